Source: an optimization exercise on an open RTL-to-GDS flow (aim: small area and a short achievable clock period). Production flows keep margins and buffers that such runs may drop. At most, simulation tests tie the RTL to the original design; equivalence was not proved. The runs stand in the order in which they began. Some may have run side by side, so a run need not build on the results above it, and the first need not be the original design. Some runs may be left out. An edit can pass the tests and still lose a function that they never use. No functional check of the RTL was part of run 2. The clock port is modelled as an ideal driver; clocking choices that lean on that would not hold on a real chip. No activity file was given, so power comes from the tool's default toggle rates.

<file path="design.v">
`timescale 1ns/1ps
package exu_pkg;
    typedef enum logic [4-1:0] {
        alu_add   = 4'b0000,
        alu_sub   = 4'b0001,
        alu_sll   = 4'b0010,
        alu_slt   = 4'b0011,
        alu_sltu  = 4'b0100,
        alu_xor   = 4'b0101,
        alu_srl   = 4'b0110,
        alu_sra   = 4'b0111,
        alu_or    = 4'b1000,
        alu_and   = 4'b1001,
        alu_auipc = 4'b1010,
        alu_lui   = 4'b1011,
        alu_jalr  = 4'b1100
    } alu_op_e;
    typedef enum logic [3-1:0] {
        bcu_none = 3'b000,
        bcu_beq  = 3'b001,
        bcu_bne  = 3'b010,
        bcu_blt  = 3'b011,
        bcu_bge  = 3'b100,
        bcu_bltu = 3'b101,
        bcu_bgeu = 3'b110,
        bcu_jal  = 3'b111
    } bcu_op_e;
    typedef enum logic [2-1:0] {
        opsel_reg = 2'b00,
        opsel_imm = 2'b01
    } opsel_e;
    typedef struct packed {
        alu_op_e              aluop;
        bcu_op_e              bcuop;
        logic [64-1:0] op1;
        logic [64-1:0] op2;
        logic [64-1:0] pc;
        logic [64-1:0] offset;
        opsel_e               opsel;
        logic                 word;
        logic                 shift_word;
    } ex_in_t;
    typedef struct packed {
        logic [64-1:0] result;
        logic [64-1:0] dnpc;
        logic                 jump;
        logic [64-1:0] mdata;
    } ex_out_t;
    typedef struct packed {
        logic lt;
        logic ltu;
        logic zero;
    } alu_flags_t;
endpackage
`timescale 1ns/1ps
module exu_alu (
    input  exu_pkg::alu_op_e              aluop,
    input  logic [64-1:0] a,
    input  logic [64-1:0] b,
    input  logic                 shift_word,
    output logic [64-1:0] result,
    output exu_pkg::alu_flags_t           flags
);
    logic [64:0]   diff;
    logic                 lt;
    logic [5:0]           shamt;
    logic [64-1:0] srl_src;
    logic [64-1:0] sra_src;
    assign diff = {1'b0, a} - {1'b0, b};
    assign lt = (a[64-1] ^ b[64-1]) ? a[64-1] : diff[64-1];
    always_comb begin
        flags.lt   = lt;
        flags.ltu  = diff[64];
        flags.zero = (diff[64-1:0] == '0);
    end
    assign shamt = shift_word ? {1'b0, b[4:0]} : b[5:0];
    assign srl_src = shift_word ? {{(64-32){1'b0}}, a[31:0]} : a;
    assign sra_src = shift_word ? {{(64-32){a[31]}}, a[31:0]} : a;
    always_comb begin
        case (aluop)
            exu_pkg::alu_add: begin
                result = a + b;
            end
            exu_pkg::alu_sub: begin
                result = diff[64-1:0];
            end
            exu_pkg::alu_sll: begin
                result = a << shamt;
            end
            exu_pkg::alu_slt: begin
                result = {{(64-1){1'b0}}, lt};
            end
            exu_pkg::alu_sltu: begin
                result = {{(64-1){1'b0}}, diff[64]};
            end
            exu_pkg::alu_xor: begin
                result = a ^ b;
            end
            exu_pkg::alu_srl: begin
                result = srl_src >> shamt;
            end
            exu_pkg::alu_sra: begin
                result = $signed(sra_src) >>> shamt;
            end
            exu_pkg::alu_or: begin
                result = a | b;
            end
            exu_pkg::alu_and: begin
                result = a & b;
            end
            default: begin
                result = '0;
            end
        endcase
    end
endmodule
`timescale 1ns/1ps
module exu_bcu (
    input  exu_pkg::bcu_op_e              bcuop,
    input  exu_pkg::alu_flags_t           flags,
    input  logic [64-1:0] pc,
    input  logic [64-1:0] offset,
    output logic                 jump,
    output logic [64-1:0] dnpc
);
    logic [64-1:0] taken_pc;
    logic [64-1:0] next_pc;
    assign taken_pc = pc + offset;
    assign next_pc  = pc + 4;
    always_comb begin
        case (bcuop)
            exu_pkg::bcu_beq: begin
                jump = flags.zero;
            end
            exu_pkg::bcu_bne: begin
                jump = !flags.zero;
            end
            exu_pkg::bcu_blt: begin
                jump = flags.lt;
            end
            exu_pkg::bcu_bge: begin
                jump = !flags.lt;
            end
            exu_pkg::bcu_bltu: begin
                jump = flags.ltu;
            end
            exu_pkg::bcu_bgeu: begin
                jump = !flags.ltu;
            end
            exu_pkg::bcu_jal: begin
                jump = 1'b1;
            end
            default: begin
                jump = 1'b0;
            end
        endcase
    end
    assign dnpc = jump ? taken_pc : next_pc;
endmodule
`timescale 1ns/1ps
module exu_core (
    input  exu_pkg::ex_in_t  in,
    output exu_pkg::ex_out_t out
);
    logic [64-1:0] alu_b;
    logic [64-1:0] alu_result;
    exu_pkg::alu_flags_t           flags;
    logic                 bcu_jump;
    logic [64-1:0] bcu_dnpc;
    logic                 is_auipc;
    logic                 is_lui;
    logic                 is_jalr;
    logic                 is_jal;
    logic [64-1:0] adder_a;
    logic [64-1:0] adder_b;
    logic [64-1:0] adder_result;
    logic [64-1:0] jalr_sum;
    assign alu_b = (in.opsel == exu_pkg::opsel_imm) ? in.offset : in.op2;
    exu_alu u_alu (
        .aluop      (in.aluop),
        .a          (in.op1),
        .b          (alu_b),
        .shift_word (in.shift_word),
        .result     (alu_result),
        .flags      (flags)
    );
    exu_bcu u_bcu (
        .bcuop  (in.bcuop),
        .flags  (flags),
        .pc     (in.pc),
        .offset (in.offset),
        .jump   (bcu_jump),
        .dnpc   (bcu_dnpc)
    );
    assign is_auipc = (in.aluop == exu_pkg::alu_auipc);
    assign is_lui   = (in.aluop == exu_pkg::alu_lui);
    assign is_jalr  = (in.aluop == exu_pkg::alu_jalr);
    assign is_jal   = (in.bcuop == exu_pkg::bcu_jal);
    assign adder_a      = is_lui ? '0 : in.pc;
    assign adder_b      = (is_auipc || is_lui) ? (in.op2 << 12) : 4;
    assign adder_result = adder_a + adder_b;
    assign jalr_sum = in.op1 + in.offset;
    always_comb begin
        if (is_auipc || is_lui || is_jal || is_jalr) begin
            out.result = adder_result;
        end else if (in.word) begin
            out.result = {{(64-32){alu_result[31]}}, alu_result[31:0]};
        end else begin
            out.result = alu_result;
        end
        out.jump  = is_jalr || bcu_jump;
        out.dnpc  = is_jalr ? {jalr_sum[64-1:1], 1'b0} : bcu_dnpc;
        out.mdata = in.op2;
    end
endmodule
`timescale 1ns/1ps
module exu_stage (
    input  logic    clk,
    input  logic    arst_n,
    input  logic    in_valid,
    input  exu_pkg::ex_in_t  in,
    output logic    out_valid,
    output exu_pkg::ex_out_t out
);
    exu_pkg::ex_out_t core_out;
    exu_core u_core (
        .in  (in),
        .out (core_out)
    );
    always_ff @(posedge clk or negedge arst_n) begin
        if (!arst_n) begin
            out_valid <= 1'b0;
        end else begin
            out_valid <= in_valid;
        end
    end
    always_ff @(posedge clk or negedge arst_n) begin
        if (!arst_n) begin
            out <= '0;
        end else if (in_valid) begin
            out <= core_out;
        end
    end
endmodule
`timescale 1ns/1ps
module exu_top (
    input  logic                 clk,
    input  logic                 arst_n,
    input  logic                 in_valid,
    input  logic [3:0]           in_aluop,
    input  logic [2:0]           in_bcuop,
    input  logic [64-1:0] in_op1,
    input  logic [64-1:0] in_op2,
    input  logic [64-1:0] in_pc,
    input  logic [64-1:0] in_offset,
    input  logic [1:0]           in_opsel,
    input  logic                 in_word,
    input  logic                 in_shift_word,
    output logic                 out_valid,
    output logic [64-1:0] out_result,
    output logic [64-1:0] out_dnpc,
    output logic                 out_jump,
    output logic [64-1:0] out_mdata
);
    exu_pkg::ex_in_t  in_bundle;
    exu_pkg::ex_out_t out_bundle;
    assign in_bundle.aluop      = exu_pkg::alu_op_e'(in_aluop);
    assign in_bundle.bcuop      = exu_pkg::bcu_op_e'(in_bcuop);
    assign in_bundle.op1        = in_op1;
    assign in_bundle.op2        = in_op2;
    assign in_bundle.pc         = in_pc;
    assign in_bundle.offset     = in_offset;
    assign in_bundle.opsel      = exu_pkg::opsel_e'(in_opsel);
    assign in_bundle.word       = in_word;
    assign in_bundle.shift_word = in_shift_word;
    exu_stage u_stage (
        .clk       (clk),
        .arst_n    (arst_n),
        .in_valid  (in_valid),
        .in        (in_bundle),
        .out_valid (out_valid),
        .out       (out_bundle)
    );
    assign out_result = out_bundle.result;
    assign out_dnpc   = out_bundle.dnpc;
    assign out_jump   = out_bundle.jump;
    assign out_mdata  = out_bundle.mdata;
endmodule
</file>
<file path="config.mk">
export PLATFORM = sky130hd
export DESIGN_NAME = exu_top
export DESIGN_NICKNAME = exu_top
export VERILOG_FILES = /design/flow/design.v
export SDC_FILE = /design/flow/constraint.sdc
export NUM_CORES = 4
export LEC_CHECK = 0
export CAP_MARGIN = 20
export CORE_MARGIN = 2
export CORE_UTILIZATION = 30
export SLEW_MARGIN = 20
</file>
<file path="run.sh">
#!/bin/bash
# synth_recipe.tcl (not shown) runs the flow's synth.tcl, then flattens the netlist and writes it again
# the make line also repeats each setting of config.mk as NAME=value (left out here)
make -C /OpenROAD-flow-scripts/flow DESIGN_CONFIG=/design/flow/config.mk WORK_HOME=/design/flow/orfs CLKGATE_MAP_FILE= SYNTH_SCRIPT=/design/flow/synth_recipe.tcl finish
</file>
<file path="constraint.sdc">
create_clock -name core_clock -period 11.0 [get_ports {clk}]
set_input_delay 2.2000 -clock core_clock [delete_from_list [all_inputs] [get_ports {clk}]]
set_output_delay 2.2000 -clock core_clock [all_outputs]
set_load 0.01 [all_outputs]
</file>
==> results of run 1 <==
==> sequential cells by signal, indices dropped and copies added (netlist names) <==
| signal | count |
|---|---|
| u_stage.out | 193 |
| u_stage.out_valid | 1 |
==> per-layer routing <==
layer | vias up | GRT usage | share of wire
li1 | 23014 | - | -
met1 | 25967 | 0.520 | 0.42
met2 | 3714 | 0.543 | 0.41
met3 | 525 | 0.101 | 0.13
met4 | 16 | 0.151 | 0.047
met5 | - | 0 | 0.00032
==> power breakdown <==
part / total [mW] / leakage, nW / internal, mW / switching [mW]
clock network: 0.659 / 0.272 / 0.303 / 0.356
logic: 3.52 / 18.2 / 1.21 / 2.30
registers: 0.931 / 2.30 / 0.823 / 0.108
==> cell usage in the layout (no fill, tap or decap), drive strengths merged, types with 55 or more instances in the layout <==
cell / instances
nand2: 665
a21oi: 659
nor2: 540
clkdlybuf4s50: 460
o21ai: 455
ha: 365
inv: 265
mux2i: 238
buf: 223
xnor2: 211
dfrtp: 194
nand3: 183
a21o: 140
nor3: 119
and3: 101
xor2: 89
a31oi: 88
and2: 86
o22ai: 83
o21bai: 80
o211ai: 79
mux2: 79
nor4: 72
a211oi: 67
nand4: 65
nor2b: 56
a22oi: 55
==> synth_stat cells (79+ instances only) <==
master	number	area [um2]
xnor2_1	211	1850
clkbuf_1	326	1220
o21ai_0	420	2100
nand2_1	665	2500
mux2_2	79	890
dfrtp_1	194	4850
a31oi_1	88	551
inv_1	256	961
and3_1	101	632
a21o_1	140	1050
and2_1	85	532
o21bai_1	80	601
a21oi_1	657	3290
nor3_1	116	581
ha_1	365	4570
mux2i_1	238	2380
nand3_1	183	916
o22ai_1	83	519
nor2_1	539	2020
xor2_1	89	780
==> cells by family (layout without fill, tap and decap cells) <==
logic type / after synthesis / in the layout / share of synthesized area
fa+ha+maj: 369 / 369 / 0.111
simple gates: 2044 / 2044 / 0.229
compound gates: 2154 / 2154 / 0.329
other cells: 0 / 6 / 0
buf+inv: 664 / 978 / 0.0610
flops: 194 / 194 / 0.116
xor+xnor: 300 / 300 / 0.0628
mux: 340 / 340 / 0.0906
==> worst max-delay path by stage <==
stage / from / endpoint / slack [ps] / cells past startpoint
after global routing: in_opsel[1] / u_stage.out[122]$_DFFE_PN0P_ / 420 / 36
after CTS: in_opsel[1] / u_stage.out[122]$_DFFE_PN0P_ / 1000 / 37
after detailed placement: in_opsel[1] / u_stage.out[122]$_DFFE_PN0P_ / 440 / 37
final: in_opsel[0] / u_stage.out[122]$_DFFE_PN0P_ / 770 / 36
after global placement: in_opsel[0] / u_stage.out[122]$_DFFE_PN0P_ / 630 / 37
after floorplan: in_opsel[0] / u_stage.out[68]$_DFFE_PN0P_ / 810 / 39
==> final cells by class <==
cell class,instances,share of cell area
sequential,194,0.0978
clock buffer,18,0.00885
inverter,262,0.0200
multi-input combinational,5207,0.697
clock inverter,14,0.00252
tap,1794,0.0452
timing repair buffer,684,0.129
antenna,6,0.000303
==> metrics by stage <==
step / hold slack (ps) / instance area, um2 / utilization
after floorplan: 516 / 41800 / -
after global placement: 464 / 49000 / 0.356
after detailed placement: 470 / 49000 / 0.356
after CTS: 493 / 49600 / 0.360
after global routing: 516 / 49600 / 0.360
final: 485 / 49600 / 0.360
==> worst reg2reg max path: stages, from the launching register on <==
cell and delay [ps]:
dfrtp_1 410, a221oi_1 400, o21ai_1 130
==> results.txt, run 1 <==
outcome=no timing/DRC/antenna violations; port bufs=463; PwrDens=103 nW/um2; Residual DRC=0; Seq. cell area=4850 um2; Site Rows=136; Pleak=20.8 nW; endpoints failing hold=0; CTS buffer count=17; Core ar.=138000 um2; sequential-to-total area share from yosys stat=0.116; Crit-path slowest cell=o31ai_1; hold wc startpoint=u_stage.out[159]$_DFFE_PN0P_; Clock Path Buffers=2; CP Capture Type=register; Gate Count Post-Synth=6065; Post-DRT Antenna Nets=0; worst path bufs/invs=6; setup_tns=0 ps; max cap viols=0; non-filler instance count after layout=8179; asr flop ratio synth=1.00; Final Max Tran Viols=0; Tcrit/Tclk final=0.930; Syn Area/Cell=6.89 um2; number of global-route vias before repair=49.6k; share of cells above drive strength 1=0.0683; Worst Tran Pin Value=1180 ps; final setup violation count=0; crit start category=input pin; Min-Delay Endpoint=u_stage.out[159]$_DFFE_PN0P_; reg2reg start=u_stage.out[122]$_DFFE_PN0P_; First-pass DRT Iterations=6; Initial DRC Count=7976; Nets=7005; Post CTS Setup Buffer Count=0; worst r2r path cells=2; largest net degree at the start of global routing=120; Syn-to-layout area delta=18.7%; final wirelength=278000 um; Clock Latency Late Sink=530 ps; min cycle time layout=10230 ps; largest fanout on the critical path=19; FF-to-FF End=u_stage.out[122]$_DFFE_PN0P_; CTS tree=built; Die Wd=377 um; skew final=0 ps; placed cell count=8140; FMAX=0.0978 GHz; wire per inst=34.0 um; filler cell count=14.9k; area of the multi-input gates=34600 um2; DP Worst Slack=443 ps; # hold bufs at CTS=0; GPL Wtd Cong=1.10; first-pass GRT wire length=384000 um; Peak VDD IR=0.124 mV; Crit Path Category=input pin to register; detail-routed via count per cell=6.51; depth of the worst hold-timing path=1; gr usage total=0.375; ys flop type=dfrtp_1; antenna violations before repair=20; R2R setup slack=9930 ps; I/O pin cnt=464; post-CTS sizing=0; GR Overflow Total=0; min-delay worst type=register to register; RSZ-0062 raised after global routing=false; worst setup margin=771 ps; Rel. slew slack=0.208; die height=377 um; data arrival time of the worst path=10670 ps; Unique masters post-synth=104; die area=142000 um2; Ys Warns=4; #FFs+latches synth=194; cell area after synthesis=41800 um2; clk slew on worst S/H paths=80 ps; root buf cell=clkbuf_16; overall power=5.11 mW; via count=53.2k; Final HPWL DP=229000 um; Post-Syn Nets=6704; initial core utilization=0.303; H-tree depth=4; Post-synth EDFFs=0; CP max stage delay=820 ps; Top delay family on crit path=simple AND/OR/NAND/NOR gates; worst path required time=11440 ps; CTS sink count=194
==> inputs of run 2 (changes only) <==
==> design.v (replaced) <==
`timescale 1ns/1ps
package exu_pkg;
    localparam logic [3:0] ALU_ADD   = 4'd0;
    localparam logic [3:0] ALU_SUB   = 4'd1;
    localparam logic [3:0] ALU_SLL   = 4'd2;
    localparam logic [3:0] ALU_SLT   = 4'd3;
    localparam logic [3:0] ALU_SLTU  = 4'd4;
    localparam logic [3:0] ALU_XOR   = 4'd5;
    localparam logic [3:0] ALU_SRL   = 4'd6;
    localparam logic [3:0] ALU_SRA   = 4'd7;
    localparam logic [3:0] ALU_OR    = 4'd8;
    localparam logic [3:0] ALU_AND   = 4'd9;
    localparam logic [3:0] ALU_AUIPC = 4'd10;
    localparam logic [3:0] ALU_LUI   = 4'd11;
    localparam logic [3:0] ALU_JALR  = 4'd12;
    localparam logic [2:0] BCU_NONE = 3'd0;
    localparam logic [2:0] BCU_BEQ  = 3'd1;
    localparam logic [2:0] BCU_BNE  = 3'd2;
    localparam logic [2:0] BCU_BLT  = 3'd3;
    localparam logic [2:0] BCU_BGE  = 3'd4;
    localparam logic [2:0] BCU_BLTU = 3'd5;
    localparam logic [2:0] BCU_BGEU = 3'd6;
    localparam logic [2:0] BCU_JAL  = 3'd7;
endpackage
`timescale 1ns/1ps
module exu_alu (
    input  logic [63:0] a,
    input  logic [5:0]  amt,
    input  logic        left,
    input  logic        arith,
    input  logic        word,
    output logic [63:0] y
);
    logic [63:0] src;
    logic [63:0] ar;
    logic [63:0] sh;
    logic        fill;
    always_comb begin
        for (int i = 0; i < 64; i++) ar[i] = a[63-i];
    end
    assign fill = arith & (word ? a[31] : a[63]);
    always_comb begin
        if (left) begin
            src = ar;
        end else if (word) begin
            src = {{32{fill}}, a[31:0]};
        end else begin
            src = a;
        end
    end
    assign sh = $signed({fill, src}) >>> amt;
    always_comb begin
        for (int i = 0; i < 64; i++) y[i] = left ? sh[63-i] : sh[i];
    end
endmodule
`timescale 1ns/1ps
module exu_bcu (
    input  logic [63:0] a,
    input  logic [63:0] b,
    output logic        eq,
    output logic        lt,
    output logic        ltu
);
    assign eq  = (a == b);
    assign ltu = (a < b);
    assign lt  = ($signed(a) < $signed(b));
endmodule
`timescale 1ns/1ps
module exu_core (
    input  logic [3:0]  aluop,
    input  logic [2:0]  bcuop,
    input  logic [63:0] op1,
    input  logic [63:0] op2,
    input  logic [63:0] pc,
    input  logic [63:0] offset,
    input  logic [1:0]  opsel,
    input  logic        word,
    input  logic        shift_word,
    output logic [63:0] result,
    output logic [63:0] dnpc,
    output logic        jump
);
    logic        is_add, is_sub, is_sll, is_slt, is_sltu, is_xor, is_srl, is_sra;
    logic        is_or, is_and, is_auipc, is_lui, is_jalr, is_jal, is_link;
    logic [63:0] a;
    logic [63:0] b;
    logic [63:0] sum;
    logic [63:0] shres;
    logic [63:0] alu;
    logic [63:0] inc;
    logic [51:0] upper;
    logic [63:0] taken;
    logic        eq, lt, ltu, cond;
    assign is_add   = (aluop == exu_pkg::ALU_ADD);
    assign is_sub   = (aluop == exu_pkg::ALU_SUB);
    assign is_sll   = (aluop == exu_pkg::ALU_SLL);
    assign is_slt   = (aluop == exu_pkg::ALU_SLT);
    assign is_sltu  = (aluop == exu_pkg::ALU_SLTU);
    assign is_xor   = (aluop == exu_pkg::ALU_XOR);
    assign is_srl   = (aluop == exu_pkg::ALU_SRL);
    assign is_sra   = (aluop == exu_pkg::ALU_SRA);
    assign is_or    = (aluop == exu_pkg::ALU_OR);
    assign is_and   = (aluop == exu_pkg::ALU_AND);
    assign is_auipc = (aluop == exu_pkg::ALU_AUIPC);
    assign is_lui   = (aluop == exu_pkg::ALU_LUI);
    assign is_jalr  = (aluop == exu_pkg::ALU_JALR);
    assign is_jal   = (bcuop == exu_pkg::BCU_JAL);
    assign is_link  = is_jalr | is_jal;
    assign a = op1;
    assign b = (opsel == 2'b01 || is_jalr) ? offset : op2;
    assign sum = a + (b ^ {64{is_sub}}) + {63'd0, is_sub};
    exu_bcu u_cmp (
        .a   (a),
        .b   (b),
        .eq  (eq),
        .lt  (lt),
        .ltu (ltu)
    );
    exu_alu u_shift (
        .a     (a),
        .amt   ({b[5] & ~shift_word, b[4:0]}),
        .left  (is_sll),
        .arith (is_sra),
        .word  (shift_word),
        .y     (shres)
    );
    always_comb begin
        alu = ({64{is_add | is_sub}} & sum)
            | ({64{is_sll | is_srl | is_sra}} & shres)
            | ({64{is_xor}} & (a ^ b))
            | ({64{is_or}} & (a | b))
            | ({64{is_and}} & (a & b));
        alu[0] = alu[0] | (is_slt & lt) | (is_sltu & ltu);
    end
    assign inc   = {pc[63:2] + 62'd1, pc[1:0]};
    assign upper = (is_lui ? 52'd0 : pc[63:12]) + op2[51:0];
    assign taken = pc + offset;
    always_comb begin
        if (is_lui || is_auipc) begin
            result = {upper, is_lui ? 12'd0 : pc[11:0]};
        end else if (is_link) begin
            result = inc;
        end else if (word) begin
            result = {{32{alu[31]}}, alu[31:0]};
        end else begin
            result = alu;
        end
    end
    always_comb begin
        case (bcuop)
            exu_pkg::BCU_BEQ:  cond = eq;
            exu_pkg::BCU_BNE:  cond = ~eq;
            exu_pkg::BCU_BLT:  cond = lt;
            exu_pkg::BCU_BGE:  cond = ~lt;
            exu_pkg::BCU_BLTU: cond = ltu;
            exu_pkg::BCU_BGEU: cond = ~ltu;
            exu_pkg::BCU_JAL:  cond = 1'b1;
            default:           cond = 1'b0;
        endcase
    end
    assign jump = cond | is_jalr;
    always_comb begin
        if (is_jalr) begin
            dnpc = {sum[63:1], 1'b0};
        end else if (cond) begin
            dnpc = taken;
        end else begin
            dnpc = inc;
        end
    end
endmodule
`timescale 1ns/1ps
module exu_stage (
    input  logic        clk,
    input  logic        arst_n,
    input  logic        in_valid,
    input  logic [63:0] result_d,
    input  logic [63:0] dnpc_d,
    input  logic        jump_d,
    input  logic [63:0] mdata_d,
    output logic        out_valid,
    output logic [63:0] out_result,
    output logic [63:0] out_dnpc,
    output logic        out_jump,
    output logic [63:0] out_mdata
);
    always_ff @(posedge clk or negedge arst_n) begin
        if (!arst_n) begin
            out_valid <= 1'b0;
        end else begin
            out_valid <= in_valid;
        end
    end
    always_ff @(posedge clk or negedge arst_n) begin
        if (!arst_n) begin
            out_result <= '0;
            out_dnpc   <= '0;
            out_jump   <= 1'b0;
            out_mdata  <= '0;
        end else if (in_valid) begin
            out_result <= result_d;
            out_dnpc   <= dnpc_d;
            out_jump   <= jump_d;
            out_mdata  <= mdata_d;
        end
    end
endmodule
`timescale 1ns/1ps
module exu_top (
    input  logic        clk,
    input  logic        arst_n,
    input  logic        in_valid,
    input  logic [3:0]  in_aluop,
    input  logic [2:0]  in_bcuop,
    input  logic [63:0] in_op1,
    input  logic [63:0] in_op2,
    input  logic [63:0] in_pc,
    input  logic [63:0] in_offset,
    input  logic [1:0]  in_opsel,
    input  logic        in_word,
    input  logic        in_shift_word,
    output logic        out_valid,
    output logic [63:0] out_result,
    output logic [63:0] out_dnpc,
    output logic        out_jump,
    output logic [63:0] out_mdata
);
    logic [63:0] result_d;
    logic [63:0] dnpc_d;
    logic        jump_d;
    exu_core u_core (
        .aluop      (in_aluop),
        .bcuop      (in_bcuop),
        .op1        (in_op1),
        .op2        (in_op2),
        .pc         (in_pc),
        .offset     (in_offset),
        .opsel      (in_opsel),
        .word       (in_word),
        .shift_word (in_shift_word),
        .result     (result_d),
        .dnpc       (dnpc_d),
        .jump       (jump_d)
    );
    exu_stage u_stage (
        .clk        (clk),
        .arst_n     (arst_n),
        .in_valid   (in_valid),
        .result_d   (result_d),
        .dnpc_d     (dnpc_d),
        .jump_d     (jump_d),
        .mdata_d    (in_op2),
        .out_valid  (out_valid),
        .out_result (out_result),
        .out_dnpc   (out_dnpc),
        .out_jump   (out_jump),
        .out_mdata  (out_mdata)
    );
endmodule
==> run 2 against run 1 <==
  * Core utilization shrank 0.078 points
  * Routed wire length is 20% lower
  * Largest power group unchanged
  * Final cell count down 22%
  * Critical path depth decreased by 18
  * Power down 7.2%
  * Synthesized area fell by 16%
  * Sequential cell count did not move
  * First-iteration DRC count decreased by 20%
  * Via count shrank 21%
  * Highest routed layer unchanged
  * Sequential share of layout area rose by 1.9 points
  * Worst setup slack improved by 1100 ps
  * Register-to-register slack worse by 450 ps
  * Still clean
==> results.txt, run 2 <==
outcome=no timing/DRC/antenna violations (unchanged); filler cell count=12.3k (was 14.9k); Post-synth EDFFs=0 (unchanged); wire per inst=34.7 um (was 34.0 um); PwrDens=114 nW/um2 (was 103 nW/um2); port bufs=463 (unchanged); Peak VDD IR=0.149 mV (was 0.124 mV); final wirelength=223000 um (was 278000 um); CP max stage delay=880 ps (was 820 ps); Post CTS Setup Buffer Count=0 (unchanged); Pleak=17.3 nW (was 20.8 nW); commonest cells in the netlist=a21oi_1 (421), nor2_1 (379), ha_1 (361) (was nand2_1 (665), a21oi_1 (657), nor2_1 (539)); worst path required time=11430 ps (was 11440 ps); share of the synthesized area in the top cell type=0.139 (was 0.116); Clock Path Buffers=2 (unchanged); Ys Warns=3 (was 4); M1 GR Usage=0.478 (was 0.520); root buf cell=clkbuf_16 (unchanged); final setup violation count=0 (unchanged); crit start category=input pin (unchanged); data arrival time of the worst path=9550 ps (was 10670 ps); largest fanout on the critical path=34 (was 19); sequential-to-total area share from yosys stat=0.139 (was 0.116); synth top area cells=dfrtp_1 (14%), ha_1 (13%), mux2i_1 (6.5%), a21oi_1 (6.0%), xnor2_1 (4.9%) (was dfrtp_1 (12%), ha_1 (11%), a21oi_1 (7.9%), nand2_1 (6.0%), mux2i_1 (5.7%)); Syn Area/Cell=7.62 um2 (was 6.89 um2); #FFs+latches synth=194 (unchanged); Final Max Tran Viols=0 (unchanged); Gate Count Post-Synth=4586 (was 6065); antenna violations before repair=13 (was 20); initial core utilization=0.302 (was 0.303); CP Cell Sequence=clkdlybuf4s50_1 > and4bb_1 > nor2_4 > buf_12 > mux2i_1 > ha_1 > nor4_1 > nand4_1 > or3_1 > nor4_1 > nand4_1 > mux2i_1 > a211oi_1 > a2bb2oi_2 > nand2_4 > buf_4 > mux2_1 > a221o_1; most frequent cells in the layout=clkdlybuf4s50_1 (460), a21oi_1 (420), nor2_1 (374) (was nand2_1 (663), a21oi_1 (656), nor2_1 (536)); Crit-path slowest cell=nor2_4 (was o31ai_1); DP Worst Slack=1520 ps (was 443 ps); skew final=0 ps (unchanged); CTS tree=built (unchanged); WHS=503 ps (was 485 ps); post-CTS sizing=0 (unchanged); CTS sink count=194 (unchanged); Core ar.=116000 um2 (was 138000 um2); die height=345 um (was 377 um); met3 Use GR=0.0950 (was 0.101); commonest non-fill, non-tap cell in the layout=clkdlybuf4s50_1 (was nand2_1); RSZ-0062 raised after global routing=false (unchanged); non-filler instance count after layout=6415 (was 8179); # hold bufs at CTS=0 (unchanged); Seq. cell area=4850 um2 (unchanged); I/O pin cnt=464 (unchanged); Nets=5508 (was 7005); Post-Syn Nets=5220 (was 6704); area of the multi-input gates=28000 um2 (was 34600 um2); overall power=4.74 mW (was 5.11 mW); via count=41.9k (was 53.2k); Unique masters post-synth=108 (was 104); Clock Latency Late Sink=560 ps (was 530 ps); min-delay worst type=register to register (unchanged); gr usage total=0.356 (was 0.375); Residual DRC=0 (unchanged); setup_tns=0 ps (unchanged); CP Capture Type=register (unchanged); H-tree depth=4 (unchanged); Post-DRT Antenna Nets=0 (unchanged); endpoints failing hold=0 (unchanged); Crit Path Category=input pin to register (unchanged); GRT busiest layer=met2 (unchanged); first-pass GRT wire length=306000 um (was 384000 um); Final Cell Area=41600 um2 (was 49600 um2); biggest regs=u_stage.out_dnpc (64), u_stage.out_mdata (64), u_stage.out_result (64) (was u_stage.out (193), u_stage.out_valid (1)); max cap viols=0 (unchanged); Worst Tran Pin Value=1410 ps (was 1180 ps); Final HPWL DP=180000 um (was 229000 um); ys flop type=dfrtp_1 (unchanged); Tcrit/Tclk final=0.829 (was 0.930); clk slew on worst S/H paths=90 ps (was 80 ps); Site Rows=125 (was 136); worst r2r path cells=5 (was 2); CTS buffer count=17 (unchanged); cell area after synthesis=35000 um2 (was 41800 um2); placed cell count=6378 (was 8140); Rel. slew slack=0.0625 (was 0.208); Syn-to-layout area delta=19.1% (was 18.7%); min cycle time layout=9110 ps (was 10230 ps); Die Wd=345 um (was 377 um); GR Overflow Total=0 (unchanged); dominant cell type by area after synthesis=dfrtp_1 (unchanged); asr flop ratio synth=1.00 (unchanged); most common cell in the synthesized netlist=a21oi_1 (was nand2_1); GPL Wtd Cong=1.12 (was 1.10); depth of the worst hold-timing path=1 (unchanged); Initial DRC Count=6379 (was 7976); share of cells above drive strength 1=0.0714 (was 0.0683); Final Util=0.359 (was 0.360); largest net degree at the start of global routing=143 (was 120); worst setup margin=1890 ps (was 771 ps); FMAX=0.110 GHz (was 0.0978 GHz); detail-routed via count per cell=6.53 (was 6.51); First-pass DRT Iterations=8 (was 6); number of global-route vias before repair=38.9k (was 49.6k); die area=119000 um2 (was 142000 um2); Area after DPL=41000 um2 (was 49000 um2); grt met2 use=0.513 (was 0.543)
## run 2: changes by cell type in the layout (fill, tap and decap cells not counted), sizes merged, moves of 30 or more
cell and change:
a2111oi +30, a21oi -234, a31oi -43, and3 -66, buf -115, inv -40
mux2 +30, nand2 -318, nand3 -84, nor2 -161, nor3 -42, nor4 -34
o21ai -167, o22ai -62
## run 2: per-layer routing
metal	part of all wire	vias up	wire length, um
met5	0.00049	-	108
met4	0.067	18	15000
met3	0.12	587	27100
met2	0.41	2990	90500
met1	0.40	20532	89900
li1	-	17736	-
## run 2: logic make-up (layout without fill, tap and decap cells)
family,count (synthesis),after routing,synth area share
other,0,4,0
adder cells (fa/ha/maj),364,364,0.131
AND/OR/NAND/NOR,1255,1255,0.171
buffers and inverters,518,819,0.0624
AO/OA/AOI/OAI,1615,1615,0.313
flip-flops,194,194,0.139
multiplexers,356,356,0.113
XOR/XNOR,284,284,0.0712
## run 2: path summary, 6_finish.rpt
path	startpoint	to	slack, ps
worst max-delay path	in_aluop[2]	u_stage.out_dnpc[52]$_DFFE_PN0P_	1890
worst min-delay path	u_stage.out_result[1]$_DFFE_PN0P_	u_stage.out_result[1]$_DFFE_PN0P_	500
worst max register to register	u_stage.out_result[33]$_DFFE_PN0P_	u_stage.out_result[33]$_DFFE_PN0P_	9480
worst min register to register	u_stage.out_result[1]$_DFFE_PN0P_	u_stage.out_result[1]$_DFFE_PN0P_	500
max in group asynchronous	arst_n	u_stage.out_dnpc[13]$_DFFE_PN0P_	7920
min in group asynchronous	arst_n	u_stage.out_mdata[39]$_DFFE_PN0P_	1630
## run 2: final cells by class
cell class | count | share of cell area
sequential | 194 | 0.117
antenna | 4 | 0.000240
clock buffer | 17 | 0.0102
timing repair buffer | 569 | 0.131
multi-input combinational | 3874 | 0.673
tap | 1524 | 0.0458
inverter | 218 | 0.0200
clock inverter | 15 | 0.00331
## run 2: where the power goes
group / internal [mW] / switching (mW)
clock: 0.299 / 0.379
combinational: 1.12 / 1.97
sequential: 0.832 / 0.138
total: 2.25 / 2.49
## run 2: critical path, delay by kind of cell
family	cells	cell delay, ps
AO/OA/AOI/OAI	3	870
adder cells (fa/ha/maj)	1	340
AND/OR/NAND/NOR	8	3670
multiplexers	3	980
buffers and inverters	3	1370
==> inputs of run 3 (changes only) <==
--- a/design.v
+++ b/design.v
@@ -24,4 +24,35 @@
 endpackage
 `timescale 1ns/1ps
+module exu_add #(
+    parameter int W = 64,
+    parameter int L = 6
+) (
+    input  logic [W-1:0] a,
+    input  logic [W-1:0] b,
+    input  logic         cin,
+    output logic [W-1:0] y
+);
+    logic [W-1:0] g [0:L];
+    logic [W-1:0] p [0:L];
+    logic [W-1:0] h;
+    always_comb begin
+        h    = a ^ b;
+        g[0] = a & b;
+        p[0] = h;
+        g[0][0] = (a[0] & b[0]) | (h[0] & cin);
+        for (int l = 0; l < L; l++) begin
+            for (int i = 0; i < W; i++) begin
+                if (((i >> l) & 1) == 1) begin
+                    g[l+1][i] = g[l][i] | (p[l][i] & g[l][((i >> l) << l) - 1]);
+                    p[l+1][i] = p[l][i] & p[l][((i >> l) << l) - 1];
+                end else begin
+                    g[l+1][i] = g[l][i];
+                    p[l+1][i] = p[l][i];
+                end
+            end
+        end
+    end
+    assign y = h ^ {g[L][W-2:0], cin};
+endmodule
 module exu_alu (
     input  logic [63:0] a,
@@ -34,5 +65,4 @@
     logic [63:0] src;
     logic [63:0] ar;
-    logic [63:0] sh;
     logic        fill;
     always_comb begin
@@ -49,8 +79,5 @@
         end
     end
-    assign sh = $signed({fill, src}) >>> amt;
-    always_comb begin
-        for (int i = 0; i < 64; i++) y[i] = left ? sh[63-i] : sh[i];
-    end
+    assign y = 64'($signed({fill, src}) >>> amt);
 endmodule
 `timescale 1ns/1ps
@@ -62,10 +89,44 @@
     output logic        ltu
 );
-    assign eq  = (a == b);
-    assign ltu = (a < b);
-    assign lt  = ($signed(a) < $signed(b));
+    logic [63:0] g0, p0;
+    logic [31:0] g1, p1;
+    logic [15:0] g2, p2;
+    logic [7:0]  g3, p3;
+    logic [3:0]  g4, p4;
+    logic [1:0]  g5, p5;
+    logic        g6, p6;
+    assign g0 = a & ~b;
+    assign p0 = ~(a ^ b);
+    always_comb begin
+        for (int i = 0; i < 32; i++) begin
+            g1[i] = g0[2*i+1] | (p0[2*i+1] & g0[2*i]);
+            p1[i] = p0[2*i+1] & p0[2*i];
+        end
+        for (int i = 0; i < 16; i++) begin
+            g2[i] = g1[2*i+1] | (p1[2*i+1] & g1[2*i]);
+            p2[i] = p1[2*i+1] & p1[2*i];
+        end
+        for (int i = 0; i < 8; i++) begin
+            g3[i] = g2[2*i+1] | (p2[2*i+1] & g2[2*i]);
+            p3[i] = p2[2*i+1] & p2[2*i];
+        end
+        for (int i = 0; i < 4; i++) begin
+            g4[i] = g3[2*i+1] | (p3[2*i+1] & g3[2*i]);
+            p4[i] = p3[2*i+1] & p3[2*i];
+        end
+        for (int i = 0; i < 2; i++) begin
+            g5[i] = g4[2*i+1] | (p4[2*i+1] & g4[2*i]);
+            p5[i] = p4[2*i+1] & p4[2*i];
+        end
+        g6 = g5[1] | (p5[1] & g5[0]);
+        p6 = p5[1] & p5[0];
+    end
+    assign eq  = p6;
+    assign ltu = ~(g6 | p6);
+    assign lt  = ltu ^ a[63] ^ b[63];
 endmodule
 `timescale 1ns/1ps
 module exu_core (
+    input  logic        valid,
     input  logic [3:0]  aluop,
     input  logic [2:0]  bcuop,
@@ -77,4 +138,7 @@
     input  logic        word,
     input  logic        shift_word,
+    input  logic [63:0] result_q,
+    input  logic [63:0] dnpc_q,
+    input  logic        jump_q,
     output logic [63:0] result,
     output logic [63:0] dnpc,
@@ -82,14 +146,20 @@
 );
     logic        is_add, is_sub, is_sll, is_slt, is_sltu, is_xor, is_srl, is_sra;
-    logic        is_or, is_and, is_auipc, is_lui, is_jalr, is_jal, is_link;
+    logic        is_or, is_and, is_auipc, is_lui, is_jalr, is_jal;
+    logic        is_u, is_link, alu_op, sel_off, sel_op2;
+    logic        s_sum_lo, s_sum_hi, s_shr_lo, s_shr_hi, s_shl_lo, s_shl_hi;
+    logic        s_xor_lo, s_xor_hi, s_or_lo, s_or_hi, s_and_lo, s_and_hi;
+    logic        s_slt, s_sltu, s_inc, s_word, s_hold;
+    logic        s_jalr, s_taken, s_fall;
     logic [63:0] a;
     logic [63:0] b;
+    logic [63:0] add_a;
+    logic [63:0] add_b;
     logic [63:0] sum;
-    logic [63:0] shres;
-    logic [63:0] alu;
+    logic [63:0] sh;
     logic [63:0] inc;
-    logic [51:0] upper;
     logic [63:0] taken;
     logic        eq, lt, ltu, cond;
+    logic        alu31;
     assign is_add   = (aluop == exu_pkg::ALU_ADD);
     assign is_sub   = (aluop == exu_pkg::ALU_SUB);
@@ -106,8 +176,22 @@
     assign is_jalr  = (aluop == exu_pkg::ALU_JALR);
     assign is_jal   = (bcuop == exu_pkg::BCU_JAL);
-    assign is_link  = is_jalr | is_jal;
+    assign is_u    = is_auipc | is_lui;
+    assign is_link = (is_jalr | is_jal) & ~is_u;
+    assign alu_op  = ~is_u & ~is_jalr & ~is_jal;
     assign a = op1;
-    assign b = (opsel == 2'b01 || is_jalr) ? offset : op2;
-    assign sum = a + (b ^ {64{is_sub}}) + {63'd0, is_sub};
+    assign sel_off = (opsel == 2'b01) | is_jalr;
+    assign b = sel_off ? offset : op2;
+    assign sel_op2 = ~sel_off & ~is_u;
+    always_comb begin
+        add_a = ({64{is_auipc}} & pc) | ({64{~is_u}} & op1);
+        add_b = ({64{sel_off & ~is_u}} & offset) | ({64{sel_op2}} & op2)
+              | ({64{is_u}} & {op2[51:0], 12'd0});
+    end
+    exu_add #(.W(64)) u_add (
+        .a   (add_a),
+        .b   (add_b ^ {64{is_sub}}),
+        .cin (is_sub),
+        .y   (sum)
+    );
     exu_bcu u_cmp (
         .a   (a),
@@ -123,27 +207,49 @@
         .arith (is_sra),
         .word  (shift_word),
-        .y     (shres)
+        .y     (sh)
+    );
+    exu_add #(.W(64)) u_taken (
+        .a   (pc),
+        .b   (offset),
+        .cin (1'b0),
+        .y   (taken)
     );
+    assign inc = {pc[63:2] + 62'd1, pc[1:0]};
+    assign s_hold   = ~valid;
+    assign s_sum_lo = valid & (is_u | (alu_op & (is_add | is_sub)));
+    assign s_sum_hi = valid & (is_u | (alu_op & ~word & (is_add | is_sub)));
+    assign s_shr_lo = valid & alu_op & (is_srl | is_sra);
+    assign s_shr_hi = s_shr_lo & ~word;
+    assign s_shl_lo = valid & alu_op & is_sll;
+    assign s_shl_hi = s_shl_lo & ~word;
+    assign s_xor_lo = valid & alu_op & is_xor;
+    assign s_xor_hi = s_xor_lo & ~word;
+    assign s_or_lo  = valid & alu_op & is_or;
+    assign s_or_hi  = s_or_lo & ~word;
+    assign s_and_lo = valid & alu_op & is_and;
+    assign s_and_hi = s_and_lo & ~word;
+    assign s_slt    = valid & alu_op & is_slt;
+    assign s_sltu   = valid & alu_op & is_sltu;
+    assign s_inc    = valid & is_link;
+    assign s_word   = valid & alu_op & word;
+    assign alu31 = ((is_add | is_sub) & sum[31])
+                 | ((is_srl | is_sra) & sh[31])
+                 | (is_sll & sh[32])
+                 | (is_xor & (a[31] ^ b[31]))
+                 | (is_or & (a[31] | b[31]))
+                 | (is_and & (a[31] & b[31]));
     always_comb begin
-        alu = ({64{is_add | is_sub}} & sum)
-            | ({64{is_sll | is_srl | is_sra}} & shres)
-            | ({64{is_xor}} & (a ^ b))
-            | ({64{is_or}} & (a | b))
-            | ({64{is_and}} & (a & b));
-        alu[0] = alu[0] | (is_slt & lt) | (is_sltu & ltu);
-    end
-    assign inc   = {pc[63:2] + 62'd1, pc[1:0]};
-    assign upper = (is_lui ? 52'd0 : pc[63:12]) + op2[51:0];
-    assign taken = pc + offset;
-    always_comb begin
-        if (is_lui || is_auipc) begin
-            result = {upper, is_lui ? 12'd0 : pc[11:0]};
-        end else if (is_link) begin
-            result = inc;
-        end else if (word) begin
-            result = {{32{alu[31]}}, alu[31:0]};
-        end else begin
-            result = alu;
+        for (int i = 0; i < 32; i++) begin
+            result[i] = (s_sum_lo & sum[i]) | (s_shr_lo & sh[i]) | (s_shl_lo & sh[63-i])
+                      | (s_xor_lo & (a[i] ^ b[i])) | (s_or_lo & (a[i] | b[i]))
+                      | (s_and_lo & (a[i] & b[i])) | (s_inc & inc[i]) | (s_hold & result_q[i]);
         end
+        for (int i = 32; i < 64; i++) begin
+            result[i] = (s_sum_hi & sum[i]) | (s_shr_hi & sh[i]) | (s_shl_hi & sh[63-i])
+                      | (s_xor_hi & (a[i] ^ b[i])) | (s_or_hi & (a[i] | b[i]))
+                      | (s_and_hi & (a[i] & b[i])) | (s_inc & inc[i]) | (s_word & alu31)
+                      | (s_hold & result_q[i]);
+        end
+        result[0] = result[0] | (s_slt & lt) | (s_sltu & ltu);
     end
     always_comb begin
@@ -159,13 +265,11 @@
         endcase
     end
-    assign jump = cond | is_jalr;
+    assign jump = valid ? (cond | is_jalr) : jump_q;
+    assign s_jalr  = valid & is_jalr;
+    assign s_taken = valid & ~is_jalr & cond;
+    assign s_fall  = valid & ~is_jalr & ~cond;
     always_comb begin
-        if (is_jalr) begin
-            dnpc = {sum[63:1], 1'b0};
-        end else if (cond) begin
-            dnpc = taken;
-        end else begin
-            dnpc = inc;
-        end
+        dnpc = ({64{s_jalr}} & {sum[63:1], 1'b0}) | ({64{s_taken}} & taken)
+             | ({64{s_fall}} & inc) | ({64{s_hold}} & dnpc_q);
     end
 endmodule
@@ -197,10 +301,15 @@
             out_dnpc   <= '0;
             out_jump   <= 1'b0;
-            out_mdata  <= '0;
-        end else if (in_valid) begin
+        end else begin
             out_result <= result_d;
             out_dnpc   <= dnpc_d;
             out_jump   <= jump_d;
-            out_mdata  <= mdata_d;
+        end
+    end
+    always_ff @(posedge clk or negedge arst_n) begin
+        if (!arst_n) begin
+            out_mdata <= '0;
+        end else if (in_valid) begin
+            out_mdata <= mdata_d;
         end
     end
@@ -230,4 +339,8 @@
     logic        jump_d;
     exu_core u_core (
+        .valid      (in_valid),
+        .result_q   (out_result),
+        .dnpc_q     (out_dnpc),
+        .jump_q     (out_jump),
         .aluop      (in_aluop),
         .bcuop      (in_bcuop),
==> flow/run.sh (new file) <==
#!/bin/bash
# The standard layout (standard.sh, standard synthesis unchanged),
# with the port buffers made from the smallest plain buffer instead of the
# default delay buffer. Settings come from config.mk via config.mk.
set -euo pipefail
export BUFFER_PORTS_ARGS="-buffer_cell sky130_fd_sc_hd__buf_1"
bash standard.sh > standard.log 2>&1
==> standard.sh (new file) <==
#!/bin/bash
# synth_recipe.tcl (not shown) runs the flow's synth.tcl, then flattens the netlist and writes it again
# the make line also repeats each setting of config.mk as NAME=value (left out here)
make -C /OpenROAD-flow-scripts/flow DESIGN_CONFIG=/design/flow/config.mk WORK_HOME=/design/flow/orfs CLKGATE_MAP_FILE= SYNTH_SCRIPT=/design/flow/synth_recipe.tcl "${@:-finish}"
--- a/config.mk
+++ b/config.mk
@@ -6,6 +6,8 @@
 export NUM_CORES = 4
 export LEC_CHECK = 0
+export ABC_AREA = 1
 export CAP_MARGIN = 20
 export CORE_MARGIN = 2
-export CORE_UTILIZATION = 30
+export CORE_UTILIZATION = 45
+export SETUP_SLACK_MARGIN = 5
 export SLEW_MARGIN = 20
removed: run.sh
==> run 3 against run 2 <==
  * Still clean
  * Clock skew unchanged
  * Clock-buffer cell count did not move
  * Worst hold slack lost 24 ps
  * Combinational power shrank 27%
  * Non-clock buffer count up 7
  * Global-route usage is 13 points higher
  * Sequential share of layout area up 2.2 points
  * Power down 16%
  * First-iteration DRC count is 8.6% lower
  * Via count is 4.5% lower
  * Worst setup slack better by 3100 ps
  * Sequential cell count did not move
  * Critical path type unchanged
  * Critical endpoint is now u_stage.out_result[36]$_DFF_PN0_
==> results.txt, run 3 <==
outcome=no timing/DRC/antenna violations (unchanged); root buf cell=clkbuf_16 (unchanged); Clock Path Buffers=2 (unchanged); share of cells above drive strength 1=0.0607 (was 0.0714); CTS sink count=194 (unchanged); Seq. cell area=4850 um2 (unchanged); dominant cell type by area after synthesis=nand2_1 (was dfrtp_1); Gate Count Post-Synth=5067 (was 4586); largest fanout on the critical path=38 (was 34); GR Overflow Total=0 (unchanged); most common cell in the synthesized netlist=nand2_1 (was a21oi_1); CTS tree=built (unchanged); number of global-route vias before repair=36.0k (was 38.9k); Final Max Tran Viols=0 (unchanged); #FFs+latches synth=194 (unchanged); final wirelength=180000 um (was 223000 um); Site Rows=95 (was 125); detail-routed via count per cell=6.34 (was 6.53); most frequent cells in the layout=nand2_1 (1302), nand3_1 (802), inv_1 (596) (was clkdlybuf4s50_1 (460), a21oi_1 (420), nor2_1 (374)); overall power=3.95 mW (was 4.74 mW); die area=70300 um2 (was 119000 um2); sequential-to-total area share from yosys stat=0.158 (was 0.139); skew final=0 ps (unchanged); Final HPWL DP=135000 um (was 180000 um); die height=265 um (was 345 um); Core ar.=67300 um2 (was 116000 um2); Post-DRT Antenna Nets=0 (unchanged); area of the multi-input gates=22900 um2 (was 28000 um2); GPL Wtd Cong=1.10 (was 1.12); endpoints failing hold=0 (unchanged); Ys Warns=7 (was 3); Initial DRC Count=5832 (was 6379); Tcrit/Tclk final=0.550 (was 0.829); CP Capture Type=register (unchanged); Die Wd=265 um (was 345 um); filler cell count=7274 (was 12.3k); Final Cell Area=35000 um2 (was 41600 um2); cell area after synthesis=30700 um2 (was 35000 um2); clk slew on worst S/H paths=100 ps (was 90 ps); crit start category=input pin (unchanged); Pleak=17.5 nW (was 17.3 nW); Area after DPL=32900 um2 (was 41000 um2); Post-Syn Nets=5661 (was 5220); share of the synthesized area in the top cell type=0.161 (was 0.139); port bufs=463 (unchanged); Syn Area/Cell=6.06 um2 (was 7.62 um2); initial core utilization=0.456 (was 0.302); largest net degree at the start of global routing=112 (was 143); Post-synth EDFFs=0 (unchanged); data arrival time of the worst path=6530 ps (was 9550 ps); CTS buffer count=17 (unchanged); Worst Tran Pin Value=1160 ps (was 1410 ps); FMAX=0.165 GHz (was 0.110 GHz); gr usage total=0.483 (was 0.356); worst path required time=11480 ps (was 11430 ps); RSZ-0062 raised after global routing=true (was false); First-pass DRT Iterations=10 (was 8); PwrDens=113 nW/um2 (was 114 nW/um2); first-pass GRT wire length=248000 um (was 306000 um); via count=40.0k (was 41.9k); Unique masters post-synth=57 (was 108); Residual DRC=0 (unchanged); commonest cells in the netlist=nand2_1 (1312), nand3_1 (810), inv_1 (598) (was a21oi_1 (421), nor2_1 (379), ha_1 (361)); antenna violations before repair=19 (was 13); min-delay worst type=register to register (unchanged); Rel. slew slack=0.218 (was 0.0625); Clock Latency Late Sink=530 ps (was 560 ps); Crit Path Category=input pin to register (unchanged); final setup violation count=0 (unchanged); ys flop type=dfrtp_1 (unchanged); min cycle time layout=6050 ps (was 9110 ps); asr flop ratio synth=1.00 (unchanged); wire per inst=28.6 um (was 34.7 um); biggest regs=u_stage.out_dnpc (64), u_stage.out_mdata (64), u_stage.out_result (64) (unchanged); setup_tns=0 ps (unchanged); Syn-to-layout area delta=14.0% (was 19.1%); Peak VDD IR=0.108 mV (was 0.149 mV); max cap viols=0 (unchanged); synth top area cells=nand2_1 (16%), dfrtp_1 (16%), nand3_1 (13%), ha_1 (13%), inv_1 (7.3%) (was dfrtp_1 (14%), ha_1 (13%), mux2i_1 (6.5%), a21oi_1 (6.0%), xnor2_1 (4.9%)); H-tree depth=4 (unchanged); commonest non-fill, non-tap cell in the layout=nand2_1 (was clkdlybuf4s50_1); Nets=6003 (was 5508); I/O pin cnt=464 (unchanged)
-- run 3: kinds of logic (layout without fill, tap and decap cells) --
family,after synthesis,after routing,synth area share
AO/OA/AOI/OAI,769,769,0.147
other,0,11,0
buffers and inverters,878,1226,0.115
adder cells (fa/ha/maj),324,324,0.135
flip-flops,194,194,0.158
multiplexers,1,1,0.000326
AND/OR/NAND/NOR,2753,2760,0.401
XOR/XNOR,148,148,0.0422
-- run 3: critical path: stages --
cell and delay (ps):
clkbuf_4 200, nor2_4 70, nand2_8 140, nand2_8 130
buf_16 190, nand2_4 160, nand2_8 70, buf_4 250
buf_4 260, inv_2 290, buf_4 470, nand3_1 230
nand3_1 190, nand3_1 90, nand2_1 130, o21ai_0 80
o21ai_0 870, nand2_1 120, nand2_1 100, nor2_1 110
nand3_2 90
-- run 3: where the power goes --
| part | internal, mW | leakage [nW] | switching, mW |
|---|---|---|---|
| Sequential | 0.837 | 2.41 | 0.119 |
| Combinational | 0.686 | 14.8 | 1.57 |
| Clock | 0.329 | 0.299 | 0.418 |
-- run 3: final cells by class --
| cell class | instances | share of cell area |
|---|---|---|
| Antenna cell | 11 | 0.000787 |
| Clock buffer | 17 | 0.0122 |
| Clock inverter | 15 | 0.00519 |
| Inverter | 618 | 0.0668 |
| Multi-Input combinational cell | 4002 | 0.656 |
| Sequential cell | 194 | 0.139 |
| Tap cell | 873 | 0.0312 |
| Timing Repair Buffer | 576 | 0.0893 |
-- run 3: final timing paths --
kind	from	slack (ps)	end	cells past startpoint
max in group asynchronous	arst_n	7160	u_stage.out_dnpc[47]$_DFF_PN0_	3
worst min-delay path	u_stage.out_mdata[53]$_DFFE_PN0P_	480	u_stage.out_mdata[53]$_DFFE_PN0P_	2
worst max register to register	u_stage.out_result[10]$_DFF_PN0_	8990	u_stage.out_result[10]$_DFF_PN0_	4
worst max-delay path	in_aluop[1]	4950	u_stage.out_result[36]$_DFF_PN0_	21
worst min register to register	u_stage.out_mdata[53]$_DFFE_PN0P_	480	u_stage.out_mdata[53]$_DFFE_PN0P_	2
min in group asynchronous	arst_n	1690	u_stage.out_mdata[7]$_DFFE_PN0P_	1
-- run 3: per-stage QoR --
step,std cells,hold slack (ps),utilization,worst slack (ps)
5_1_grt,6297,489,0.519,4950
6_report,6306,479,0.520,4950
4_1_cts,6268,477,0.509,4940
2_1_floorplan,5067,509,-,5000
3_5_place_dp,6211,457,0.489,2510
3_3_place_gp,6211,452,0.489,2680
-- run 3: layer usage --
layer  global-route usage  vias to the layer above  wire length, um
met4                0.319                       14            15500
met5                    0                        -               86
met3                0.141                      769            25100
li1                     -                    17692                -
met2                0.716                     2976            73300
met1                0.609                    18508            66100
-- run 3: timing repair --
item | 4_1_cts | 5_1_grt
pin swaps | 11 | 22
setup buffers | 16 | 14
gates resized for setup | 93 | 111
hold buffers | 0 | 0
endpoints found under the setup margin | 129 | 105
gates cloned | 9 | 12
==> inputs of run 4 (changes only) <==
--- a/design.v
+++ b/design.v
@@ -25,33 +25,54 @@
 `timescale 1ns/1ps
 module exu_add #(
-    parameter int W = 64,
-    parameter int L = 6
+    parameter int W  = 64,
+    parameter int L  = 6,
+    parameter bit BK = 1'b0
 ) (
     input  logic [W-1:0] a,
     input  logic [W-1:0] b,
     input  logic         cin,
-    output logic [W-1:0] y
+    output logic [W-1:0] y,
+    output logic [W-1:0] hx,
+    output logic [W-1:0] ga
 );
-    logic [W-1:0] g [0:L];
-    logic [W-1:0] p [0:L];
     logic [W-1:0] h;
+    logic [W-1:0] gg;
+    logic [W-1:0] pp;
     always_comb begin
-        h    = a ^ b;
-        g[0] = a & b;
-        p[0] = h;
-        g[0][0] = (a[0] & b[0]) | (h[0] & cin);
-        for (int l = 0; l < L; l++) begin
-            for (int i = 0; i < W; i++) begin
-                if (((i >> l) & 1) == 1) begin
-                    g[l+1][i] = g[l][i] | (p[l][i] & g[l][((i >> l) << l) - 1]);
-                    p[l+1][i] = p[l][i] & p[l][((i >> l) << l) - 1];
-                end else begin
-                    g[l+1][i] = g[l][i];
-                    p[l+1][i] = p[l][i];
+        h  = a ^ b;
+        gg = a & b;
+        pp = h;
+        gg[0] = (a[0] & b[0]) | (h[0] & cin);
+        if (BK) begin
+            for (int l = 0; l < L; l++) begin
+                for (int i = 0; i < W; i++) begin
+                    if ((i % (2 << l)) == (2 << l) - 1) begin
+                        gg[i] = gg[i] | (pp[i] & gg[i - (1 << l)]);
+                        pp[i] = pp[i] & pp[i - (1 << l)];
+                    end
+                end
+            end
+            for (int l = L - 2; l >= 0; l--) begin
+                for (int i = 0; i < W; i++) begin
+                    if ((i % (2 << l)) == (1 << l) - 1 && i >= (2 << l)) begin
+                        gg[i] = gg[i] | (pp[i] & gg[i - (1 << l)]);
+                        pp[i] = pp[i] & pp[i - (1 << l)];
+                    end
+                end
+            end
+        end else begin
+            for (int l = 0; l < L; l++) begin
+                for (int i = W - 1; i >= 0; i--) begin
+                    if (((i >> l) & 1) == 1) begin
+                        gg[i] = gg[i] | (pp[i] & gg[((i >> l) << l) - 1]);
+                        pp[i] = pp[i] & pp[((i >> l) << l) - 1];
+                    end
                 end
             end
         end
     end
-    assign y = h ^ {g[L][W-2:0], cin};
+    assign y  = h ^ {gg[W-2:0], cin};
+    assign hx = h;
+    assign ga = a & b;
 endmodule
 module exu_alu (
@@ -157,4 +178,6 @@
     logic [63:0] add_b;
     logic [63:0] sum;
+    logic [63:0] hx;
+    logic [63:0] ga;
     logic [63:0] sh;
     logic [63:0] inc;
@@ -188,9 +211,11 @@
               | ({64{is_u}} & {op2[51:0], 12'd0});
     end
-    exu_add #(.W(64)) u_add (
+    exu_add #(.W(64), .L(6), .BK(1'b0)) u_add (
         .a   (add_a),
         .b   (add_b ^ {64{is_sub}}),
         .cin (is_sub),
-        .y   (sum)
+        .y   (sum),
+        .hx  (hx),
+        .ga  (ga)
     );
     exu_bcu u_cmp (
@@ -209,11 +234,22 @@
         .y     (sh)
     );
-    exu_add #(.W(64)) u_taken (
+    exu_add #(.W(64), .L(6), .BK(1'b1)) u_taken (
         .a   (pc),
         .b   (offset),
         .cin (1'b0),
-        .y   (taken)
+        .y   (taken),
+        .hx  (),
+        .ga  ()
+    );
+    logic [63:0] inc_y;
+    exu_add #(.W(64), .L(6), .BK(1'b1)) u_inc (
+        .a   ({2'b00, pc[63:2]}),
+        .b   (64'd0),
+        .cin (1'b1),
+        .y   (inc_y),
+        .hx  (),
+        .ga  ()
     );
-    assign inc = {pc[63:2] + 62'd1, pc[1:0]};
+    assign inc = {inc_y[61:0], pc[1:0]};
     assign s_hold   = ~valid;
     assign s_sum_lo = valid & (is_u | (alu_op & (is_add | is_sub)));
@@ -236,18 +272,16 @@
                  | ((is_srl | is_sra) & sh[31])
                  | (is_sll & sh[32])
-                 | (is_xor & (a[31] ^ b[31]))
-                 | (is_or & (a[31] | b[31]))
-                 | (is_and & (a[31] & b[31]));
+                 | ((is_xor | is_or) & hx[31])
+                 | ((is_and | is_or) & ga[31]);
     always_comb begin
         for (int i = 0; i < 32; i++) begin
             result[i] = (s_sum_lo & sum[i]) | (s_shr_lo & sh[i]) | (s_shl_lo & sh[63-i])
-                      | (s_xor_lo & (a[i] ^ b[i])) | (s_or_lo & (a[i] | b[i]))
-                      | (s_and_lo & (a[i] & b[i])) | (s_inc & inc[i]) | (s_hold & result_q[i]);
+                      | ((s_xor_lo | s_or_lo) & hx[i]) | ((s_and_lo | s_or_lo) & ga[i])
+                      | (s_inc & inc[i]) | (s_hold & result_q[i]);
         end
         for (int i = 32; i < 64; i++) begin
             result[i] = (s_sum_hi & sum[i]) | (s_shr_hi & sh[i]) | (s_shl_hi & sh[63-i])
-                      | (s_xor_hi & (a[i] ^ b[i])) | (s_or_hi & (a[i] | b[i]))
-                      | (s_and_hi & (a[i] & b[i])) | (s_inc & inc[i]) | (s_word & alu31)
-                      | (s_hold & result_q[i]);
+                      | ((s_xor_hi | s_or_hi) & hx[i]) | ((s_and_hi | s_or_hi) & ga[i])
+                      | (s_inc & inc[i]) | (s_word & alu31) | (s_hold & result_q[i]);
         end
         result[0] = result[0] | (s_slt & lt) | (s_sltu & ltu);
==> run 4 against run 3 <==
  * Critical path type unchanged
  * Critical endpoint is now u_stage.out_dnpc[62]$_DFF_PN0_
  * Routed wire length down 13%
  * Largest cell class unchanged
  * Highest routed layer unchanged
  * Via count down 15%
  * Core utilization up 2.8 points
==> results.txt, run 4 <==
Peak VDD IR=0.140 mV (was 0.108 mV); max cap viols=0 (unchanged); CTS tree=built (unchanged); overall power=3.80 mW (was 3.95 mW); worst path bufs/invs=5 (was 6); clk slew on worst S/H paths=90 ps (was 100 ps); Crit Path Category=input pin to register (unchanged); skew final=0 ps (unchanged); Ys Warns=6 (was 7); ys flop type=dfrtp_1 (unchanged); worst setup margin=4850 ps (was 4950 ps); Die Wd=246 um (was 265 um); filler cell count=5932 (was 7274); Gate Count Post-Synth=4137 (was 5067); WHS=479 ps (about the same); commonest cells in the netlist=nand2_1 (1116), nand3_1 (510), inv_1 (387) (was nand2_1 (1312), nand3_1 (810), inv_1 (598)); share of cells above drive strength 1=0.0983 (was 0.0607); Final HPWL DP=118000 um (was 135000 um); CTS buffer count=17 (unchanged); die area=60600 um2 (was 70300 um2); outcome=no timing/DRC/antenna violations (unchanged); largest net degree at the start of global routing=92 (was 112); data arrival time of the worst path=6540 ps (was 6530 ps); crit start category=input pin (unchanged); final wirelength=156000 um (was 180000 um); cell area after synthesis=26400 um2 (was 30700 um2); Clock Path Buffers=2 (unchanged); I/O pin cnt=464 (unchanged); Nets=5069 (was 6003); Top delay family on crit path=simple AND/OR/NAND/NOR gates (was buffers and inverters); commonest non-fill, non-tap cell in the layout=nand2_1 (unchanged); Post-Syn Nets=4663 (was 5661); detail-routed via count per cell=6.38 (was 6.34); antenna violations before repair=10 (was 19); CP Cell Sequence=buf_2 > nor2_4 > nand2_8 > nand2_8 > buf_12 > buf_16 > buf_4 > mux2i_1 > ha_1 > nand2_1 > nor2_1 > a211oi_1 > o221ai_1 > nand2_1 > nand2_1 > a21oi_2 > nand2_1 > nand2_1 > nand3_4 > nand3_4 > buf_12 > nand2_8 > nand3_1 > nand4_1 (was clkbuf_4 > nor2_4 > nand2_8 > nand2_8 > buf_16 > nand2_4 > nand2_8 > buf_4 > buf_4 > inv_2 > buf_4 > nand3_1 > nand3_1 > nand3_1 > nand2_1 > o21ai_0 > o21ai_0 > nand2_1 > nand2_1 > nor2_1 > nand3_2); worst r2r path cells=4 (unchanged); crit path launch=in_aluop[0] (was in_aluop[1]); min-delay worst type=register to register (unchanged); Critical Path End=u_stage.out_dnpc[62]$_DFF_PN0_ (was u_stage.out_result[36]$_DFF_PN0_); placed cell count=5161 (was 6211); RSZ-0062 raised after global routing=true (unchanged); Core ar.=57800 um2 (was 67300 um2); most frequent cells in the layout=nand2_1 (1082), nand3_1 (503), buf_1 (447) (was nand2_1 (1302), nand3_1 (802), inv_1 (596)); First-pass DRT Iterations=7 (was 10); Tcrit/Tclk final=0.559 (was 0.550); Syn Area/Cell=6.38 um2 (was 6.06 um2); number of global-route vias before repair=30.4k (was 36.0k); Worst Tran Pin Value=1210 ps (was 1160 ps); DP Worst Slack=2790 ps (was 2510 ps); area of the multi-input gates=20100 um2 (was 22900 um2); Seq. cell area=4850 um2 (unchanged); Pleak=15.2 nW (was 17.5 nW); asr flop ratio synth=1.00 (unchanged); port bufs=463 (unchanged); Clock Latency Late Sink=520 ps (was 530 ps); Rel. slew slack=0.190 (was 0.218); wire per inst=29.4 um (was 28.6 um); GR Overflow Total=0 (unchanged); biggest regs=u_stage.out_dnpc (64), u_stage.out_mdata (64), u_stage.out_result (64) (unchanged); Post-synth EDFFs=0 (unchanged); worst path required time=11390 ps (was 11480 ps); share of the synthesized area in the top cell type=0.184 (was 0.161); Unique masters post-synth=61 (was 57); R2R setup slack=9210 ps (was 8990 ps); initial core utilization=0.456 (about the same); endpoints failing hold=0 (unchanged); # hold bufs at CTS=0 (unchanged); via count=34.0k (was 40.0k); sequential-to-total area share from yosys stat=0.184 (was 0.158); reg2reg start=u_stage.out_result[3]$_DFF_PN0_ (was u_stage.out_result[10]$_DFF_PN0_); Post-DRT Antenna Nets=0 (unchanged); critical path depth=24 (was 21); most common cell in the synthesized netlist=nand2_1 (unchanged); final setup violation count=0 (unchanged); non-filler instance count after layout=5326 (was 6306); Initial DRC Count=5322 (was 5832); FMAX=0.162 GHz (was 0.165 GHz); Final Max Tran Viols=0 (unchanged); PwrDens=120 nW/um2 (was 113 nW/um2); synth top area cells=dfrtp_1 (18%), nand2_1 (16%), ha_1 (10%), nand3_1 (9.7%), o21ai_0 (6.1%) (was nand2_1 (16%), dfrtp_1 (16%), nand3_1 (13%), ha_1 (13%), inv_1 (7.3%)); min cycle time layout=6150 ps (was 6050 ps); most frequent CP cell=nand2_1; CP Capture Type=register (unchanged); die height=246 um (was 265 um); Crit-path slowest cell=a211oi_1 (was o21ai_0); Syn-to-layout area delta=19.9% (was 14.0%); Residual DRC=0 (unchanged); Site Rows=88 (was 95); largest fanout on the critical path=16 (was 38); #FFs+latches synth=194 (unchanged); setup_tns=0 ps (unchanged); CP max stage delay=370 ps (was 870 ps); H-tree depth=4 (unchanged); dominant cell type by area after synthesis=dfrtp_1 (was nand2_1); FF-to-FF End=u_stage.out_result[3]$_DFF_PN0_ (was u_stage.out_result[10]$_DFF_PN0_); first-pass GRT wire length=216000 um (was 248000 um); CTS sink count=194 (unchanged); GPL Wtd Cong=1.09 (was 1.10); gr usage total=0.498 (was 0.483); root buf cell=clkbuf_16 (unchanged)
==> run 4: cell types whose count changed in the layout (fill, tap and decap cells not counted), sizes merged, moves of 38 or more <==
cell   before   now
buf       562   622
ha        312   218
o21ai     312   389
nand2    1332  1125
inv       623   400
a21oi     197   149
nand3     823   521
nor3       72    22
o22ai      72    34
nor2      274   177
mux2i       1    49
==> run 4: layout make-up <==
| class | instances | area share |
|---|---|---|
| Multi-Input combinational cell | 3298 | 0.635 |
| Sequential cell | 194 | 0.153 |
| Timing Repair Buffer | 638 | 0.114 |
| Inverter | 393 | 0.0478 |
| Tap cell | 765 | 0.0303 |
| Clock buffer | 17 | 0.0134 |
| Clock inverter | 15 | 0.00514 |
| Antenna cell | 5 | 0.000395 |
| Timing Repair inverter | 1 | 0.000277 |
==> run 4: through the flow <==
stage / utilization / instance area [um2]
after CTS: 0.528 / 30500
after detailed placement: 0.494 / 28500
after global placement: 0.494 / 28500
final: 0.547 / 31600
after global routing: 0.547 / 31600
after floorplan: - / 26500
==> run 4: kinds of logic (layout without fill, tap and decap cells) <==
| logic type | Yosys count | after routing | synth area share |
|---|---|---|---|
| xor+xnor | 144 | 144 | 0.0478 |
| other cells | 0 | 5 | 0 |
| buf+inv | 651 | 1064 | 0.0984 |
| flops | 194 | 194 | 0.184 |
| fa+ha+maj | 256 | 256 | 0.132 |
| simple gates | 2047 | 2053 | 0.340 |
| compound gates | 796 | 796 | 0.179 |
| mux | 49 | 49 | 0.0186 |
==> run 4: how the worst min path moves through the flow <==
stage,startpoint,end,slack [ps],cells after the start
after floorplan,u_stage.out_mdata[10]$_DFFE_PN0P_,u_stage.out_mdata[10]$_DFFE_PN0P_,510,2
after global placement,u_stage.out_mdata[37]$_DFFE_PN0P_,u_stage.out_mdata[37]$_DFFE_PN0P_,450,2
after detailed placement,u_stage.out_mdata[41]$_DFFE_PN0P_,u_stage.out_mdata[41]$_DFFE_PN0P_,460,2
after CTS,u_stage.out_mdata[4]$_DFFE_PN0P_,u_stage.out_mdata[4]$_DFFE_PN0P_,480,2
after global routing,u_stage.out_mdata[27]$_DFFE_PN0P_,u_stage.out_mdata[27]$_DFFE_PN0P_,500,2
final,u_stage.out_mdata[22]$_DFFE_PN0P_,u_stage.out_mdata[22]$_DFFE_PN0P_,480,2
==> run 4: worst register-to-register path, stage by stage (launching register included) <==
cell and delay [ps]:
dfrtp_1 460, a22o_1 250, a2111oi_0 400, buf_4 240, o211ai_1 250
==> run 4: power breakdown <==
group	internal (mW)	switching, mW	total, mW	leakage (nW)
logic	0.674	1.47	2.14	12.5
registers	0.839	0.116	0.954	2.42
clock network	0.306	0.397	0.702	0.285
total	1.82	1.98	3.80	15.2
==> run 4: routing by layer <==
metal / GRT usage / part of all wire
met3: 0.203 / 0.16
met4: 0.260 / 0.066
met2: 0.669 / 0.38
met5: 0.0139 / 0.0014
met1: 0.670 / 0.39
==> run 4: repair_timing <==
action	CTS	global route
pin swaps	42	80
setup endpoints to repair	127	104
gates cloned	12	4
endpoints found under the hold margin	0	0
setup buffers	70	42
gates resized for setup	136	157
==> inputs of run 5 (changes only) <==
--- a/config.mk
+++ b/config.mk
@@ -12,2 +12,3 @@
 export SETUP_SLACK_MARGIN = 5
 export SLEW_MARGIN = 20
+export TNS_END_PERCENT = 20
==> run 5 against run 4 <==
  * Still clean on timing, DRC and antenna
  * Register-to-register slack worse by 630 ps
  * Clock-buffer cell count stayed put
  * Clock skew stayed put
  * Synthesized area unchanged
  * Sequential share of layout area up 0.24 points
  * Worst hold slack lost 0.57 ps
  * Largest cell class unchanged
==> results.txt, run 5 <==
outcome=no timing/DRC/antenna violations (unchanged); asr flop ratio synth=1.00 (unchanged); Ys Warns=6 (unchanged); share of the synthesized area in the top cell type=0.184 (unchanged); die height=246 um (unchanged); Syn Area/Cell=6.38 um2 (unchanged); synth top area cells=dfrtp_1 (18%), nand2_1 (16%), ha_1 (10%), nand3_1 (9.7%), o21ai_0 (6.1%) (unchanged); H-tree depth=4 (unchanged); Post-DRT Antenna Nets=0 (unchanged); initial core utilization=0.456 (unchanged); sequential-to-total area share from yosys stat=0.184 (unchanged); CTS sink count=194 (unchanged); FMAX=0.165 GHz (was 0.162 GHz); antenna violations before repair=8 (was 10); DP Worst Slack=3010 ps (was 2790 ps); Peak VDD IR=0.150 mV (was 0.140 mV); Clock Path Buffers=2 (unchanged); Crit-path slowest cell=mux2i_1 (was a211oi_1); ys flop type=dfrtp_1 (unchanged); largest net degree at the start of global routing=94 (was 92); GPL Wtd Cong=1.14 (was 1.09); Initial DRC Count=5073 (was 5322); Tcrit/Tclk final=0.549 (was 0.559); Worst Tran Pin Value=1220 ps (was 1210 ps); First-pass DRT Iterations=8 (was 7); first-pass GRT wire length=208000 um (was 216000 um); most frequent CP cell=nand2_1 (unchanged); Final Max Tran Viols=0 (unchanged); share of cells above drive strength 1=0.0833 (was 0.0983); clk slew on worst S/H paths=80 ps (was 90 ps); Final HPWL DP=116000 um (was 118000 um); CP Cell Sequence=buf_1 > inv_1 > buf_4 > nand2_1 > nand4_1 > nand2_1 > buf_4 > nand3_1 > o21ai_0 > o21ai_1 > mux2i_1 > o21ai_0 > a21oi_1 > o21ai_0 > nand2_1 > nand2_1 > o211ai_1 (was buf_2 > nor2_4 > nand2_8 > nand2_8 > buf_12 > buf_16 > buf_4 > mux2i_1 > ha_1 > nand2_1 > nor2_1 > a211oi_1 > o221ai_1 > nand2_1 > nand2_1 > a21oi_2 > nand2_1 > nand2_1 > nand3_4 > nand3_4 > buf_12 > nand2_8 > nand3_1 > nand4_1); largest fanout on the critical path=32 (was 16); WHS=478 ps (was 479 ps); Unique masters post-synth=61 (unchanged); root buf cell=clkbuf_16 (unchanged); final setup violation count=0 (unchanged); skew final=0 ps (unchanged); Pleak=15.0 nW (was 15.2 nW); CTS buffer count=17 (unchanged); CTS tree=built (unchanged); commonest cells in the netlist=nand2_1 (1116), nand3_1 (510), inv_1 (387) (unchanged); Area after DPL=28500 um2 (about the same); CP max stage delay=520 ps (was 370 ps); min cycle time layout=6040 ps (was 6150 ps); RSZ-0062 raised after global routing=true (unchanged); PwrDens=121 nW/um2 (was 120 nW/um2); min-delay worst type=register to register (unchanged); max cap viols=0 (unchanged); most common cell in the synthesized netlist=nand2_1 (unchanged); # hold bufs at CTS=0 (unchanged); port bufs=463 (unchanged); #FFs+latches synth=194 (unchanged); Rel. slew slack=0.185 (was 0.190); CP Capture Type=register (unchanged); number of global-route vias before repair=29.9k (was 30.4k); dominant cell type by area after synthesis=dfrtp_1 (unchanged); I/O pin cnt=464 (unchanged); Post-Syn Nets=4663 (unchanged); Site Rows=88 (unchanged); setup_tns=0 ps (unchanged); placed cell count=5159 (was 5161); Core ar.=57800 um2 (unchanged); Post-synth EDFFs=0 (unchanged); Residual DRC=0 (unchanged); die area=60600 um2 (unchanged); Gate Count Post-Synth=4137 (unchanged); data arrival time of the worst path=6410 ps (was 6540 ps); detail-routed via count per cell=6.29 (was 6.38); biggest regs=u_stage.out_dnpc (64), u_stage.out_mdata (64), u_stage.out_result (64) (unchanged); crit start category=input pin (unchanged); via count=33.3k (was 34.0k); non-filler instance count after layout=5289 (was 5326); Die Wd=246 um (unchanged); worst setup margin=4960 ps (was 4850 ps); wire per inst=28.6 um (was 29.4 um); GR Overflow Total=0 (unchanged); Syn-to-layout area delta=18.1% (was 19.9%); Clock Latency Late Sink=520 ps (about the same); worst path required time=11370 ps (was 11390 ps); most frequent cells in the layout=nand2_1 (1082), nand3_1 (507), buf_1 (447) (was nand2_1 (1082), nand3_1 (503), buf_1 (447)); gr usage total=0.477 (was 0.498); Nets=5029 (was 5069); final wirelength=151000 um (was 156000 um); Final Cell Area=31200 um2 (was 31600 um2); commonest non-fill, non-tap cell in the layout=nand2_1 (unchanged); cell area after synthesis=26400 um2 (unchanged); endpoints failing hold=0 (unchanged); Crit Path Category=input pin to register (unchanged)
[run 5: cell counts after synthesis]
No cell type changed its count.
[run 5: layer usage]
layer / vias up / wire (um) / global-route usage
met5: - / 23 / 0
met4: 4 / 9890 / 0.262
met3: 384 / 24600 / 0.230
met2: 2451 / 57000 / 0.620
met1: 15571 / 59500 / 0.634
li1: 14871 / - / -
[run 5: layout make-up]
| cell class | count | area (um2) |
|---|---|---|
| fill | 6018 | 26700 |
| multi-input combinational | 3295 | 19900 |
| sequential | 194 | 4850 |
| timing repair buffer | 598 | 3240 |
| inverter | 393 | 1530 |
| tap | 765 | 957 |
| clock buffer | 17 | 425 |
| clock inverter | 15 | 203 |
| timing repair inverter | 4 | 35.0 |
| antenna | 8 | 20.0 |
[run 5: cells by family (layout without fill, tap and decap cells)]
group / after synthesis / in the layout / synth area share
simple gates: 2047 / 2050 / 0.340
mux: 49 / 49 / 0.0186
flops: 194 / 194 / 0.184
other cells: 0 / 8 / 0
compound gates: 796 / 796 / 0.179
fa+ha+maj: 256 / 256 / 0.132
xor+xnor: 144 / 144 / 0.0478
buf+inv: 651 / 1027 / 0.0984
[run 5: worst paths after layout]
kind / start / to / slack [ps] / cells past startpoint
max: in_shift_word / u_stage.out_result[3]$_DFF_PN0_ / 4960 / 17
min: u_stage.out_mdata[24]$_DFFE_PN0P_ / u_stage.out_mdata[24]$_DFFE_PN0P_ / 480 / 2
max reg2reg: u_stage.out_result[3]$_DFF_PN0_ / u_stage.out_result[3]$_DFF_PN0_ / 8580 / 3
min reg2reg: u_stage.out_mdata[24]$_DFFE_PN0P_ / u_stage.out_mdata[24]$_DFFE_PN0P_ / 480 / 2
max in group asynchronous: arst_n / u_stage.out_result[43]$_DFF_PN0_ / 7450 / 3
min in group asynchronous: arst_n / u_stage.out_mdata[63]$_DFFE_PN0P_ / 1590 / 1
[run 5: worst max-delay path: cells and delay by family]
kind | cells | cell delay, ps
AOI/OAI and AO/OA | 6 | 1500
and+or+nand+nor | 6 | 1080
muxes | 1 | 520
buffers and inverters | 4 | 1080
[run 5: per-stage QoR]
| stage | utilization | power, mW |
|---|---|---|
| after floorplan | - | 2.07 |
| after global placement | 0.494 | 2.79 |
| after detailed placement | 0.494 | 2.79 |
| after CTS | 0.518 | 3.58 |
| after global routing | 0.539 | 3.93 |
| final | 0.539 | 3.76 |
[run 5: what timing repair did]
action	CTS	global route
hold endpoints to repair	0	0
endpoints found under the setup margin	120	99
pin swaps	19	58
gates cloned	8	9
setup buffers	28	45
resized for setup	85	155
[run 5: report_power, final]
| group | internal (mW) | total, mW | switching, mW |
|---|---|---|---|
| logic | 0.642 | 2.06 | 1.42 |
| registers | 0.838 | 0.956 | 0.117 |
| clock network | 0.350 | 0.745 | 0.394 |
==> inputs of run 6 (changes only) <==
==> flow/run.sh (replaced) <==
#!/bin/bash
# The standard layout (standard.sh) with three changes to how the layout
# is made; the design, clock period and constraints are unchanged:
#  - the port buffers are the smallest plain buffer (buf_1) instead of the
#    default delay buffer;
#  - synthesis leaves adders to abc as plain gates (ADDER_MAP_FILE empty: no
#    full/half-adder cells, which are slow); registers are untouched;
#  - timing repair aims for 6 ns of setup slack instead of config.mk's 5.
# All of make's output goes to standard.log; ORFS keeps each step's log under
# orfs/logs/.
set -euo pipefail
export BUFFER_PORTS_ARGS="-buffer_cell sky130_fd_sc_hd__buf_1"
bash standard.sh ADDER_MAP_FILE= SETUP_SLACK_MARGIN=6 finish > standard.log 2>&1
==> run 6 against run 5 <==
  * The layout now fails its checks (max-capacitance violations, max-slew violations)
  * Power increased by 6.1%
  * Clock-buffer cell count unchanged
  * Sequential share of layout area decreased by 2.0 points
  * First-iteration DRC count increased by 35%
  * Largest cell class unchanged
  * Register-to-register slack improved by 620 ps
  * Routed wire length increased by 22%
  * Synthesized area increased by 8.9%
  * Clock power decreased by 4.7%
  * Sequential power decreased by 2.8%
  * Die area increased by 8.7%
==> results.txt, run 6 <==
wire per inst=27.6 um (was 28.6 um); share of power burned in registers=0.233 (was 0.254); outcome=complete, but fails checks (was no timing/DRC/antenna violations); GR Overflow Total=0 (unchanged); M1 GR Usage=0.603 (was 0.634); Nets=6110 (was 5029); die height=257 um (was 246 um); DP Worst Slack=3550 ps (was 3010 ps); Post-DRT Antenna Nets=0 (unchanged); root buf cell=clkbuf_16 (unchanged); Die Wd=257 um (was 246 um); skew final=0 ps (unchanged); commonest non-fill, non-tap cell in the layout=nand2_1 (unchanged); Rel. slew slack=-0.0736 (was 0.185); Clk pwr share=0.178 (was 0.198); GPL Wtd Cong=1.10 (was 1.14); max cap viols=1 (was 0); FMAX=0.194 GHz (was 0.165 GHz); first-pass GRT wire length=244000 um (was 208000 um); GRT busiest layer=met2 (was met1); detail-routed via count per cell=6.31 (was 6.29); area of the multi-input gates=21700 um2 (was 19900 um2); Final HPWL DP=128000 um (was 116000 um); Post-Syn Nets=5677 (was 4663); sw frac=0.533 (was 0.513); Crit Path Category=input pin to register (unchanged); Peak VDD IR=0.135 mV (was 0.150 mV); crit start category=input pin (unchanged); synth top area cells=nand2_1 (25%), dfrtp_1 (17%), nand3_1 (14%), inv_1 (8.8%), nor2_1 (4.8%) (was dfrtp_1 (18%), nand2_1 (16%), ha_1 (10%), nand3_1 (9.7%), o21ai_0 (6.1%)); Unique masters post-synth=55 (was 61); share of the synthesized area in the top cell type=0.251 (was 0.184); Site Rows=92 (was 88); # hold bufs at CTS=0 (unchanged); cell area after synthesis=28700 um2 (was 26400 um2); port bufs=463 (unchanged); CP Capture Type=register (unchanged); RSZ-0062 raised after global routing=true (unchanged); most frequent CP cell=nand2_2 (was nand2_1); Final Max Tran Viols=4 (was 0); commonest cells in the netlist=nand2_1 (1919), nand3_1 (828), inv_1 (670) (was nand2_1 (1116), nand3_1 (510), inv_1 (387)); Int Pwr=1.86 mW (was 1.83 mW); setup_tns=0 ps (unchanged); placed cell count=6495 (was 5159); non-filler instance count after layout=6706 (was 5289); Pleak=18.6 nW (was 15.0 nW); CTS tree=built (unchanged); violated layout checks=max-capacitance violations, max-slew violations; final setup violation count=0 (unchanged); H-tree depth=4 (unchanged); share of cells above drive strength 1=0.116 (was 0.0833); PwrDens=111 nW/um2 (was 121 nW/um2); data arrival time of the worst path=5550 ps (was 6410 ps); #FFs+latches synth=194 (unchanged); met3 Use GR=0.145 (was 0.230); clk slew on worst S/H paths=90 ps (was 80 ps); Initial DRC Count=6869 (was 5073); die area=65900 um2 (was 60600 um2); largest net degree at the start of global routing=75 (was 94); final wirelength=185000 um (was 151000 um); via count=42.3k (was 33.3k); min-delay worst type=register to register (unchanged); antenna violations before repair=15 (was 8); largest fanout on the critical path=7 (was 32); grt met2 use=0.736 (was 0.620); Clock Latency Late Sink=510 ps (was 520 ps); Core ar.=63100 um2 (was 57800 um2); number of global-route vias before repair=36.3k (was 29.9k); gr usage total=0.503 (was 0.477); Crit-path slowest cell=buf_1 (was mux2i_1); I/O pin cnt=464 (unchanged); Residual DRC=0 (unchanged); Syn Area/Cell=5.31 um2 (was 6.38 um2); CTS buffer count=17 (unchanged); sw power=2.12 mW (was 1.93 mW); Post-synth EDFFs=0 (unchanged); Syn-to-layout area delta=24.6% (was 18.1%); ys flop type=dfrtp_1 (unchanged); Worst Tran Pin Value=1600 ps (was 1220 ps); CP max stage delay=680 ps (was 520 ps); CTS sink count=194 (unchanged); min cycle time layout=5150 ps (was 6040 ps); Gate Count Post-Synth=5407 (was 4137); Seq. cell area=4850 um2 (unchanged); First-pass DRT Iterations=14 (was 8); dominant cell type by area after synthesis=nand2_1 (was dfrtp_1); initial core utilization=0.455 (was 0.456); filler cell count=6781 (was 6018); sequential-to-total area share from yosys stat=0.169 (was 0.184); Ys Warns=6 (unchanged); Final Util=0.567 (was 0.539); CP Cell Sequence=buf_1 > nand3_1 > nand3_1 > nand2_1 > nor2_1 > nand2_1 > nor2_4 > nand2_4 > nor2_4 > nand2_2 > nand2_2 > nor2_4 > nand2_2 > nand2_2 > nand2_2 > nand2_2 > nand3_4 > nand2_8 > buf_4 > buf_6 > nand3_1 > nand4_1 (was buf_1 > inv_1 > buf_4 > nand2_1 > nand4_1 > nand2_1 > buf_4 > nand3_1 > o21ai_0 > o21ai_1 > mux2i_1 > o21ai_0 > a21oi_1 > o21ai_0 > nand2_1 > nand2_1 > o211ai_1); asr flop ratio synth=1.00 (unchanged); Clock Path Buffers=2 (unchanged); most frequent cells in the layout=nand2_1 (1792), nand3_1 (766), inv_1 (651) (was nand2_1 (1082), nand3_1 (507), buf_1 (447)); worst path required time=11400 ps (was 11370 ps); Comb pwr share=0.589 (was 0.548); most common cell in the synthesized netlist=nand2_1 (unchanged); biggest regs=u_stage.out_dnpc (64), u_stage.out_mdata (64), u_stage.out_result (64) (unchanged); Tcrit/Tclk final=0.468 (was 0.549); endpoints failing hold=0 (unchanged); worst setup margin=5850 ps (was 4960 ps)
run 6: power by group through the flow:
stage / Clock, mW / Combinational (mW) / Sequential, mW
floorplan: 0 / 1.16 / 0.964
global route: 0.733 / 2.47 / 0.937
detailed placement: 0 / 1.86 / 0.935
finish: 0.710 / 2.35 / 0.929
CTS: 0.709 / 1.99 / 0.923
global placement: 0 / 1.85 / 0.936
run 6: final timing paths:
| path | start | endpoint | slack (ps) | depth (start not counted) |
|---|---|---|---|---|
| max | in_op2[30] | u_stage.out_dnpc[43]$_DFF_PN0_ | 5850 | 22 |
| min | u_stage.out_mdata[32]$_DFFE_PN0P_ | u_stage.out_mdata[32]$_DFFE_PN0P_ | 470 | 2 |
| max reg2reg | u_stage.out_result[17]$_DFF_PN0_ | u_stage.out_result[17]$_DFF_PN0_ | 9200 | 3 |
| min reg2reg | u_stage.out_mdata[32]$_DFFE_PN0P_ | u_stage.out_mdata[32]$_DFFE_PN0P_ | 470 | 2 |
| max in group asynchronous | arst_n | u_stage.out_result[56]$_DFF_PN0_ | 7230 | 3 |
| min in group asynchronous | arst_n | u_stage.out_dnpc[10]$_DFF_PN0_ | 1730 | 1 |
run 6: critical path, delay by kind of cell:
family        cells  cell delay (ps)
buf+inv           3             1010
simple gates     19             2330
run 6: logic make-up (layout without fill, tap and decap cells):
group | after synthesis | count (layout) | share of synthesized area
other | 0 | 7 | 0
xor gates and xnor gates | 82 | 82 | 0.0250
buffers and inverters | 971 | 1400 | 0.137
and+or+nand+nor | 3412 | 3429 | 0.510
DFF | 194 | 194 | 0.169
muxes | 8 | 8 | 0.00279
AOI/OAI and AO/OA | 740 | 740 | 0.156
run 6: repair_timing:
action / CTS / global route
pin swaps: 20 / 71
gates resized for setup: 169 / 400
cloned: 25 / 39
setup buffers: 35 / 73
endpoints found under the setup margin: 129 / 129
run 6: per-stage QoR:
step           power, mW  cell area, um2  hold slack (ps)
6_report            3.99           35800              471
5_1_grt             4.14           35800              503
4_1_cts             3.63           32900              477
3_5_place_dp        2.79           30700              457
3_3_place_gp        2.79           30700              454
2_1_floorplan       2.12           28700              509
run 6: routing by layer:
| metal | share of wire | vias to the layer above |
|---|---|---|
| met4 | 0.12 | 14 |
| met1 | 0.34 | 19227 |
| met2 | 0.40 | 3392 |
| li1 | - | 18666 |
| met3 | 0.15 | 1029 |
| met5 | 0.0019 | - |
run 6: layout make-up:
class	count	area share
timing repair buffer	669	0.134
sequential	194	0.136
clock buffer	17	0.0119
timing repair inverter	3	0.00101
clock inverter	15	0.00528
multi-input combinational	4259	0.607
antenna	7	0.000489
inverter	696	0.0752
tap	846	0.0296
==> inputs of run 7 (changes only) <==
--- a/design.v
+++ b/design.v
@@ -172,5 +172,5 @@
     logic        s_xor_lo, s_xor_hi, s_or_lo, s_or_hi, s_and_lo, s_and_hi;
     logic        s_slt, s_sltu, s_inc, s_word, s_hold;
-    logic        s_jalr, s_taken, s_fall;
+    logic        s_taken, s_fall;
     logic [63:0] a;
     logic [63:0] b;
@@ -203,5 +203,5 @@
     assign alu_op  = ~is_u & ~is_jalr & ~is_jal;
     assign a = op1;
-    assign sel_off = (opsel == 2'b01) | is_jalr;
+    assign sel_off = (opsel == 2'b01);
     assign b = sel_off ? offset : op2;
     assign sel_op2 = ~sel_off & ~is_u;
@@ -235,5 +235,5 @@
     );
     exu_add #(.W(64), .L(6), .BK(1'b1)) u_taken (
-        .a   (pc),
+        .a   (is_jalr ? op1 : pc),
         .b   (offset),
         .cin (1'b0),
@@ -300,9 +300,8 @@
     end
     assign jump = valid ? (cond | is_jalr) : jump_q;
-    assign s_jalr  = valid & is_jalr;
-    assign s_taken = valid & ~is_jalr & cond;
+    assign s_taken = valid & (is_jalr | cond);
     assign s_fall  = valid & ~is_jalr & ~cond;
     always_comb begin
-        dnpc = ({64{s_jalr}} & {sum[63:1], 1'b0}) | ({64{s_taken}} & taken)
+        dnpc = ({64{s_taken}} & {taken[63:1], taken[0] & ~is_jalr})
              | ({64{s_fall}} & inc) | ({64{s_hold}} & dnpc_q);
     end
==> run 7 against run 6 <==
  * Still fails the layout checks on max-capacitance violations, max-slew violations
  * Synthesized cell count decreased by 6.0%
  * Via count down 2.9%
  * Sequential share of layout area grew 0.17 points
  * Sequential power rose by 2%
  * Clock skew unchanged
  * Power is 0.48% lower
  * Worst setup slack improved by 36 ps
  * Cell area fell by 1.2%
  * Critical path type unchanged
  * Critical endpoint is now u_stage.out_result[19]$_DFF_PN0_
==> results.txt, run 7 <==
outcome=complete, but fails checks (unchanged); violated layout checks=max-capacitance violations, max-slew violations (unchanged); detail-routed via count per cell=6.43 (was 6.31); endpoints failing hold=0 (unchanged); synth top area cells=nand2_1 (24%), dfrtp_1 (17%), nand3_1 (11%), inv_1 (7.4%), o21ai_0 (5.9%) (was nand2_1 (25%), dfrtp_1 (17%), nand3_1 (14%), inv_1 (8.8%), nor2_1 (4.8%)); CP Capture Type=register (unchanged); RSZ-0062 raised after global routing=true (unchanged); antenna violations before repair=22 (was 15); Initial DRC Count=7228 (was 6869); worst path bufs/invs=5 (was 3); most frequent cells in the layout=nand2_1 (1738), nand3_1 (571), inv_1 (540) (was nand2_1 (1792), nand3_1 (766), inv_1 (651)); ys flop type=dfrtp_1 (unchanged); Clock Latency Late Sink=530 ps (was 510 ps); Die Wd=253 um (was 257 um); FF-to-FF End=u_stage.out_result[27]$_DFF_PN0_ (was u_stage.out_result[17]$_DFF_PN0_); Crit-path slowest cell=o21ai_0 (was buf_1); R2R setup slack=9070 ps (was 9200 ps); Post-synth EDFFs=0 (unchanged); filler cell count=6435 (was 6781); share of the synthesized area in the top cell type=0.243 (was 0.251); Rel. slew slack=-0.0111 (was -0.0736); share of cells above drive strength 1=0.141 (was 0.116); Post-Syn Nets=5354 (was 5677); most common cell in the synthesized netlist=nand2_1 (unchanged); Site Rows=91 (was 92); Post-DRT Antenna Nets=0 (unchanged); H-tree depth=4 (unchanged); Unique masters post-synth=66 (was 55); First-pass DRT Iterations=14 (unchanged); worst setup margin=5880 ps (was 5850 ps); Pleak=17.7 nW (was 18.6 nW); CTS buffer count=17 (unchanged); #FFs+latches synth=194 (unchanged); Final HPWL DP=130000 um (was 128000 um); final setup violation count=0 (unchanged); min cycle time layout=5120 ps (was 5150 ps); via count=41.1k (was 42.3k); die area=64000 um2 (was 65900 um2); largest net degree at the start of global routing=86 (was 75); initial core utilization=0.454 (was 0.455); setup_tns=0 ps (unchanged); asr flop ratio synth=1.00 (unchanged); I/O pin cnt=464 (unchanged); die height=253 um (was 257 um); Peak VDD IR=0.122 mV (was 0.135 mV); PwrDens=112 nW/um2 (was 111 nW/um2); crit start category=input pin (unchanged); Final Max Tran Viols=5 (was 4); dominant cell type by area after synthesis=nand2_1 (unchanged); Nets=5845 (was 6110); Syn Area/Cell=5.49 um2 (was 5.31 um2); Syn-to-layout area delta=26.8% (was 24.6%); root buf cell=clkbuf_16 (unchanged); GPL Wtd Cong=1.08 (was 1.10); cell area after synthesis=27900 um2 (was 28700 um2); Core ar.=61500 um2 (was 63100 um2); gr usage total=0.541 (was 0.503); min-delay worst type=register to register (unchanged); Crit Path Category=input pin to register (unchanged); Critical Path End=u_stage.out_result[19]$_DFF_PN0_ (was u_stage.out_dnpc[43]$_DFF_PN0_); port bufs=463 (unchanged); number of global-route vias before repair=34.5k (was 36.3k); worst path required time=11450 ps (was 11400 ps); commonest cells in the netlist=nand2_1 (1804), nand3_1 (606), inv_1 (553) (was nand2_1 (1919), nand3_1 (828), inv_1 (670)); CTS tree=built (unchanged); overall power=3.97 mW (was 3.99 mW); worst r2r path cells=5 (was 3); data arrival time of the worst path=5560 ps (was 5550 ps); max cap viols=1 (unchanged); Residual DRC=0 (unchanged); clk slew on worst S/H paths=100 ps (was 90 ps); final wirelength=191000 um (was 185000 um); Ys Warns=6 (unchanged); CTS sink count=194 (unchanged); Clock Path Buffers=2 (unchanged); wire per inst=29.9 um (was 27.6 um); sequential-to-total area share from yosys stat=0.174 (was 0.169); Worst Tran Pin Value=1510 ps (was 1600 ps); Tcrit/Tclk final=0.465 (was 0.468); GR Overflow Total=0 (unchanged); commonest non-fill, non-tap cell in the layout=nand2_1 (unchanged); DP Worst Slack=3280 ps (was 3550 ps); Gate Count Post-Synth=5084 (was 5407); CP max stage delay=460 ps (was 680 ps); Top delay family on crit path=compound AO/OA/AOI/OAI gates (was simple AND/OR/NAND/NOR gates); FMAX=0.196 GHz (was 0.194 GHz); skew final=0 ps (unchanged); biggest regs=u_stage.out_dnpc (64), u_stage.out_mdata (64), u_stage.out_result (64) (unchanged); first-pass GRT wire length=247000 um (was 244000 um); crit path launch=in_aluop[0] (was in_op2[30]); reg2reg start=u_stage.out_result[27]$_DFF_PN0_ (was u_stage.out_result[17]$_DFF_PN0_); largest fanout on the critical path=47 (was 7); most frequent CP cell=nand2_1 (was nand2_2); CP Cell Sequence=clkbuf_2 > inv_2 > nand2_1 > clkinv_4 > nand2_4 > buf_12 > o21ai_0 > inv_1 > o21ai_0 > nand2_1 > nand2_1 > o21ai_0 > o21ai_1 > nand2_1 > nand3_1 > nand3_1 > nand3_1 > o21bai_1 (was buf_1 > nand3_1 > nand3_1 > nand2_1 > nor2_1 > nand2_1 > nor2_4 > nand2_4 > nor2_4 > nand2_2 > nand2_2 > nor2_4 > nand2_2 > nand2_2 > nand2_2 > nand2_2 > nand3_4 > nand2_8 > buf_4 > buf_6 > nand3_1 > nand4_1); critical path depth=18 (was 22)
run 7: cell types whose count changed after synthesis, moves of 39 or more:
cell	change
nand3_1	-222
o21ai_0	+67
nand4_1	-88
inv_1	-117
or2_2	+39
o21ai_1	+79
nand2_1	-115
xor2_1	+70
run 7: metrics by stage:
| step | utilization | hold WS [ps] | cells | area, um2 |
|---|---|---|---|---|
| after floorplan | - | 509 | 5084 | 27900 |
| after global placement | 0.484 | 454 | 6138 | 29700 |
| after detailed placement | 0.484 | 456 | 6138 | 29700 |
| after CTS | 0.529 | 479 | 6263 | 32500 |
| after global routing | 0.575 | 502 | 6384 | 35300 |
| final | 0.575 | 481 | 6394 | 35400 |
run 7: cell type report:
cell class / count / area (um2) / share of cell area
clock buffer: 17 / 425 / 0.0120
antenna: 16 / 40.0 / 0.00113
sequential: 194 / 4850 / 0.137
multi-input combinational: 4084 / 21700 / 0.613
timing repair buffer: 672 / 4630 / 0.131
tap: 790 / 988 / 0.0280
clock inverter: 15 / 195 / 0.00552
inverter: 594 / 2370 / 0.0669
timing repair inverter: 12 / 186 / 0.00527
run 7: worst min-delay path by stage:
stage	start	end	slack, ps	depth (start not counted)
5_1_grt	u_stage.out_mdata[61]$_DFFE_PN0P_	u_stage.out_mdata[61]$_DFFE_PN0P_	500	2
2_1_floorplan	u_stage.out_mdata[10]$_DFFE_PN0P_	u_stage.out_mdata[10]$_DFFE_PN0P_	510	2
3_3_place_gp	u_stage.out_mdata[14]$_DFFE_PN0P_	u_stage.out_mdata[14]$_DFFE_PN0P_	450	2
4_1_cts	u_stage.out_mdata[14]$_DFFE_PN0P_	u_stage.out_mdata[14]$_DFFE_PN0P_	480	2
6_report	u_stage.out_mdata[14]$_DFFE_PN0P_	u_stage.out_mdata[14]$_DFFE_PN0P_	480	2
3_5_place_dp	u_stage.out_mdata[14]$_DFFE_PN0P_	u_stage.out_mdata[14]$_DFFE_PN0P_	460	2
run 7: worst min-delay path, delay by kind of cell, from the launching register on:
family           cells  cell delay, ps
and+or+nand+nor      2             100
DFF                  1             350
run 7: logic make-up after synthesis:
kind of cell           share of synthesized area
AO/OA/AOI/OAI                              0.188
AND/OR/NAND/NOR                            0.461
XOR/XNOR                                  0.0405
flip-flops                                 0.174
multiplexers                              0.0118
buffers and inverters                      0.125
run 7: per-layer routing:
metal  share of wire  track usage  routed length (um)  vias to the layer above
met2            0.36        0.701               68400                     3886
met4           0.096        0.352               18400                       22
li1                -            -                   -                    17662
met5          0.0013      0.00849                 255                        -
met3            0.19        0.257               35800                      958
met1            0.36        0.700               68200                    18589
run 7: where the power goes:
| group | internal, mW | switching, mW | leakage (nW) |
|---|---|---|---|
| clock network | 0.315 | 0.426 | 0.296 |
| logic | 0.687 | 1.59 | 14.9 |
| registers | 0.829 | 0.117 | 2.41 |
| total | 1.83 | 2.14 | 17.7 |
run 7: what timing repair did:
action,CTS,global route
hold buffers,0,0
pin swaps,36,69
gates resized for setup,234,398
endpoints found under the setup margin,129,127
gates cloned,39,34
setup buffers,54,81
==> inputs of run 8 (changes only) <==
==> flow/run.sh (replaced) <==
#!/bin/bash
# The standard layout (standard.sh) with these changes to how the layout
# is made; the design, clock period and constraints are unchanged:
#  - the port buffers are the smallest plain buffer (buf_1) instead of the
#    default delay buffer;
#  - synthesis leaves adders to abc as plain gates (ADDER_MAP_FILE empty: no
#    full/half-adder cells, which are slow); registers are untouched;
#  - timing repair up to clock tree synthesis aims for 6 ns of setup slack;
#    after global routing only the electrical repair (slew, capacitance)
#    runs, with no further timing repair (margin 0).
# make's output goes to standard_*.log; ORFS keeps each step's log under
# orfs/logs/.
set -euo pipefail
export BUFFER_PORTS_ARGS="-buffer_cell sky130_fd_sc_hd__buf_1"
bash standard.sh ADDER_MAP_FILE= SETUP_SLACK_MARGIN=6 4_1_cts > standard_cts.log 2>&1
bash standard.sh ADDER_MAP_FILE= SETUP_SLACK_MARGIN=0 finish > standard_finish.log 2>&1
--- a/config.mk
+++ b/config.mk
@@ -9,5 +9,5 @@
 export CAP_MARGIN = 20
 export CORE_MARGIN = 2
-export CORE_UTILIZATION = 45
+export CORE_UTILIZATION = 60
 export SETUP_SLACK_MARGIN = 5
 export SLEW_MARGIN = 20
==> run 8 against run 7 <==
  * Clock-buffer cell count is the same
  * Final cell count shrank 5.1%
  * Register-to-register slack gained 50 ps
  * Highest routed layer unchanged
  * Non-clock buffer count shrank 109
  * Cell area shrank 8.9%
  * Synthesized area is the same
  * Worst hold slack lost 0.88 ps
  * Critical endpoint is now u_stage.out_result[11]$_DFF_PN0_
  * Fmax shrank 6.4%
  * Largest cell class unchanged
  * Power shrank 7.8%
  * Critical path depth shrank 4
  * Now clean on timing, DRC and antenna
  * Die area shrank 25%
==> results.txt, run 8 <==
Final Util=0.696 (was 0.575); FF-to-FF End=u_stage.out_result[31]$_DFF_PN0_ (was u_stage.out_result[27]$_DFF_PN0_); crit start category=input pin (unchanged); post-synthesis xor/xnor area fraction=0.0405 (unchanged); CTS buffer count=17 (unchanged); Pleak=16.6 nW (was 17.7 nW); largest family of logic cells by synthesized area=simple AND/OR/NAND/NOR gates (unchanged); min cycle time layout=5460 ps (was 5120 ps); Tcrit/Tclk final=0.497 (was 0.465); Syn-to-layout area delta=15.5% (was 26.8%); Clock Path Buffers=2 (unchanged); asr flop ratio synth=1.00 (unchanged); die area=48200 um2 (was 64000 um2); number of global-route vias before repair=35.3k (was 34.5k); largest fanout on the critical path=98 (was 47); initial core utilization=0.603 (was 0.454); First-pass DRT Iterations=14 (unchanged); final wirelength=159000 um (was 191000 um); Die Wd=220 um (was 253 um); depth of the worst hold-timing path=2 (unchanged); Critical Path End=u_stage.out_result[11]$_DFF_PN0_ (was u_stage.out_result[19]$_DFF_PN0_); Syn Area/Cell=5.49 um2 (unchanged); reg2reg start=u_stage.out_result[31]$_DFF_PN0_ (was u_stage.out_result[27]$_DFF_PN0_); setup_tns=0 ps (unchanged); Rel. slew slack=0.174 (was -0.0111); share of the synthesized area in the top cell type=0.243 (unchanged); min-delay worst type=register to register (unchanged); WHS=480 ps (was 481 ps); most common cell in the synthesized netlist=nand2_1 (unchanged); GPL Wtd Cong=1.14 (was 1.08); R2R setup slack=9120 ps (was 9070 ps); Peak VDD IR=0.118 mV (was 0.122 mV); largest net degree at the start of global routing=169 (was 86); worst path required time=11460 ps (was 11450 ps); crit path launch=in_aluop[1] (was in_aluop[0]); H-tree depth=4 (unchanged); mux cell area share after synthesis=0.0118 (unchanged); biggest regs=u_stage.out_dnpc (64), u_stage.out_mdata (64), u_stage.out_result (64) (unchanged); outcome=no timing/DRC/antenna violations (was complete, but fails checks); Final Max Tran Viols=0 (was 5); Ys Warns=6 (unchanged); final setup violation count=0 (unchanged); CP Capture Type=register (unchanged); PwrDens=114 nW/um2 (was 112 nW/um2); Core ar.=46300 um2 (was 61500 um2); RSZ-0062 raised after global routing=false (was true); Nets=5710 (was 5845); synth top area cells=nand2_1 (24%), dfrtp_1 (17%), nand3_1 (11%), inv_1 (7.4%), o21ai_0 (5.9%) (unchanged); Worst Tran Pin Value=1240 ps (was 1510 ps); port bufs=463 (unchanged); filler cell count=4337 (was 6435); ys flop type=dfrtp_1 (unchanged); root buf cell=clkbuf_16 (unchanged); share of cells above drive strength 1=0.0825 (was 0.141); worst r2r path cells=4 (was 5); commonest cells in the netlist=nand2_1 (1804), nand3_1 (606), inv_1 (553) (unchanged); adder-cell area share of the yosys netlist=0 (unchanged); #FFs+latches synth=194 (unchanged); sequential-to-total area share from yosys stat=0.174 (unchanged); Residual DRC=0 (unchanged); CP Cell Sequence=buf_2 > nand2_1 > inv_2 > nand2_2 > buf_12 > o21ai_0 > inv_1 > o21ai_0 > o21ai_0 > o21ai_0 > nor2_1 > o311ai_1 > nand3_1 > nand4_1 (was clkbuf_2 > inv_2 > nand2_1 > clkinv_4 > nand2_4 > buf_12 > o21ai_0 > inv_1 > o21ai_0 > nand2_1 > nand2_1 > o21ai_0 > o21ai_1 > nand2_1 > nand3_1 > nand3_1 > nand3_1 > o21bai_1); CTS sink count=194 (unchanged); CP max stage delay=630 ps (was 460 ps); # hold bufs at CTS=0 (unchanged); most frequent CP cell=o21ai_0 (was nand2_1); Clock Latency Late Sink=540 ps (was 530 ps); CTS tree=built (unchanged); most frequent cells in the layout=nand2_1 (1782), nand3_1 (591), inv_1 (550) (was nand2_1 (1738), nand3_1 (571), inv_1 (540)); Post-DRT Antenna Nets=0 (unchanged); endpoints failing hold=0 (unchanged); detail-routed via count per cell=6.70 (was 6.43); Initial DRC Count=9049 (was 7228); cell area after synthesis=27900 um2 (unchanged); via count=40.6k (was 41.1k); first-pass GRT wire length=224000 um (was 247000 um); Post-synth EDFFs=0 (unchanged); wire per inst=26.2 um (was 29.9 um); max cap viols=0 (was 1); Post-Syn Nets=5354 (unchanged); skew final=0 ps (unchanged); Compound-Gate Fraction of Synth Area=0.188 (unchanged); Final HPWL DP=115000 um (was 130000 um); dominant cell type by area after synthesis=nand2_1 (unchanged); post-synthesis simple-gate area fraction=0.461 (unchanged); Gate Count Post-Synth=5084 (unchanged); die height=220 um (was 253 um); Site Rows=79 (was 91); FMAX=0.183 GHz (was 0.196 GHz); clk slew on worst S/H paths=80 ps (was 100 ps); GR Overflow Total=0 (unchanged); Crit-path slowest cell=o311ai_1 (was o21ai_0); gr usage total=0.637 (was 0.541); data arrival time of the worst path=5930 ps (was 5560 ps); antenna violations before repair=9 (was 22); commonest non-fill, non-tap cell in the layout=nand2_1 (unchanged); overall power=3.66 mW (was 3.97 mW); Unique masters post-synth=66 (unchanged); I/O pin cnt=464 (unchanged); Crit Path Category=input pin to register (unchanged)
-- run 8: final cells by class --
type | instances | area (um2) | share of cell area
diodes | 8 | 20.0 | 0.000622
well taps | 607 | 759 | 0.0236
flip-flops and latches | 194 | 4850 | 0.151
repair buffers | 563 | 3260 | 0.101
inverters | 594 | 2320 | 0.0720
multi-input cells | 4068 | 20400 | 0.633
clock buffers | 17 | 425 | 0.0132
clock inverters | 14 | 168 | 0.00521
repair inverters | 2 | 16.3 | 0.000505
-- run 8: metrics by stage --
stage | setup slack (ps) | instances | cell area, um2
after floorplan | 6310 | 5084 | 27900
after detailed placement | 3640 | 5956 | 29500
final | 5540 | 6067 | 32200
after global routing | 5480 | 6064 | 32200
after global placement | 3730 | 5956 | 29500
after CTS | 6000 | 6059 | 32200
-- run 8: worst max-delay path: cells and delay by family --
kind,cells,cell delay [ps]
AOI/OAI and AO/OA,5,2020
and+or+nand+nor,5,930
buffers and inverters,4,680
-- run 8: repair_timing --
item | CTS | global route
setup endpoints to repair | 129 | 0
setup buffers | 41 | 0
resized for setup | 250 | 0
-- run 8: kinds of logic after synthesis --
group	Yosys count
buf+inv	832
flops	194
xor+xnor	129
simple gates	3020
compound gates	876
mux	33
-- run 8: how the worst min path moves through the flow --
| stage | from | endpoint | slack, ps |
|---|---|---|---|
| after floorplan | u_stage.out_mdata[10]$_DFFE_PN0P_ | u_stage.out_mdata[10]$_DFFE_PN0P_ | 510 |
| after global placement | u_stage.out_mdata[20]$_DFFE_PN0P_ | u_stage.out_mdata[20]$_DFFE_PN0P_ | 450 |
| after detailed placement | u_stage.out_mdata[38]$_DFFE_PN0P_ | u_stage.out_mdata[38]$_DFFE_PN0P_ | 460 |
| after CTS | u_stage.out_mdata[63]$_DFFE_PN0P_ | u_stage.out_mdata[63]$_DFFE_PN0P_ | 480 |
| after global routing | u_stage.out_mdata[63]$_DFFE_PN0P_ | u_stage.out_mdata[63]$_DFFE_PN0P_ | 500 |
| final | u_stage.out_mdata[61]$_DFFE_PN0P_ | u_stage.out_mdata[61]$_DFFE_PN0P_ | 480 |
-- run 8: power breakdown --
group	switching (mW)	internal, mW	total (mW)	leakage, nW
combinational	1.43	0.584	2.01	13.9
clock	0.364	0.341	0.705	0.286
sequential	0.112	0.830	0.941	2.41
total	1.90	1.75	3.66	16.6
-- run 8: per-layer routing --
layer | vias to the layer above | GRT usage | part of all wire
li1 | 17323 | - | -
met1 | 17848 | 0.762 | 0.33
met2 | 4337 | 0.809 | 0.36
met3 | 1104 | 0.397 | 0.21
met4 | 12 | 0.462 | 0.10
met5 | - | 0.0438 | 0.0019
==> inputs of run 9 (changes only) <==
--- a/config.mk
+++ b/config.mk
@@ -7,8 +7,8 @@
 export LEC_CHECK = 0
 export ABC_AREA = 1
-export CAP_MARGIN = 20
+export CAP_MARGIN = 30
 export CORE_MARGIN = 2
-export CORE_UTILIZATION = 60
+export CORE_UTILIZATION = 50
 export SETUP_SLACK_MARGIN = 5
-export SLEW_MARGIN = 20
+export SLEW_MARGIN = 30
 export TNS_END_PERCENT = 20
==> run 9 against run 8 <==
  * Synthesized area unchanged
  * Largest power group unchanged
  * Final cell count up 2.1%
  * Core utilization down 12 points
  * Still clean
  * Via count down 4.7%
  * Clock-buffer cell count up 1
  * Global-route usage down 8.4 points
  * Non-clock buffer count down 20
  * Routed wire length up 2.7%
  * Synthesized cell count unchanged
  * Worst hold slack worse by 3.1 ps
  * Die area up 20%
  * Combinational power down 2%
==> results.txt, run 9 <==
number of global-route vias before repair=33.5k (was 35.3k); detail-routed via count per cell=6.25 (was 6.70); skew final=0 ps (unchanged); PwrDens=114 nW/um2 (about the same); Die Wd=240 um (was 220 um); dominant cell type by area after synthesis=nand2_1 (unchanged); Pleak=16.3 nW (was 16.6 nW); Residual DRC=0 (unchanged); Gate Count Post-Synth=5084 (unchanged); filler cell count=5919 (was 4337); port bufs=463 (unchanged); sequential-to-total area share from yosys stat=0.174 (unchanged); Syn Area/Cell=5.49 um2 (unchanged); die height=240 um (was 220 um); Post-Syn Nets=5354 (unchanged); GPL Wtd Cong=1.13 (was 1.14); clk slew on worst S/H paths=90 ps (was 80 ps); Tcrit/Tclk final=0.491 (was 0.497); die area=57700 um2 (was 48200 um2); antenna violations before repair=11 (was 9); Crit Path Category=input pin to register (unchanged); final wirelength=163000 um (was 159000 um); worst path required time=11470 ps (was 11460 ps); GR Overflow Total=0 (unchanged); Final Cell Area=31800 um2 (was 32200 um2); CTS tree=built (unchanged); largest fanout on the critical path=32 (was 98); Site Rows=86 (was 79); Ys Warns=6 (unchanged); First-pass DRT Iterations=12 (was 14); most common cell in the synthesized netlist=nand2_1 (unchanged); RSZ-0062 raised after global routing=false (unchanged); # hold bufs at CTS=0 (unchanged); synth top area cells=nand2_1 (24%), dfrtp_1 (17%), nand3_1 (11%), inv_1 (7.4%), o21ai_0 (5.9%) (unchanged); Post-DRT Antenna Nets=0 (unchanged); Final Util=0.578 (was 0.696); Peak VDD IR=0.144 mV (was 0.118 mV); Final Max Tran Viols=0 (unchanged); overall power=3.62 mW (was 3.66 mW); Area after DPL=29700 um2 (was 29500 um2); data arrival time of the worst path=5870 ps (was 5930 ps); #FFs+latches synth=194 (unchanged); ys flop type=dfrtp_1 (unchanged); Post-synth EDFFs=0 (unchanged); gr usage total=0.553 (was 0.637); CP Capture Type=register (unchanged); asr flop ratio synth=1.00 (unchanged); commonest cells in the netlist=nand2_1 (1804), nand3_1 (606), inv_1 (553) (unchanged); Final HPWL DP=122000 um (was 115000 um); Worst Tran Pin Value=1100 ps (was 1240 ps); min-delay worst type=register to register (unchanged); share of the synthesized area in the top cell type=0.243 (unchanged); I/O pin cnt=464 (unchanged); Rel. slew slack=0.269 (was 0.174); cell area after synthesis=27900 um2 (unchanged); CTS buffer count=17 (unchanged); Initial DRC Count=7133 (was 9049); max cap viols=0 (unchanged); largest net degree at the start of global routing=117 (was 169); FMAX=0.185 GHz (was 0.183 GHz); Core ar.=55100 um2 (was 46300 um2); Clock Path Buffers=2 (unchanged); wire per inst=26.3 um (was 26.2 um); min cycle time layout=5400 ps (was 5460 ps); setup_tns=0 ps (unchanged); Unique masters post-synth=66 (unchanged); via count=38.7k (was 40.6k); endpoints failing hold=0 (unchanged); first-pass GRT wire length=229000 um (was 224000 um); final setup violation count=0 (unchanged); commonest non-fill, non-tap cell in the layout=nand2_1 (unchanged); outcome=no timing/DRC/antenna violations (unchanged); Syn-to-layout area delta=14.1% (was 15.5%); crit start category=input pin (unchanged); most frequent cells in the layout=nand2_1 (1795), nand3_1 (606), inv_1 (551) (was nand2_1 (1782), nand3_1 (591), inv_1 (550)); H-tree depth=4 (unchanged); initial core utilization=0.506 (was 0.603); share of cells above drive strength 1=0.0717 (was 0.0825); Clock Latency Late Sink=550 ps (was 540 ps); biggest regs=u_stage.out_dnpc (64), u_stage.out_mdata (64), u_stage.out_result (64) (unchanged); CTS sink count=194 (unchanged); Nets=5695 (was 5710); root buf cell=clkbuf_16 (unchanged)
run 9: area by class of cell:
class	instances	area [um2]	share of cell area
antenna	9	22.5	0.000708
clock buffer	18	439	0.0138
clock inverter	14	185	0.00582
inverter	594	2310	0.0726
multi-input combinational	4074	20200	0.636
sequential	194	4850	0.153
tap	748	936	0.0294
timing repair buffer	543	2840	0.0893
timing repair inverter	1	8.76	0.000275
run 9: logic make-up after synthesis:
group | Yosys count | synth area share
buffers and inverters | 832 | 0.125
and+or+nand+nor | 3020 | 0.461
DFF | 194 | 0.174
muxes | 33 | 0.0118
xor gates and xnor gates | 129 | 0.0405
AOI/OAI and AO/OA | 876 | 0.188
run 9: timing repair:
item	4_1_cts	5_1_grt
resized for setup	189	0
endpoints found under the setup margin	129	0
setup buffers	29	0
run 9: power by group:
group / total, mW / internal, mW / switching, mW
logic: 1.96 / 0.558 / 1.40
clock network: 0.714 / 0.317 / 0.398
registers: 0.941 / 0.830 / 0.111
run 9: final timing paths:
path / startpoint / to / slack (ps) / cells after the start
max: in_aluop[2] / u_stage.out_result[56]$_DFF_PN0_ / 5600 / 20
min: u_stage.out_mdata[10]$_DFFE_PN0P_ / u_stage.out_mdata[10]$_DFFE_PN0P_ / 480 / 2
max reg2reg: u_stage.out_result[34]$_DFF_PN0_ / u_stage.out_result[34]$_DFF_PN0_ / 9100 / 5
min reg2reg: u_stage.out_mdata[10]$_DFFE_PN0P_ / u_stage.out_mdata[10]$_DFFE_PN0P_ / 480 / 2
max in group asynchronous: arst_n / u_stage.out_dnpc[44]$_DFF_PN0_ / 8150 / 2
min in group asynchronous: arst_n / u_stage.out_dnpc[23]$_DFF_PN0_ / 1590 / 1
run 9: critical path: stages:
cell	delay (ps)
buf_1	210
inv_2	90
nor2_1	280
nand4_1	170
nand2_1	120
buf_6	270
nand2_1	90
o21ai_0	130
mux2i_1	150
o21ai_0	470
nand2_1	150
nand3_1	140
nand2_1	60
nand2_1	80
nand2_1	60
a21oi_1	660
nand2_1	220
nand3_1	150
nor2_1	60
nand3_1	80
run 9: metal layers:
layer | vias to the layer above | global-route usage | part of all wire
met4 | 7 | 0.329 | 0.076
met3 | 628 | 0.287 | 0.19
li1 | 17293 | - | -
met2 | 3426 | 0.717 | 0.37
met1 | 17365 | 0.714 | 0.37
met5 | - | 0 | 0.00037
run 9: stage by stage:
step,instances,setup WS [ps],hold slack (ps)
2_1_floorplan,5084,6310,509
3_3_place_gp,6098,3620,452
3_5_place_dp,6099,3460,459
4_1_cts,6186,5980,482
5_1_grt,6192,5500,497
6_report,6195,5600,477

what the ideal ports hide:
In the flow no input, the clock included, has a driving cell. The finished layouts below were timed again as built, in two steps.
Step 1, drivers: a clkbuf_16 drives clk and a buf_2 each remaining input, both assumed.
Step 2 moves the port delays by t, midway between the first and last clock arrival at a register: inputs arrive t later, outputs are due t later. That takes back most of the time a late clock gives input paths.
a / b / c = ideal / step 1 / step 2; a / b = the first two.
run	t (ns)	slack for setup (ns)	worst hold slack (ns)	cell pins on the clock port's net
run 1	0.585	0.771 / 0.810 / 0.225	0.485 / 0.485 / 0.485	1
run 2	0.609	1.885 / 1.914 / 1.305	0.503 / 0.503 / 0.503	1
run 3	0.607	4.954 / 4.975 / 4.368	0.479 / 0.479 / 0.479	1
run 4	0.583	4.846 / 4.851 / 4.268	0.479 / 0.479 / 0.479	1
run 5	0.595	4.956 / 4.995 / 4.400	0.478 / 0.478 / 0.478	1
run 6	0.587	5.848 / 5.849 / 5.262	0.471 / 0.471 / 0.471	1
run 7	0.606	5.885 / 5.906 / 5.300	0.481 / 0.481 / 0.481	1
run 8	0.600	5.536 / 5.484 / 4.884	0.480 / 0.480 / 0.480	1
run 9	0.601	5.604 / 5.567 / 4.967	0.477 / 0.477 / 0.477	1
For run 8, which loses most, drivers alone change the setup slack by -0.052 ns; drivers and shift together by -0.652 ns.
